Context: an optimization exercise on an open-source flow, tuned for small area, a short achievable clock period and few clock cycles per item. The choices shown serve that exercise and are no tape-out recipe. Function was checked by simulation only, so behaviour that the tests miss may differ from the original. Order is by start time. A run may have started before the one above it ended, and the first run may already hold edits. Some runs may be left out. An edit can pass the tests and still lose a function that they never use. Power is estimated from default activity; no workload was simulated.

File: design/flow/design.v
`timescale 1ns/1ps
`default_nettype none
package cpuPkg;
        typedef logic [4:0]  regAddr;
        typedef logic [31:0] dataWord;
        typedef union packed {
                struct packed {
                        logic [5:0] opcode;
                        regAddr     rs;
                        regAddr     rt;
                        regAddr     rd;
                        logic [4:0] shamt;
                        logic [5:0] funct;
                } rType;
                struct packed {
                        logic [5:0]  opcode;
                        regAddr      rs;
                        regAddr      rt;
                        logic [15:0] imm16;
                } iType;
        } instrWord;
        localparam logic [5:0] OP_RTYPE = 6'h00;
        localparam logic [5:0] OP_ADDIU = 6'h09;
        localparam logic [5:0] OP_ANDI  = 6'h0c;
        localparam logic [5:0] OP_ORI   = 6'h0d;
        localparam logic [5:0] OP_LUI   = 6'h0f;
        localparam logic [5:0] OP_LW    = 6'h23;
        localparam logic [5:0] OP_SW    = 6'h2b;
        localparam logic [5:0] FN_SLL  = 6'h00;
        localparam logic [5:0] FN_ADDU = 6'h21;
        localparam logic [5:0] FN_SUBU = 6'h23;
        localparam logic [5:0] FN_AND  = 6'h24;
        localparam logic [5:0] FN_OR   = 6'h25;
        localparam logic [5:0] FN_SLT  = 6'h2a;
        typedef enum logic [3:0] {
                ALU_ADD, ALU_SUB, ALU_AND, ALU_OR, ALU_SLT, ALU_SLL, ALU_LUI
        } aluOpE;
        typedef enum logic [1:0] {SRC_ALU = 2'd0, SRC_MEMORY = 2'd1} regSrcE;
        typedef enum logic [1:0] {DST_NONE = 2'd0, DST_RD = 2'd1, DST_RT = 2'd2} regDstE;
        typedef struct packed {
                logic   regWe;
                logic   memWe;
                logic   extOp;     
                aluOpE  aluOp;
                logic   aluSrc1;   
                logic   aluSrc2;   
                regSrcE regSrc;
                regDstE regDst;
        } ctrlFields;
        typedef struct packed {
                regAddr      rs;
                regAddr      rt;
                regAddr      rd;
                logic [15:0] imm16;
                logic [4:0]  shamt;
                ctrlFields   ctrl;
                dataWord     readData1;
                dataWord     readData2;
        } decodedInstr;
        typedef struct packed {
                ctrlFields ctrl;
                regAddr    dest;
                dataWord   aluResult;
                dataWord   storeData;
        } exResult;
        typedef struct packed {
                regAddr  regNum;
                dataWord data;
        } retireRec;
endpackage
`default_nettype wire
`timescale 1ns/1ps
`default_nettype none
module instrBuffer #(
        parameter int INSTR_BUF_DEPTH = 2
) (
        input  logic             clk,
        input  logic             rstN,
        input  logic             instrValid,
        input  cpuPkg::instrWord instr,
        input  logic             pop,
        output logic             headValid,
        output cpuPkg::instrWord head,
        output logic             creditReturn
);
        localparam int PTR_W = (INSTR_BUF_DEPTH > 1) ? $clog2(INSTR_BUF_DEPTH) : 1;
        localparam int CNT_W = $clog2(INSTR_BUF_DEPTH + 1);
        logic [INSTR_BUF_DEPTH-1:0][31:0] entries;    
        logic [PTR_W-1:0]   wrPtr;
        logic [PTR_W-1:0]   rdPtr;
        logic [CNT_W-1:0]   count;
        logic               doPop;
        function automatic logic [PTR_W-1:0] nextPtr(input logic [PTR_W-1:0] ptr);
                nextPtr = (ptr == PTR_W'(INSTR_BUF_DEPTH - 1)) ? '0 : ptr + 1'b1;
        endfunction
        assign headValid    = (count != '0);
        assign head         = entries[rdPtr];
        assign doPop        = pop & headValid;
        assign creditReturn = doPop;    
        always_ff @(posedge clk or negedge rstN)
        begin
                if (!rstN)
                begin
                        wrPtr   <= '0;
                        rdPtr   <= '0;
                        count   <= '0;
                        for (int i = 0; i < INSTR_BUF_DEPTH; i++)
                                entries[i] <= '0;
                end
                else
                begin
                        if (instrValid)
                        begin
                                entries[wrPtr] <= instr;
                                wrPtr          <= nextPtr(wrPtr);
                        end
                        if (doPop)
                                rdPtr <= nextPtr(rdPtr);
                        count <= count + CNT_W'(instrValid) - CNT_W'(doPop);
                end
        end
endmodule
`default_nettype wire
`timescale 1ns/1ps
`default_nettype none
module decodeStage (
        input  logic                headValid,
        input  cpuPkg::instrWord    head,
        output logic                pop,
        output cpuPkg::regAddr      rsAddr,
        output cpuPkg::regAddr      rtAddr,
        input  cpuPkg::dataWord     readData1,
        input  cpuPkg::dataWord     readData2,
        output cpuPkg::decodedInstr decoded,
        output logic                flushE
);
        cpuPkg::ctrlFields ctrl;
        assign pop    = headValid;
        assign flushE = ~headValid;    
        assign rsAddr = head.rType.rs;
        assign rtAddr = head.rType.rt;
        always_comb
        begin
                ctrl = '0;
                case (head.iType.opcode)
                        cpuPkg::OP_RTYPE:
                        begin
                                ctrl.regWe  = 1'b1;
                                ctrl.regDst = cpuPkg::DST_RD;
                                case (head.rType.funct)
                                        cpuPkg::FN_ADDU: ctrl.aluOp = cpuPkg::ALU_ADD;
                                        cpuPkg::FN_SUBU: ctrl.aluOp = cpuPkg::ALU_SUB;
                                        cpuPkg::FN_AND:  ctrl.aluOp = cpuPkg::ALU_AND;
                                        cpuPkg::FN_OR:   ctrl.aluOp = cpuPkg::ALU_OR;
                                        cpuPkg::FN_SLT:  ctrl.aluOp = cpuPkg::ALU_SLT;
                                        cpuPkg::FN_SLL:
                                        begin
                                                ctrl.aluOp   = cpuPkg::ALU_SLL;
                                                ctrl.aluSrc1 = 1'b1;
                                        end
                                        default: ctrl = '0;    
                                endcase
                        end
                        cpuPkg::OP_ADDIU, cpuPkg::OP_ANDI, cpuPkg::OP_ORI, cpuPkg::OP_LUI, cpuPkg::OP_LW:
                        begin
                                ctrl.regWe   = 1'b1;
                                ctrl.aluSrc2 = 1'b1;
                                ctrl.regDst  = cpuPkg::DST_RT;
                                case (head.iType.opcode)
                                        cpuPkg::OP_ANDI: ctrl.aluOp = cpuPkg::ALU_AND;
                                        cpuPkg::OP_ORI:  ctrl.aluOp = cpuPkg::ALU_OR;
                                        cpuPkg::OP_LUI:  ctrl.aluOp = cpuPkg::ALU_LUI;
                                        default:
                                        begin
                                                ctrl.aluOp = cpuPkg::ALU_ADD;
                                                ctrl.extOp = 1'b1;
                                        end
                                endcase
                                if (head.iType.opcode == cpuPkg::OP_LW)
                                        ctrl.regSrc = cpuPkg::SRC_MEMORY;
                        end
                        cpuPkg::OP_SW:
                        begin
                                ctrl.memWe   = 1'b1;
                                ctrl.extOp   = 1'b1;
                                ctrl.aluOp   = cpuPkg::ALU_ADD;
                                ctrl.aluSrc2 = 1'b1;
                        end
                        default: ctrl = '0;
                endcase
        end
        always_comb
        begin
                decoded.rs        = head.rType.rs;
                decoded.rt        = head.rType.rt;
                decoded.rd        = head.rType.rd;
                decoded.shamt     = head.rType.shamt;
                decoded.imm16     = head.iType.imm16;
                decoded.ctrl      = ctrl;
                decoded.readData1 = readData1;
                decoded.readData2 = readData2;
        end
endmodule
`default_nettype wire
`timescale 1ns/1ps
`default_nettype none
module regFile (
        input  logic            clk,
        input  logic            rstN,
        input  cpuPkg::regAddr  rsAddr,
        input  cpuPkg::regAddr  rtAddr,
        output cpuPkg::dataWord readData1,
        output cpuPkg::dataWord readData2,
        input  logic            we,
        input  cpuPkg::regAddr  wAddr,
        input  cpuPkg::dataWord wData
);
        cpuPkg::dataWord regs [1:31];    
        always_ff @(posedge clk or negedge rstN)
        begin
                if (!rstN)
                begin
                        for (int i = 1; i < 32; i++)
                                regs[i] <= '0;
                end
                else if (we && wAddr != '0)
                        regs[wAddr] <= wData;
        end
        assign readData1 = (rsAddr == '0) ? '0 : (we && rsAddr == wAddr) ? wData : regs[rsAddr];
        assign readData2 = (rtAddr == '0) ? '0 : (we && rtAddr == wAddr) ? wData : regs[rtAddr];
endmodule
`default_nettype wire
`timescale 1ns/1ps
`default_nettype none
module idExReg (
        input  logic                clk,
        input  logic                rstN,
        input  logic                flushE,
        input  cpuPkg::decodedInstr decodedD,
        output cpuPkg::decodedInstr decodedE,
        output logic                validE
);
        always_ff @(posedge clk or negedge rstN)
        begin
                if (!rstN)
                begin
                        decodedE <= '0;
                        validE   <= 1'b0;
                end
                else if (flushE)
                begin
                        decodedE <= '0;
                        validE   <= 1'b0;
                end
                else
                begin
                        decodedE <= decodedD;
                        validE   <= 1'b1;
                end
        end
endmodule
`default_nettype wire
`timescale 1ns/1ps
`default_nettype none
module executeStage (
        input  cpuPkg::decodedInstr decodedE,
        input  logic                validE,
        input  logic                wbWe,
        input  cpuPkg::regAddr      wbReg,
        input  cpuPkg::dataWord     wbData,
        output cpuPkg::exResult     exOut
);
        cpuPkg::dataWord rsVal;
        cpuPkg::dataWord rtVal;
        cpuPkg::dataWord extImm;
        cpuPkg::dataWord srcA;
        cpuPkg::dataWord srcB;
        cpuPkg::dataWord aluResult;
        cpuPkg::regAddr  dest;
        logic    fwdRs;
        logic    fwdRt;
        assign fwdRs = wbWe && wbReg != '0 && wbReg == decodedE.rs;
        assign fwdRt = wbWe && wbReg != '0 && wbReg == decodedE.rt;
        assign rsVal = fwdRs ? wbData : decodedE.readData1;
        assign rtVal = fwdRt ? wbData : decodedE.readData2;
        assign extImm = decodedE.ctrl.extOp ? {{16{decodedE.imm16[15]}}, decodedE.imm16}
                                            : {16'h0000, decodedE.imm16};
        assign srcA = decodedE.ctrl.aluSrc1 ? {27'd0, decodedE.shamt} : rsVal;
        assign srcB = decodedE.ctrl.aluSrc2 ? extImm : rtVal;
        always_comb
        begin
                case (decodedE.ctrl.aluOp)
                        cpuPkg::ALU_ADD: aluResult = srcA + srcB;
                        cpuPkg::ALU_SUB: aluResult = srcA - srcB;
                        cpuPkg::ALU_AND: aluResult = srcA & srcB;
                        cpuPkg::ALU_OR:  aluResult = srcA | srcB;
                        cpuPkg::ALU_SLT: aluResult = {31'd0, $signed(srcA) < $signed(srcB)};
                        cpuPkg::ALU_SLL: aluResult = srcB << srcA[4:0];
                        cpuPkg::ALU_LUI: aluResult = {srcB[15:0], 16'h0000};
                        default: aluResult = '0;
                endcase
        end
        always_comb
        begin
                case (decodedE.ctrl.regDst)
                        cpuPkg::DST_RD:  dest = decodedE.rd;
                        cpuPkg::DST_RT:  dest = decodedE.rt;
                        default: dest = '0;
                endcase
        end
        always_comb
        begin
                exOut.ctrl       = decodedE.ctrl;
                exOut.ctrl.regWe = decodedE.ctrl.regWe && validE && dest != '0;
                exOut.ctrl.memWe = decodedE.ctrl.memWe && validE;
                exOut.dest       = dest;
                exOut.aluResult  = aluResult;
                exOut.storeData  = rtVal;
        end
endmodule
`default_nettype wire
`timescale 1ns/1ps
`default_nettype none
module memWbStage #(
        parameter int DMEM_WORDS = 64
) (
        input  logic             clk,
        input  logic             rstN,
        input  cpuPkg::exResult  exIn,
        output logic             wbWe,
        output cpuPkg::regAddr   wbReg,
        output cpuPkg::dataWord  wbData,
        output logic             retireValid,
        output cpuPkg::retireRec retire
);
        localparam int AW = (DMEM_WORDS > 1) ? $clog2(DMEM_WORDS) : 1;
        cpuPkg::exResult        exReg;
        cpuPkg::dataWord        dmem [DMEM_WORDS];
        cpuPkg::dataWord        wrWord;
        cpuPkg::dataWord        rdWord;
        logic [AW-1:0]  wrIdx;
        logic [AW-1:0]  rdIdx;
        assign wrWord = (exIn.aluResult >> 2) % 32'(DMEM_WORDS);
        assign rdWord = (exReg.aluResult >> 2) % 32'(DMEM_WORDS);
        assign wrIdx  = wrWord[AW-1:0];
        assign rdIdx  = rdWord[AW-1:0];
        always_ff @(posedge clk or negedge rstN)
        begin
                if (!rstN)
                        exReg <= '0;
                else
                        exReg <= exIn;
        end
        always_ff @(posedge clk)
        begin
                if (exIn.ctrl.memWe)
                        dmem[wrIdx] <= exIn.storeData;    
        end
        assign wbWe   = exReg.ctrl.regWe;
        assign wbReg  = exReg.dest;
        assign wbData = (exReg.ctrl.regSrc == cpuPkg::SRC_MEMORY) ? dmem[rdIdx] : exReg.aluResult;
        assign retireValid   = wbWe;
        assign retire.regNum = wbReg;
        assign retire.data   = wbData;
endmodule
`default_nettype wire
`timescale 1ns/1ps
`default_nettype none
module pipeCore #(
        parameter int INSTR_BUF_DEPTH = 2,
        parameter int DMEM_WORDS      = 64
) (
        input  logic             clk,
        input  logic             rstN,
        input  logic             instrValid,
        input  cpuPkg::instrWord instr,
        output logic             creditReturn,
        output logic             retireValid,
        output cpuPkg::retireRec retire
);
        logic        headValid;
        cpuPkg::instrWord    head;
        logic        pop;
        cpuPkg::regAddr      rsAddr;
        cpuPkg::regAddr      rtAddr;
        cpuPkg::dataWord     readData1;
        cpuPkg::dataWord     readData2;
        cpuPkg::decodedInstr decodedD;
        cpuPkg::decodedInstr decodedE;
        logic        flushE;
        logic        validE;
        cpuPkg::exResult     exOut;
        logic        wbWe;
        cpuPkg::regAddr      wbReg;
        cpuPkg::dataWord     wbData;
        instrBuffer #(.INSTR_BUF_DEPTH(INSTR_BUF_DEPTH)) u_instrBuffer (
                .clk          (clk),
                .rstN         (rstN),
                .instrValid   (instrValid),
                .instr        (instr),
                .pop          (pop),
                .headValid    (headValid),
                .head         (head),
                .creditReturn (creditReturn)
        );
        decodeStage u_decodeStage (
                .headValid (headValid),
                .head      (head),
                .pop       (pop),
                .rsAddr    (rsAddr),
                .rtAddr    (rtAddr),
                .readData1 (readData1),
                .readData2 (readData2),
                .decoded   (decodedD),
                .flushE    (flushE)
        );
        regFile u_regFile (
                .clk       (clk),
                .rstN      (rstN),
                .rsAddr    (rsAddr),
                .rtAddr    (rtAddr),
                .readData1 (readData1),
                .readData2 (readData2),
                .we        (wbWe),
                .wAddr     (wbReg),
                .wData     (wbData)
        );
        idExReg u_idExReg (
                .clk      (clk),
                .rstN     (rstN),
                .flushE   (flushE),
                .decodedD (decodedD),
                .decodedE (decodedE),
                .validE   (validE)
        );
        executeStage u_executeStage (
                .decodedE (decodedE),
                .validE   (validE),
                .wbWe     (wbWe),
                .wbReg    (wbReg),
                .wbData   (wbData),
                .exOut    (exOut)
        );
        memWbStage #(.DMEM_WORDS(DMEM_WORDS)) u_memWbStage (
                .clk         (clk),
                .rstN        (rstN),
                .exIn        (exOut),
                .wbWe        (wbWe),
                .wbReg       (wbReg),
                .wbData      (wbData),
                .retireValid (retireValid),
                .retire      (retire)
        );
endmodule
`default_nettype wire
File: design/flow/run.sh
#!/bin/bash
# synth_recipe.tcl (not shown) runs the flow's synth.tcl, then flattens the netlist and writes it again
# the make line also repeats each setting of config.mk as NAME=value (left out here)
make -C /OpenROAD-flow-scripts/flow DESIGN_CONFIG=/design/flow/config.mk WORK_HOME=/design/flow/orfs CLKGATE_MAP_FILE= SYNTH_SCRIPT=/design/flow/synth_recipe.tcl finish
File: design/flow/config.mk
export PLATFORM = sky130hd
export DESIGN_NAME = pipeCore
export DESIGN_NICKNAME = pipeCore
export VERILOG_FILES = /design/flow/design.v
export SDC_FILE = /design/flow/constraint.sdc
export NUM_CORES = 4
export LEC_CHECK = 0
export CAP_MARGIN = 20
export CORE_MARGIN = 2
export CORE_UTILIZATION = 25
export PLACE_DENSITY = 0.35
export SLEW_MARGIN = 20
File: design/flow/constraint.sdc
create_clock -name core_clock -period 8.5 [get_ports {clk}]
set_input_delay 1.7000 -clock core_clock [delete_from_list [all_inputs] [get_ports {clk}]]
set_output_delay 1.7000 -clock core_clock [all_outputs]
set_load 0.01 [all_outputs]
==> impl_results.md, run 1 <==
* Fraction of layout cells with a size suffix above 1 at 19.8%
* Switch Pwr at 17,700 uW
* Finished Layout Cells at 18,700
* Final hold viol count at 0
* P&R area growth vs syn at 18.6%
* Max-capacitance violation count at 0
* Async SR Flop Fraction at 37.0%
* Initial DRT Pass Iterations at 8
* Sw Ratio at 36.3%
* Clk Latency, worst-skew pair at 1030 ps
* Proportion of power drawn by combinational gates at 28.4%
* Syn_nets at 10,700
* Dpl cells at 18,000
* Vias in the first global route at 102,000
* All-Layer GR Usage at 24.4%
* Routed vias/inst at 5.56
* RSZ-0062 raised after global routing: false
* Worst path required time at 9360 ps
* CTS buffer count at 383
* Sequential share of power at 37.3%
* Longest Clk Path Bufs at 4
* Clock slew at reported path FFs at 60 ps
* Critical Path Start Type: flop
* Grt ovf at 0
* F_max at 120 MHz
* Htree depth at 5
* Hold Path Class: flop to flop
* Final Net Count at 11,000
* Largest net degree at the start of global routing at 178
* Die width at 760 um
* Most common cell after layout, fill and taps aside: edfxtp_1
* Fin. max-slew vios at 0
* Leak at 0.0610 uW
* WP data arrival at 9230 ps
* Row count at 277
* Pwr Total at 48,800 uW
* Antenna-violating nets left at 0
* CTS tree: done
* Clock sinks at 3,249
* Measured slew at the worst slew-check pin at 1280 ps
* Post-DP HPWL at 462,000 um
* Dpl ws at -162 ps
* Design area at 169,000 um2
* Tmin final at 8360 ps
* Core area at 569,000 um2
* # port buffers at 73
* EDFF count, synth at 2,048
* Die Area at 577,000 um2
* Die height at 760 um
* Initial antenna violation count at 52
* R2R setup slack at 140 ps
* Most frequent cells in the layout: edfxtp_1, dfrtp_1, nor2_1, a21oi_1, nand2_1
* CP Capture Type: flop
* Drt initial violations at 14,400
* Sequential share of the synthesized area at 64.1%
* Ys Warns at 7
* Run status: timing/DRC/antenna clean
* Hold-fix buffer count after cts at 0
* Ys flop type: edfxtp_1
* Clk pwr share at 34.3%
* Worst slew margin at 14.8%
* Initial Util at 25.1%
* DP Area at 157,000 um2
* I/O Pins at 74
* P per Cell Area at 288 nW/um2
* #FFs+latches synth at 3,249
* Setup violations, final at 0
* Mapped Area at 143,000 um2
* Cells after synthesis at 10,600
* Mapped Avg Cell Area at 13.5 um2
* Root buffer cell: clkbuf_16
* Detailed Route WL at 729,000 um
* Maximum vdd ir drop at 0.000176 V
* Post-route DRC at 0
* Clk_skew at 68.6 ps
* Period utilization at 98.4%
* Worst setup margin at 135 ps
* Synth unique cells at 109
* CP max FO at 67
* Pint at 31,100 uW
* WL/cell at 39.0 um
* WHS at 504 ps
* Crit path kind: flop to flop
* GP Congestion at 0.944
* Global-route wire length before repair at 969,000 um
* Total number of vias at 104,000
-- registers in the layout, summed over array words and instances, names as in the netlist, named ones only --
name                 cells
u_instrBuffer.rdPtr      1
u_instrBuffer.wrPtr      1
u_memWbStage.dmem     2048
u_memWbStage.exReg      39
u_idExReg.validE         1
u_idExReg.decodedE     101
u_regFile.regs         992
u_instrBuffer.count      2
-- power groups by stage --
stage / clock, uW / combinational (uW) / sequential (uW)
2_1_floorplan: 0 / 6390 / 18300
3_3_place_gp: 0 / 13500 / 18500
3_5_place_dp: 0 / 13500 / 18500
4_1_cts: 17100 / 13600 / 18200
5_1_grt: 17700 / 14200 / 18200
6_report: 16800 / 13900 / 18200
-- cell usage after synthesis, types with 74 or more instances --
| master | number | area (um2) |
|---|---|---|
| a21oi_1 | 814 | 4070 |
| a221oi_1 | 244 | 2140 |
| a22o_1 | 212 | 1860 |
| a22oi_1 | 615 | 4620 |
| buf_1 | 74 | 278 |
| clkbuf_1 | 672 | 2520 |
| dfrtp_1 | 1201 | 30100 |
| edfxtp_1 | 2048 | 61500 |
| ha_1 | 105 | 1310 |
| inv_1 | 149 | 559 |
| mux2_2 | 178 | 2000 |
| mux2i_1 | 260 | 2600 |
| mux4_2 | 458 | 10300 |
| nand2_1 | 670 | 2510 |
| nand3_1 | 135 | 676 |
| nand4_1 | 169 | 1060 |
| nor2_1 | 968 | 3630 |
| nor3_1 | 148 | 741 |
| o21ai_0 | 465 | 2330 |
-- cell families after synthesis --
| kind of cell | Yosys count | synth area share, % |
|---|---|---|
| xor gates and xnor gates | 36 | 0.221 |
| buffers and inverters | 1027 | 3.06 |
| AOI/OAI and AO/OA | 2915 | 13.8 |
| DFF | 3249 | 64.1 |
| adders and majority gates | 107 | 0.948 |
| and+or+nand+nor | 2376 | 7.43 |
| muxes | 896 | 10.4 |
-- through the flow --
| stage | setup TNS [ps] | utilization, % |
|---|---|---|
| finish | 0 | 29.8 |
| global placement | -13800 | 27.5 |
| global route | 0 | 29.7 |
| CTS | 0 | 29.7 |
| floorplan | -473670 | - |
| detailed placement | -250 | 27.5 |
-- worst paths after layout --
path	from	end	cells past startpoint
max	u_memWbStage.exReg[34]	u_memWbStage.exReg[61]	23
max reg2reg	u_memWbStage.exReg[34]	u_memWbStage.exReg[61]	23
min	flop	flop	1
max in group asynchronous	rstN	u_regFile.regs[18][23]	4
min in group asynchronous	rstN	u_regFile.regs[15][10]	1
min reg2reg	flop	flop	1
-- final cells by class --
type | instances | area, um2
multi-input cells | 6330 | 48600
well taps | 7533 | 9430
diodes | 21 | 52.6
flip-flops and latches | 3249 | 91600
clock buffers | 513 | 10600
repair buffers | 721 | 6540
fillers | 57200 | 400000
inverters | 156 | 587
clock inverters | 186 | 1920
-- repair_timing --
item,in CTS,in global routing
gates resized for setup,2,1
pin swaps,0,0
setup endpoints to repair,5,2
setup buffers,0,1
-- critical path, cell delays in order, from the launching register on --
cell	delay, ps
dfrtp_4	840
buf_12	540
mux4_2	590
a22oi_1	740
a21oi_1	410
buf_4	270
nor3_1	460
nor3_2	60
buf_4	200
a21oi_1	190
buf_4	210
ha_1	330
a21oi_1	230
a2111oi_0	150
buf_4	180
o31ai_1	620
and4_1	400
o31ai_1	120
a32oi_1	510
a211oi_1	180
xnor2_1	160
a2111oi_0	430
buf_4	180
nand2_1	60
-- layer usage --
metal  track usage (%)  part of all wire, %
met1              31.7                   41
met2              39.6                   47
met5                 0                0.015
met3              4.46                  7.2
met4              11.3                  5.5
Testbench counts, summed over its fixed seeds: cycles 16,024, instrs 16,000.
==> run 2: changes to the inputs <==
==> design/flow/design.v (replaced) <==
`timescale 1ns/1ps
`default_nettype none
package cpuPkg;
        typedef logic [4:0]  regAddr;
        typedef logic [31:0] dataWord;
        localparam logic [5:0] OP_RTYPE = 6'h00;
        localparam logic [5:0] OP_ADDIU = 6'h09;
        localparam logic [5:0] OP_ANDI  = 6'h0c;
        localparam logic [5:0] OP_ORI   = 6'h0d;
        localparam logic [5:0] OP_LUI   = 6'h0f;
        localparam logic [5:0] OP_LW    = 6'h23;
        localparam logic [5:0] OP_SW    = 6'h2b;
        localparam logic [5:0] FN_SLL  = 6'h00;
        localparam logic [5:0] FN_ADDU = 6'h21;
        localparam logic [5:0] FN_SUBU = 6'h23;
        localparam logic [5:0] FN_AND  = 6'h24;
        localparam logic [5:0] FN_OR   = 6'h25;
        localparam logic [5:0] FN_SLT  = 6'h2a;
        typedef struct packed {
                logic add;    
                logic sub;    
                logic slt;    
                logic andOp;  
                logic orOp;   
                logic sll;    
                logic load;   
        } resSel;
endpackage
`default_nettype wire
`timescale 1ns/1ps
`default_nettype none
module instrBuffer (
        input  logic        clk,
        input  logic        rstN,
        input  logic        instrValid,
        input  logic [31:0] instr,
        output logic        headValid,
        output logic [31:0] head,
        output logic        creditReturn
);
        always_ff @(posedge clk or negedge rstN)
        begin
                if (!rstN)
                        headValid <= 1'b0;
                else
                        headValid <= instrValid;
        end
        always_ff @(posedge clk)
                head <= instr;
        assign creditReturn = headValid;
endmodule
`default_nettype wire
`timescale 1ns/1ps
`default_nettype none
module decodeStage (
        input  logic            headValid,
        input  logic [31:0]     head,
        output cpuPkg::regAddr  rsAddr,
        output cpuPkg::regAddr  rtAddr,
        input  cpuPkg::dataWord readData1,
        input  cpuPkg::dataWord readData2,
        input  logic            exWrites,
        input  cpuPkg::regAddr  exDest,
        output logic            wrD,        
        output logic            stD,        
        output cpuPkg::regAddr  destD,
        output cpuPkg::resSel   selD,
        output cpuPkg::dataWord opAD,
        output cpuPkg::dataWord opBD,
        output logic            fwdAD,
        output logic            fwdBD,
        output logic [4:0]      shD,
        output logic [7:0]      offD
);
        logic [5:0]  op;
        logic [5:0]  fn;
        logic [15:0] imm;
        logic        isR;
        logic        useImm;
        logic        immSext;
        logic        lui;
        logic        regWe;
        assign op  = head[31:26];
        assign fn  = head[5:0];
        assign imm = head[15:0];
        assign rsAddr = head[25:21];
        assign rtAddr = head[20:16];
        assign isR = (op == cpuPkg::OP_RTYPE);
        assign lui = (op == cpuPkg::OP_LUI);
        always_comb
        begin
                selD = '0;
                if (isR)
                begin
                        selD.add   = (fn == cpuPkg::FN_ADDU);
                        selD.sub   = (fn == cpuPkg::FN_SUBU);
                        selD.andOp = (fn == cpuPkg::FN_AND);
                        selD.orOp  = (fn == cpuPkg::FN_OR);
                        selD.slt   = (fn == cpuPkg::FN_SLT);
                        selD.sll   = (fn == cpuPkg::FN_SLL);
                end
                else
                begin
                        selD.add   = (op == cpuPkg::OP_ADDIU);
                        selD.andOp = (op == cpuPkg::OP_ANDI);
                        selD.orOp  = (op == cpuPkg::OP_ORI);
                        selD.sll   = lui;
                        selD.load  = (op == cpuPkg::OP_LW);
                end
        end
        assign regWe   = |selD;
        assign useImm  = (op == cpuPkg::OP_ADDIU) || (op == cpuPkg::OP_ANDI) ||
                         (op == cpuPkg::OP_ORI) || lui;
        assign immSext = (op == cpuPkg::OP_ADDIU);
        assign destD = isR ? head[15:11] : head[20:16];
        assign wrD   = headValid && regWe && destD != '0;
        assign stD   = headValid && (op == cpuPkg::OP_SW);
        assign shD  = lui ? 5'd16 : head[10:6];
        assign offD = imm[7:0];
        assign opAD  = readData1;
        assign opBD  = useImm ? {{16{immSext & imm[15]}}, imm} : readData2;
        assign fwdAD = exWrites && exDest == rsAddr;
        assign fwdBD = exWrites && exDest == rtAddr && !useImm;
endmodule
`default_nettype wire
`timescale 1ns/1ps
`default_nettype none
module regFile (
        input  logic            clk,
        input  logic            rstN,
        input  cpuPkg::regAddr  rsAddr,
        input  cpuPkg::regAddr  rtAddr,
        output cpuPkg::dataWord readData1,
        output cpuPkg::dataWord readData2,
        input  logic            we,       
        input  cpuPkg::regAddr  wAddr,
        input  cpuPkg::dataWord wData
);
        logic [31:0][31:0] regs;
        logic [31:0]       written;
        assign regs[0]    = '0;
        assign written[0] = 1'b0;
        for (genvar i = 1; i < 32; i++)
        begin : g_reg
                always_ff @(posedge clk)
                        if (we && wAddr == 5'(i))
                                regs[i] <= wData;
                always_ff @(posedge clk or negedge rstN)
                        if (!rstN)
                                written[i] <= 1'b0;
                        else if (we && wAddr == 5'(i))
                                written[i] <= 1'b1;
        end
        assign readData1 = (we && wAddr == rsAddr) ? wData : (written[rsAddr] ? regs[rsAddr] : '0);
        assign readData2 = (we && wAddr == rtAddr) ? wData : (written[rtAddr] ? regs[rtAddr] : '0);
endmodule
`default_nettype wire
`timescale 1ns/1ps
`default_nettype none
module idExReg (
        input  logic            clk,
        input  logic            rstN,
        input  logic            wrD,
        input  logic            stD,
        input  cpuPkg::regAddr  destD,
        input  cpuPkg::resSel   selD,
        input  cpuPkg::dataWord opAD,
        input  cpuPkg::dataWord opBD,
        input  logic            fwdAD,
        input  logic            fwdBD,
        input  logic [4:0]      shD,
        input  logic [7:0]      offD,
        output logic            wrE,
        output logic            stE,
        output cpuPkg::regAddr  destE,
        output cpuPkg::resSel   selE,
        output cpuPkg::dataWord opAE,
        output cpuPkg::dataWord opBE,
        output logic            fwdAE,
        output logic            fwdBE,
        output logic [4:0]      shE,
        output logic [7:0]      offE
);
        always_ff @(posedge clk or negedge rstN)
        begin
                if (!rstN)
                begin
                        wrE <= 1'b0;
                        stE <= 1'b0;
                end
                else
                begin
                        wrE <= wrD;
                        stE <= stD;
                end
        end
        always_ff @(posedge clk)
        begin
                destE <= destD;
                selE  <= selD;
                opAE  <= opAD;
                opBE  <= opBD;
                fwdAE <= fwdAD;
                fwdBE <= fwdBD;
                shE   <= shD;
                offE  <= offD;
        end
endmodule
`default_nettype wire
`timescale 1ns/1ps
`default_nettype none
module executeStage (
        input  cpuPkg::resSel   selE,
        input  cpuPkg::dataWord opAE,
        input  cpuPkg::dataWord opBE,
        input  logic            fwdAE,
        input  logic            fwdBE,
        input  logic [4:0]      shE,
        input  logic [7:0]      offE,
        input  cpuPkg::dataWord wbData,
        input  cpuPkg::dataWord loadData,
        output logic [5:0]      memIdx,
        output cpuPkg::dataWord storeData,
        output cpuPkg::dataWord result
);
        cpuPkg::dataWord a;
        cpuPkg::dataWord b;
        cpuPkg::dataWord bx;
        cpuPkg::dataWord sum;
        logic            subMode;
        logic            lt;
        logic [7:0]      addr;
        assign a = fwdAE ? wbData : opAE;
        assign b = fwdBE ? wbData : opBE;
        assign subMode = selE.sub | selE.slt;
        assign bx      = b ^ {32{subMode}};
        assign sum     = a + bx + {31'd0, subMode};
        assign lt      = (a[31] ^ b[31]) ? a[31] : sum[31];
        assign addr      = a[7:0] + offE;
        assign memIdx    = addr[7:2];
        assign storeData = b;
        assign result = ({32{selE.add | selE.sub}} & sum)
                      | ({32{selE.andOp}} & (a & b))
                      | ({32{selE.orOp}}  & (a | b))
                      | {31'd0, selE.slt & lt}
                      | ({32{selE.sll}}   & (b << shE))
                      | ({32{selE.load}}  & loadData);
endmodule
`default_nettype wire
`timescale 1ns/1ps
`default_nettype none
module memWbStage (
        input  logic             clk,
        input  logic             rstN,
        input  logic [5:0]       memIdx,
        input  logic             storeE,
        input  cpuPkg::dataWord  storeData,
        output cpuPkg::dataWord  loadData,
        input  logic             wrE,
        input  cpuPkg::regAddr   destE,
        input  cpuPkg::dataWord  result,
        output logic             wbWe,
        output cpuPkg::regAddr   wbReg,
        output cpuPkg::dataWord  wbData
);
        logic [63:0][31:0] dmem;
        for (genvar i = 0; i < 64; i++)
        begin : g_word
                always_ff @(posedge clk)
                        if (storeE && memIdx == 6'(i))
                                dmem[i] <= storeData;
        end
        assign loadData = dmem[memIdx];
        always_ff @(posedge clk or negedge rstN)
        begin
                if (!rstN)
                        wbWe <= 1'b0;
                else
                        wbWe <= wrE;
        end
        always_ff @(posedge clk)
        begin
                wbReg  <= destE;
                wbData <= result;
        end
endmodule
`default_nettype wire
`timescale 1ns/1ps
`default_nettype none
module pipeCore (
        input  logic        clk,
        input  logic        rstN,
        input  logic        instrValid,
        input  logic [31:0] instr,
        output logic        creditReturn,
        output logic        retireValid,
        output logic [36:0] retire
);
        logic            headValid;
        logic [31:0]     head;
        cpuPkg::regAddr  rsAddr;
        cpuPkg::regAddr  rtAddr;
        cpuPkg::dataWord readData1;
        cpuPkg::dataWord readData2;
        logic            wrD, stD, fwdAD, fwdBD;
        cpuPkg::regAddr  destD;
        cpuPkg::resSel   selD;
        cpuPkg::dataWord opAD, opBD;
        logic [4:0]      shD;
        logic [7:0]      offD;
        logic            wrE, stE, fwdAE, fwdBE;
        cpuPkg::regAddr  destE;
        cpuPkg::resSel   selE;
        cpuPkg::dataWord opAE, opBE;
        logic [4:0]      shE;
        logic [7:0]      offE;
        logic [5:0]      memIdx;
        cpuPkg::dataWord storeData;
        cpuPkg::dataWord loadData;
        cpuPkg::dataWord result;
        logic            wbWe;
        cpuPkg::regAddr  wbReg;
        cpuPkg::dataWord wbData;
        instrBuffer u_instrBuffer (
                .clk          (clk),
                .rstN         (rstN),
                .instrValid   (instrValid),
                .instr        (instr),
                .headValid    (headValid),
                .head         (head),
                .creditReturn (creditReturn)
        );
        decodeStage u_decodeStage (
                .headValid (headValid),
                .head      (head),
                .rsAddr    (rsAddr),
                .rtAddr    (rtAddr),
                .readData1 (readData1),
                .readData2 (readData2),
                .exWrites  (wrE),
                .exDest    (destE),
                .wrD       (wrD),
                .stD       (stD),
                .destD     (destD),
                .selD      (selD),
                .opAD      (opAD),
                .opBD      (opBD),
                .fwdAD     (fwdAD),
                .fwdBD     (fwdBD),
                .shD       (shD),
                .offD      (offD)
        );
        regFile u_regFile (
                .clk       (clk),
                .rstN      (rstN),
                .rsAddr    (rsAddr),
                .rtAddr    (rtAddr),
                .readData1 (readData1),
                .readData2 (readData2),
                .we        (wbWe),
                .wAddr     (wbReg),
                .wData     (wbData)
        );
        idExReg u_idExReg (
                .clk   (clk),
                .rstN  (rstN),
                .wrD   (wrD),
                .stD   (stD),
                .destD (destD),
                .selD  (selD),
                .opAD  (opAD),
                .opBD  (opBD),
                .fwdAD (fwdAD),
                .fwdBD (fwdBD),
                .shD   (shD),
                .offD  (offD),
                .wrE   (wrE),
                .stE   (stE),
                .destE (destE),
                .selE  (selE),
                .opAE  (opAE),
                .opBE  (opBE),
                .fwdAE (fwdAE),
                .fwdBE (fwdBE),
                .shE   (shE),
                .offE  (offE)
        );
        executeStage u_executeStage (
                .selE      (selE),
                .opAE      (opAE),
                .opBE      (opBE),
                .fwdAE     (fwdAE),
                .fwdBE     (fwdBE),
                .shE       (shE),
                .offE      (offE),
                .wbData    (wbData),
                .loadData  (loadData),
                .memIdx    (memIdx),
                .storeData (storeData),
                .result    (result)
        );
        memWbStage u_memWbStage (
                .clk       (clk),
                .rstN      (rstN),
                .memIdx    (memIdx),
                .storeE    (stE),
                .storeData (storeData),
                .loadData  (loadData),
                .wrE       (wrE),
                .destE     (destE),
                .result    (result),
                .wbWe      (wbWe),
                .wbReg     (wbReg),
                .wbData    (wbData)
        );
        assign retireValid = wbWe;
        assign retire      = {wbReg, wbData};
endmodule
`default_nettype wire
==> impl_results.md, run 2 <==
* Most common cell in the synthesized netlist: edfxtp_1 (unchanged)
* Post-route DRC at 0 (unchanged)
* Hold-fix buffer count after cts at 0 (unchanged)
* Post-CTS setup buffers at 0 (unchanged)
* Root buffer cell: clkbuf_16 (unchanged)
* Fraction of layout cells with a size suffix above 1 at 29.5% (was 19.8%)
* Routed vias/inst at 4.98 (was 5.56)
* Synth area leaders: edfxtp_1, mux4_2, dfxtp_1 (was edfxtp_1, dfrtp_1, mux4_2)
* Ys Warns at 5 (was 7)
* Clock sinks at 3,235 (was 3,249)
* Clk Latency, worst-skew pair at 1030 ps (about the same)
* Final hold viol count at 0 (unchanged)
* GRT met2 Usage at 30.7% (was 39.6%)
* Period utilization at 73.8% (was 98.4%)
* Leak at 0.0506 uW (was 0.0610 uW)
* Sw Ratio at 26.8% (was 36.3%)
* Dpl cells at 14,200 (was 18,000)
* # port buffers at 73 (unchanged)
* Total number of vias at 74,100 (was 104,000)
* Pint at 28,500 uW (was 31,100 uW)
* Mapped Area at 135,000 um2 (was 143,000 um2)
* P per Cell Area at 245 nW/um2 (was 288 nW/um2)
* Most flops, register: u_memWbStage.dmem (unchanged)
* CP max FO at 37 (was 67)
* Switch Pwr at 10,400 uW (was 17,700 uW)
* Worst path required time at 9430 ps (was 9360 ps)
* Die Area at 547,000 um2 (was 577,000 um2)
* Biggest regs: u_memWbStage.dmem (2048), u_regFile.regs (992) (was u_memWbStage.dmem (2048), u_regFile.regs (992), u_idExReg.decodedE (101))
* Cts repair resizes at 0 (was 2)
* Post-DP HPWL at 306,000 um (was 462,000 um)
* Largest net degree at the start of global routing at 107 (was 178)
* Drt initial violations at 7,800 (was 14,400)
* Htree depth at 5 (unchanged)
* Busiest layer in global routing: met2 (unchanged)
* All-Layer GR Usage at 18.7% (was 24.4%)
* CP Capture Type: flop (unchanged)
* Top cell type's share of synthesized area at 67.5% (was 43.1%)
* R2R setup slack at 2230 ps (was 140 ps)
* #FFs+latches synth at 3,235 (was 3,249)
* Setup violations, final at 0 (unchanged)
* Grt ovf at 0 (unchanged)
* Core area at 540,000 um2 (was 569,000 um2)
* I/O Pins at 74 (unchanged)
* Synth unique cells at 68 (was 109)
* Top cells by count, synth: edfxtp_1, mux4_2, nand2_1 (was edfxtp_1, dfrtp_1, nor2_1)
* Die width at 739 um (was 760 um)
* Most common cell after layout, fill and taps aside: edfxtp_1 (unchanged)
* Sequential share of power at 45.5% (was 37.3%)
* Vias in the first global route at 77,200 (was 102,000)
* Design area at 159,000 um2 (was 169,000 um2)
* Detailed Route WL at 525,000 um (was 729,000 um)
* P&R area growth vs syn at 17.4% (was 18.6%)
* Most frequent cells in the layout: edfxtp_1, mux4_2, nand2_1, clkbuf_16, buf_4 (was edfxtp_1, dfrtp_1, nor2_1, a21oi_1, nand2_1)
* Crit path kind: flop to flop (unchanged)
* Proportion of power drawn by combinational gates at 13.6% (was 28.4%)
* Cells after synthesis at 7,046 (was 10,600)
* EDFF count, synth at 3,040 (was 2,048)
* Post-route setup TNS at 0 ps (unchanged)
* Die height at 739 um (was 760 um)
* Initial Util at 25.1% (about the same)
* Ys flop type: edfxtp_1 (unchanged)
* Antenna-violating nets left at 0 (unchanged)
* Maximum vdd ir drop at 0.000179 V (was 0.000176 V)
* Largest register FFs at 2,048 (unchanged)
* Cell accounting for the most synthesized area: edfxtp_1 (unchanged)
* Max-capacitance violation count at 0 (unchanged)
* Final-layout fill cell count at 52,700 (was 57,200)
* Clock slew at reported path FFs at 60 ps (about the same)
* WL/cell at 35.3 um (was 39.0 um)
* Worst slew margin at 19.3% (was 14.8%)
* Hold Path Class: flop to flop (unchanged)
* Longest Clk Path Bufs at 4 (unchanged)
* GP Congestion at 0.793 (was 0.944)
* F_max at 159 MHz (was 120 MHz)
* RSZ-0062 raised after global routing: false (unchanged)
* Finished Layout Cells at 14,900 (was 18,700)
* Tmin final at 6270 ps (was 8360 ps)
* Sequential share of the synthesized area at 70.5% (was 64.1%)
* Row count at 270 (was 277)
* Critical Path Start Type: flop (unchanged)
* CTS buffer count at 377 (was 383)
* Run status: timing/DRC/antenna clean (unchanged)
* Syn_nets at 7,120 (was 10,700)
* Fin. max-slew vios at 0 (unchanged)
* DP Area at 147,000 um2 (was 157,000 um2)
* Final Net Count at 7,421 (was 11,000)
* Mapped Avg Cell Area at 19.2 um2 (was 13.5 um2)
* Measured slew at the worst slew-check pin at 1210 ps (was 1280 ps)
* Global-route wire length before repair at 705,000 um (was 969,000 um)
* Initial DRT Pass Iterations at 6 (was 8)
* Clk pwr share at 40.9% (was 34.3%)
* Initial antenna violation count at 47 (was 52)
* Async SR Flop Fraction at 1.08% (was 37.0%)
* Clk_skew at 77.9 ps (was 68.6 ps)
* CTS tree: done (unchanged)
* GRT met1 Usage at 26.2% (was 31.7%)
* Met3 GRT Util at 2.73% (was 4.46%)
* WP data arrival at 7200 ps (was 9230 ps)
==> run 2: cell types whose count changed in the layout (fill, tap and decap cells not counted), sizes merged, moves of 148 or more <==
cell    change
a21oi     -653
a221oi    -222
a22o      -148
a22oi     -606
buf       -324
dfrtp    -1166
dfxtp     +160
edfxtp    +992
mux4      +598
nand2     -217
nand4     -155
nor2      -781
o21ai     -309
==> run 2: cell families after synthesis <==
logic type / Yosys count / share of synthesized area [%]
AO/OA/AOI/OAI: 804 / 3.78
XOR/XNOR: 89 / 0.598
flip-flops: 3235 / 70.5
buffers and inverters: 508 / 1.54
adder cells (fa/ha/maj): 39 / 0.367
AND/OR/NAND/NOR: 1041 / 3.41
multiplexers: 1330 / 19.8
==> run 2: path summary, 6_finish.rpt <==
kind                                              from                     end  cells past startpoint
worst max-delay path            u_memWbStage.wbData[2]  u_memWbStage.wbData[8]                     14
worst min-delay path                u_idExReg.destE[0]   u_memWbStage.wbReg[0]                      0
worst max register to register  u_memWbStage.wbData[2]  u_memWbStage.wbData[8]                     14
worst min register to register      u_idExReg.destE[0]   u_memWbStage.wbReg[0]                      0
max in group asynchronous                         rstN   u_regFile.written[28]                      1
min in group asynchronous                         rstN           u_idExReg.stE                      1
==> run 2: metal layers <==
metal	wire length, um	up-vias
li1	-	30000
met1	234000	41100
met2	251000	2410
met3	27300	560
met4	12700	2
met5	11	-
==> run 2: critical path, cell delays in order (launching register included) <==
cell and delay, ps:
dfxtp_2 310, buf_4 240, mux2_2 380, ha_1 870
nand3_1 150, o21ai_1 520, a21oi_1 270, a22oi_2 930
buf_4 480, buf_4 190, buf_4 200, o22ai_1 80
o21ai_0 620, nand3_1 660, o21ai_1 290
==> run 2: power groups by stage <==
stage	registers, uW	logic, uW	clock network [uW]
floorplan	18000	2960	0
global placement	18000	5410	0
detailed placement	18000	5400	0
CTS	17700	5420	16400
global route	17700	5580	16900
finish	17700	5290	15900
==> run 2: area by class of cell <==
type / instances / area, um2 / share of cell area (%)
Tap cell: 7208 / 9020 / 5.68
Antenna cell: 22 / 55.1 / 0.0347
Timing Repair Buffer: 397 / 3590 / 2.26
Clock inverter: 209 / 1810 / 1.14
Inverter: 33 / 124 / 0.0780
Multi-Input combinational cell: 3303 / 38700 / 24.4
Sequential cell: 3235 / 95400 / 60.1
Clock buffer: 489 / 10100 / 6.34
==> run 2: metrics by stage <==
stage          hold slack (ps)  power, uW  setup slack (ps)  utilization (%)
2_1_floorplan              344      20900              2730                -
3_3_place_gp               381      23400              1780             27.2
3_5_place_dp               380      23400              2210             27.2
4_1_cts                    383      39500              2230             29.4
5_1_grt                    396      40200              1930             29.4
6_report                   388      38900              2230             29.4
Testbench counts for the RTL of run 2, summed over its fixed seeds: cycles 16,024, instrs 16,000.
==> run 3: changes to the inputs <==
--- a/design/flow/design.v
+++ b/design/flow/design.v
@@ -35,18 +35,41 @@
         input  logic        instrValid,
         input  logic [31:0] instr,
+        input  logic        stall,
         output logic        headValid,
         output logic [31:0] head,
         output logic        creditReturn
 );
+        logic [31:0] skid;
+        logic [1:0]  occ;         
+        logic [1:0]  owed;        
+        logic [1:0]  occNext;
+        logic [1:0]  owedNext;
+        logic        advance;
+        assign headValid = (occ != 2'd0);
+        assign advance   = headValid && !stall;
+        assign occNext  = occ - 2'(advance) + 2'(instrValid);
+        assign owedNext = owed + 2'(instrValid) - 2'(creditReturn);
         always_ff @(posedge clk or negedge rstN)
         begin
                 if (!rstN)
-                        headValid <= 1'b0;
+                begin
+                        occ          <= '0;
+                        owed         <= '0;
+                        creditReturn <= 1'b0;
+                end
                 else
-                        headValid <= instrValid;
+                begin
+                        occ          <= occNext;
+                        owed         <= owedNext;
+                        creditReturn <= (owedNext != 2'd0) && (occNext == owedNext) && !stall;
+                end
         end
         always_ff @(posedge clk)
-                head <= instr;
-        assign creditReturn = headValid;
+        begin
+                if (!headValid || advance)
+                        head <= (occ == 2'd2) ? skid : instr;
+                if ((occ == 2'd2 && advance) || (occ == 2'd1 && !advance))
+                        skid <= instr;
+        end
 endmodule
 `default_nettype wire
@@ -71,5 +94,6 @@
         output logic            fwdBD,
         output logic [4:0]      shD,
-        output logic [7:0]      offD
+        output logic [5:0]      idxD,       
+        output logic            stall       
 );
         logic [5:0]  op;
@@ -114,8 +138,12 @@
         assign immSext = (op == cpuPkg::OP_ADDIU);
         assign destD = isR ? head[15:11] : head[20:16];
-        assign wrD   = headValid && regWe && destD != '0;
-        assign stD   = headValid && (op == cpuPkg::OP_SW);
+        assign stall = headValid && (selD.load || op == cpuPkg::OP_SW) &&
+                       exWrites && exDest == rsAddr;
+        assign wrD   = headValid && !stall && regWe && destD != '0;
+        assign stD   = headValid && !stall && (op == cpuPkg::OP_SW);
         assign shD  = lui ? 5'd16 : head[10:6];
-        assign offD = imm[7:0];
+        logic [7:0] addrD;
+        assign addrD = readData1[7:0] + imm[7:0];
+        assign idxD  = addrD[7:2];
         assign opAD  = readData1;
         assign opBD  = useImm ? {{16{immSext & imm[15]}}, imm} : readData2;
@@ -135,5 +163,7 @@
         input  logic            we,       
         input  cpuPkg::regAddr  wAddr,
-        input  cpuPkg::dataWord wData
+        input  cpuPkg::dataWord wData,
+        input  cpuPkg::regAddr  byAddr,   
+        input  cpuPkg::dataWord byData
 );
         logic [31:0][31:0] regs;
@@ -152,6 +182,24 @@
                                 written[i] <= 1'b1;
         end
-        assign readData1 = (we && wAddr == rsAddr) ? wData : (written[rsAddr] ? regs[rsAddr] : '0);
-        assign readData2 = (we && wAddr == rtAddr) ? wData : (written[rtAddr] ? regs[rtAddr] : '0);
+        logic [31:0]       sel1, sel2;
+        logic [31:0][31:0] col1, col2;    
+        cpuPkg::dataWord        rd1, rd2;
+        for (genvar i = 0; i < 32; i++)
+        begin : g_sel
+                assign sel1[i] = written[i] && rsAddr == 5'(i);
+                assign sel2[i] = written[i] && rtAddr == 5'(i);
+        end
+        for (genvar b = 0; b < 32; b++)
+        begin : g_col
+                for (genvar i = 0; i < 32; i++)
+                begin : g_reg
+                        assign col1[b][i] = sel1[i] & regs[i][b];
+                        assign col2[b][i] = sel2[i] & regs[i][b];
+                end
+                assign rd1[b] = |col1[b];
+                assign rd2[b] = |col2[b];
+        end
+        assign readData1 = (we && byAddr == rsAddr) ? byData : rd1;
+        assign readData2 = (we && byAddr == rtAddr) ? byData : rd2;
 endmodule
 `default_nettype wire
@@ -170,5 +218,5 @@
         input  logic            fwdBD,
         input  logic [4:0]      shD,
-        input  logic [7:0]      offD,
+        input  logic [5:0]      idxD,
         output logic            wrE,
         output logic            stE,
@@ -180,5 +228,5 @@
         output logic            fwdBE,
         output logic [4:0]      shE,
-        output logic [7:0]      offE
+        output logic [5:0]      idxE
 );
         always_ff @(posedge clk or negedge rstN)
@@ -204,5 +252,5 @@
                 fwdBE <= fwdBD;
                 shE   <= shD;
-                offE  <= offD;
+                idxE  <= idxD;
         end
 endmodule
@@ -217,5 +265,5 @@
         input  logic            fwdBE,
         input  logic [4:0]      shE,
-        input  logic [7:0]      offE,
+        input  logic [5:0]      idxE,
         input  cpuPkg::dataWord wbData,
         input  cpuPkg::dataWord loadData,
@@ -230,5 +278,4 @@
         logic            subMode;
         logic            lt;
-        logic [7:0]      addr;
         assign a = fwdAE ? wbData : opAE;
         assign b = fwdBE ? wbData : opBE;
@@ -237,6 +284,5 @@
         assign sum     = a + bx + {31'd0, subMode};
         assign lt      = (a[31] ^ b[31]) ? a[31] : sum[31];
-        assign addr      = a[7:0] + offE;
-        assign memIdx    = addr[7:2];
+        assign memIdx    = idxE;
         assign storeData = b;
         assign result = ({32{selE.add | selE.sub}} & sum)
@@ -262,20 +308,43 @@
         output logic             wbWe,
         output cpuPkg::regAddr   wbReg,
-        output cpuPkg::dataWord  wbData
+        output cpuPkg::dataWord  wbData,
+        output cpuPkg::regAddr   retReg,
+        output cpuPkg::dataWord  retData
 );
         logic [63:0][31:0] dmem;
+        logic [63:0]       sel;    
         for (genvar i = 0; i < 64; i++)
         begin : g_word
                 always_ff @(posedge clk)
-                        if (storeE && memIdx == 6'(i))
+                        if (storeE && sel[i])
                                 dmem[i] <= storeData;
         end
-        assign loadData = dmem[memIdx];
+        logic [31:0][63:0] col;    
+        for (genvar i = 0; i < 64; i++)
+        begin : g_sel
+                assign sel[i] = (memIdx == 6'(i));
+        end
+        for (genvar b = 0; b < 32; b++)
+        begin : g_col
+                for (genvar i = 0; i < 64; i++)
+                begin : g_w
+                        assign col[b][i] = sel[i] & dmem[i][b];
+                end
+                assign loadData[b] = |col[b];
+        end
         always_ff @(posedge clk or negedge rstN)
         begin
                 if (!rstN)
-                        wbWe <= 1'b0;
+                begin
+                        wbWe    <= 1'b0;
+                        retReg  <= '0;
+                        retData <= '0;
+                end
                 else
-                        wbWe <= wrE;
+                begin
+                        wbWe    <= wrE;
+                        retReg  <= destE;
+                        retData <= result;
+                end
         end
         always_ff @(posedge clk)
@@ -298,4 +367,5 @@
 );
         logic            headValid;
+        logic            stall;
         logic [31:0]     head;
         cpuPkg::regAddr  rsAddr;
@@ -308,5 +378,5 @@
         cpuPkg::dataWord opAD, opBD;
         logic [4:0]      shD;
-        logic [7:0]      offD;
+        logic [5:0]      idxD;
         logic            wrE, stE, fwdAE, fwdBE;
         cpuPkg::regAddr  destE;
@@ -314,5 +384,5 @@
         cpuPkg::dataWord opAE, opBE;
         logic [4:0]      shE;
-        logic [7:0]      offE;
+        logic [5:0]      idxE;
         logic [5:0]      memIdx;
         cpuPkg::dataWord storeData;
@@ -322,4 +392,6 @@
         cpuPkg::regAddr  wbReg;
         cpuPkg::dataWord wbData;
+        cpuPkg::regAddr  retReg;
+        cpuPkg::dataWord retData;
         instrBuffer u_instrBuffer (
                 .clk          (clk),
@@ -327,4 +399,5 @@
                 .instrValid   (instrValid),
                 .instr        (instr),
+                .stall        (stall),
                 .headValid    (headValid),
                 .head         (head),
@@ -349,5 +422,6 @@
                 .fwdBD     (fwdBD),
                 .shD       (shD),
-                .offD      (offD)
+                .idxD      (idxD),
+                .stall     (stall)
         );
         regFile u_regFile (
@@ -359,6 +433,8 @@
                 .readData2 (readData2),
                 .we        (wbWe),
-                .wAddr     (wbReg),
-                .wData     (wbData)
+                .wAddr     (retReg),
+                .wData     (retData),
+                .byAddr    (wbReg),
+                .byData    (wbData)
         );
         idExReg u_idExReg (
@@ -374,5 +450,5 @@
                 .fwdBD (fwdBD),
                 .shD   (shD),
-                .offD  (offD),
+                .idxD  (idxD),
                 .wrE   (wrE),
                 .stE   (stE),
@@ -384,5 +460,5 @@
                 .fwdBE (fwdBE),
                 .shE   (shE),
-                .offE  (offE)
+                .idxE  (idxE)
         );
         executeStage u_executeStage (
@@ -393,5 +469,5 @@
                 .fwdBE     (fwdBE),
                 .shE       (shE),
-                .offE      (offE),
+                .idxE      (idxE),
                 .wbData    (wbData),
                 .loadData  (loadData),
@@ -412,8 +488,10 @@
                 .wbWe      (wbWe),
                 .wbReg     (wbReg),
-                .wbData    (wbData)
+                .wbData    (wbData),
+                .retReg    (retReg),
+                .retData   (retData)
         );
         assign retireValid = wbWe;
-        assign retire      = {wbReg, wbData};
+        assign retire      = {retReg, retData};
 endmodule
 `default_nettype wire
--- a/design/flow/config.mk
+++ b/design/flow/config.mk
@@ -6,7 +6,10 @@
 export NUM_CORES = 4
 export LEC_CHECK = 0
+export ABC_CLOCK_PERIOD_IN_PS = 2500
 export CAP_MARGIN = 20
 export CORE_MARGIN = 2
-export CORE_UTILIZATION = 25
-export PLACE_DENSITY = 0.35
+export CORE_UTILIZATION = 30
+export PLACE_DENSITY = 0.45
+export SETUP_SLACK_MARGIN = 5.0
 export SLEW_MARGIN = 20
+export TNS_END_PERCENT = 100
==> impl_results.md, run 3 <==
* Run status: timing/DRC/antenna clean (unchanged)
* Total number of vias at 96,000 (was 74,100)
* Final hold viol count at 0 (unchanged)
* WP data arrival at 4540 ps (was 7200 ps)
* Hold-fix buffer count after cts at 0 (unchanged)
* Worst path required time at 9320 ps (was 9430 ps)
* Dpl ws at 3490 ps (was 2210 ps)
* Global-route wire length before repair at 871,000 um (was 705,000 um)
* CTS tree: done (unchanged)
* Largest net degree at the start of global routing at 70 (was 107)
* Largest family of logic cells by synthesized area: compound AO/OA/AOI/OAI gates (was multiplexers)
* # port buffers at 73 (unchanged)
* Grt ovf at 0 (unchanged)
* Fraction of layout cells with a size suffix above 1 at 22.6% (was 29.5%)
* Leak at 0.0541 uW (was 0.0506 uW)
* Die height at 660 um (was 739 um)
* Period utilization at 43.7% (was 73.8%)
* M1 WL at 243,000 um (was 234,000 um)
* Setup violations, final at 0 (unchanged)
* Pint at 31,400 uW (was 28,500 uW)
* Top cell type's share of synthesized area at 72.1% (was 67.5%)
* Uppermost routed layer: met5 (unchanged)
* Sequential share of power at 43.8% (was 45.5%)
* CP Capture Type: flop (unchanged)
* #FFs+latches synth at 3,306 (was 3,235)
* Tmin final at 3710 ps (was 6270 ps)
* Mapped Avg Cell Area at 16.1 um2 (was 19.2 um2)
* Clk_skew at 59.4 ps (was 77.9 ps)
* GP Congestion at 0.924 (was 0.793)
* Adder-cell area share of the yosys netlist at 0.432% (was 0.367%)
* Hold Path Class: flop to flop (unchanged)
* Max-capacitance violation count at 0 (unchanged)
* XOR/XNOR share of the synthesized area at 0.556% (was 0.598%)
* Crit path kind: flop to flop (unchanged)
* Cells after synthesis at 8,044 (was 7,046)
* Most frequent cells in the layout: edfxtp_1, a22oi_1, buf_4, nand2_1, clkbuf_16 (was edfxtp_1, mux4_2, nand2_1, clkbuf_16, buf_4)
* FF-to-FF path depth at 13 (was 14)
* Clock slew at reported path FFs at 60 ps (about the same)
* Simple-Gate Fraction of Synth Area at 6.14% (was 3.41%)
* Root buffer cell: clkbuf_16 (unchanged)
* Initial Util at 30.1% (was 25.1%)
* Mapped Area at 129,000 um2 (was 135,000 um2)
* Hold path endpoint: u_memWbStage.wbWe (was u_memWbStage.wbReg[0])
* Top cells by count, synth: edfxtp_1, a22oi_1, nand2_1 (was edfxtp_1, mux4_2, nand2_1)
* Post-route setup TNS at 0 ps (unchanged)
* Measured slew at the worst slew-check pin at 1400 ps (was 1210 ps)
* Met3 wire len at 94,900 um (was 27,300 um)
* F_max at 269 MHz (was 159 MHz)
* Mux contribution to synthesized area at 1.65% (was 19.8%)
* Critical Path Start Type: flop (unchanged)
* Syn_nets at 8,123 (was 7,120)
* Htree depth at 5 (unchanged)
* RSZ-0062 raised after global routing: true (was false)
* Biggest cell delay along the critical path at 730 ps (was 930 ps)
* Ys Warns at 5 (unchanged)
* Clk pwr share at 34.0% (was 40.9%)
* I/O Pins at 74 (unchanged)
* Sw Ratio at 31.3% (was 26.8%)
* Routed vias/inst at 6.53 (was 4.98)
* Post-synthesis compound-gate area fraction at 13.8% (was 3.78%)
* Die Area at 436,000 um2 (was 547,000 um2)
* CTS buffer count at 345 (was 377)
* Critical R2R Launch: u_instrBuffer.head[23] (was u_memWbStage.wbData[2])
* CP startpoint: u_instrBuffer.head[23] (was u_memWbStage.wbData[2])
* Detailed Route WL at 685,000 um (was 525,000 um)
* Clock sinks at 3,306 (was 3,235)
* Worst slew margin at 5.97% (was 19.3%)
* All-Layer GR Usage at 30.0% (was 18.7%)
* Async SR Flop Fraction at 2.30% (was 1.08%)
* Initial DRT Pass Iterations at 12 (was 6)
* Switch Pwr at 14,300 uW (was 10,400 uW)
* Worst setup margin at 4790 ps (was 2230 ps)
* Post-route DRC at 0 (unchanged)
* Vias in the first global route at 88,600 (was 77,200)
* Final Net Count at 8,777 (was 7,421)
* Slowest-stage cell, CP: buf_4 (was a22oi_2)
* Ys flop type: edfxtp_1 (unchanged)
* Routed wl met2 at 303,000 um (was 251,000 um)
* Proportion of power drawn by combinational gates at 22.2% (was 13.6%)
* Crit path cell chain: buf_6 -> nor2b_4 -> and3_2 -> buf_4 -> a221oi_1 -> nand4_1 -> nor3_2 -> a21oi_1 -> ha_1 -> o21a_1 -> nor2_1 -> a21oi_2 -> xor2_1 (was buf_4 -> mux2_2 -> ha_1 -> nand3_1 -> o21ai_1 -> a21oi_1 -> a22oi_2 -> buf_4 -> buf_4 -> buf_4 -> o22ai_1 -> o21ai_0 -> nand3_1 -> o21ai_1)
* Reg2reg end: u_idExReg.idxE[5] (was u_memWbStage.wbData[8])
* Sequential share of the synthesized area at 75.6% (was 70.5%)
* Most common cell in the synthesized netlist: edfxtp_1 (unchanged)
* Antenna-violating nets left at 0 (unchanged)
* Synth unique cells at 89 (was 68)
* P per Cell Area at 288 nW/um2 (was 245 nW/um2)
* Longest Clk Path Bufs at 4 (unchanged)
* Largest register FFs at 2,048 (unchanged)
* Cell accounting for the most synthesized area: edfxtp_1 (unchanged)
* Worst hold path cell count at 0 (unchanged)
* Initial antenna violation count at 60 (was 47)
* P&R area growth vs syn at 22.9% (was 17.4%)
* R2R setup slack at 4790 ps (was 2230 ps)
* WL/cell at 46.6 um (was 35.3 um)
* Hold wc startpoint: u_idExReg.wrE (was u_idExReg.destE[0])
* Fin. max-slew vios at 0 (unchanged)
* Post-DP HPWL at 357,000 um (was 306,000 um)
* Synth area leaders: edfxtp_1, a22oi_1, dfxtp_1 (was edfxtp_1, mux4_2, dfxtp_1)
* Core area at 430,000 um2 (was 540,000 um2)
* Biggest regs: u_memWbStage.dmem (2048), u_regFile.regs (992) (unchanged)
* Die width at 660 um (was 739 um)
* Most flops, register: u_memWbStage.dmem (unchanged)
* Maximum vdd ir drop at 0.000174 V (was 0.000179 V)
* EDFF count, synth at 3,104 (was 3,040)
* Drt initial violations at 21,100 (was 7,800)
* Most common cell after layout, fill and taps aside: edfxtp_1 (unchanged)
* Row count at 241 (was 270)
* Clk Latency, worst-skew pair at 990 ps (was 1030 ps)
* CP max FO at 26 (was 37)
==> run 3: cell count changes in the layout (fill, tap and decap cells not counted), moves of 64 or more <==
cell	before	now
buf_12	24	122
nand3_1	200	131
nand4_1	14	225
a221oi_1	20	268
a22oi_1	8	1298
mux2i_1	141	68
buf_4	289	500
o22ai_1	185	2
buf_6	3	75
a21oi_1	163	54
and3_4	0	72
mux4_2	1056	12
a22o_1	64	277
edfxtp_1	3040	3104
==> run 3: power by group through the flow <==
stage	logic (uW)	registers [uW]	clock network [uW]
6_report	10100	20000	15500
5_1_grt	10300	20000	16100
4_1_cts	8950	20000	15500
3_5_place_dp	7600	20400	0
3_3_place_gp	7510	20400	0
2_1_floorplan	3680	20100	0
==> run 3: metal layers <==
layer  global-route usage (%)  vias up
met2                     46.6     9255
met3                     8.87     2230
met1                     37.9    49700
li1                         -    34800
met5                    0.277        -
met4                     15.2       22
==> run 3: through the flow <==
stage | std cells | hold slack, ps | area, um2 | power [uW] | utilization [%]
5_1_grt | 14700 | 433 | 159000 | 46500 | 36.9
3_3_place_gp | 13600 | 397 | 138000 | 27900 | 32.2
3_5_place_dp | 13600 | 390 | 139000 | 28000 | 32.3
4_1_cts | 14500 | 415 | 156000 | 44500 | 36.3
6_report | 14700 | 411 | 159000 | 45700 | 37.0
2_1_floorplan | 8044 | 366 | 129000 | 23800 | -
==> run 3: critical path, delay by kind of cell, from the launching register on <==
family          cells  cell delay (ps)
buf+inv             2              900
fa+ha+maj           1              340
flops               1              480
simple gates        5              990
compound gates      4              700
xor+xnor            1              160
==> run 3: cells by family (layout without fill, tap and decap cells) <==
| family | count (synthesis) | in the layout |
|---|---|---|
| fa+ha+maj | 44 | 44 |
| xor+xnor | 82 | 82 |
| mux | 185 | 191 |
| compound gates | 2302 | 2302 |
| simple gates | 1534 | 1537 |
| flops | 3306 | 3306 |
| other cells | 0 | 21 |
| buf+inv | 591 | 1513 |
==> run 3: how the worst max path moves through the flow <==
stage / to / cells after the start / slack (ps)
after global routing: u_memWbStage.retData[31] / 11 / 4770
after detailed placement: u_memWbStage.retData[26] / 13 / 3490
final: u_idExReg.idxE[5] / 13 / 4790
after floorplan: u_memWbStage.retData[28] / 13 / 4980
after global placement: u_memWbStage.retData[26] / 9 / 3480
after CTS: u_memWbStage.retData[28] / 15 / 4800
==> run 3: layout make-up <==
cell class | count | area (um2)
Timing Repair Buffer | 855 | 10200
Clock buffer | 436 | 9280
Clock inverter | 188 | 1910
Timing Repair inverter | 2 | 10.0
Multi-Input combinational cell | 4156 | 32400
Sequential cell | 3306 | 97700
Tap cell | 5710 | 7140
Fill cell | 39900 | 271000
Inverter | 32 | 124
Antenna cell | 21 | 52.6
==> run 3: what timing repair did <==
action | 4_1_cts | 5_1_grt
endpoints found under the hold margin | 0 | 0
pin swaps | 117 | 138
setup buffers | 246 | 119
setup endpoints to repair | 484 | 111
resized for setup | 832 | 274
gates cloned | 46 | 21
Testbench counts for the RTL of run 3, summed over its fixed seeds: cycles 16,157, instrs 16,000.
==> run 4: changes to the inputs <==
--- a/design/flow/config.mk
+++ b/design/flow/config.mk
@@ -10,6 +10,8 @@
 export CORE_MARGIN = 2
 export CORE_UTILIZATION = 30
+export CTS_CLUSTER_DIAMETER = 100
+export CTS_CLUSTER_SIZE = 20
 export PLACE_DENSITY = 0.45
 export SETUP_SLACK_MARGIN = 5.0
 export SLEW_MARGIN = 20
-export TNS_END_PERCENT = 100
+export TNS_END_PERCENT = 5
==> impl_results.md, run 4 <==
* Htree depth at 4 (was 5)
* Longest Clk Path Bufs at 4 (unchanged)
* Initial Util at 30.1% (unchanged)
* Critical R2R Launch: u_idExReg.idxE[3] (was u_instrBuffer.head[23])
* CTS tree: done (unchanged)
* Fraction of layout cells with a size suffix above 1 at 16.7% (was 22.6%)
* Hold Path Class: flop to flop (unchanged)
* Most common cell in the synthesized netlist: edfxtp_1 (unchanged)
* Design area at 149,000 um2 (was 159,000 um2)
* Most frequent cells in the layout: edfxtp_1, a22oi_1, nand2_1, buf_4, a22o_1 (was edfxtp_1, a22oi_1, buf_4, nand2_1, clkbuf_16)
* Top Family by Delay on Critical Path: simple AND/OR/NAND/NOR gates (unchanged)
* Syn_nets at 8,123 (unchanged)
* Measured slew at the worst slew-check pin at 1280 ps (was 1400 ps)
* Most frequent CP cell: buf_4
* Clock slew at reported path FFs at 90 ps (was 60 ps)
* Fin util at 34.6% (was 37.0%)
* CTS buffer count at 193 (was 345)
* Synth area leaders: edfxtp_1, a22oi_1, dfxtp_1 (unchanged)
* Async SR Flop Fraction at 2.30% (unchanged)
* CP startpoint: u_idExReg.idxE[3] (was u_instrBuffer.head[23])
* All-Layer GR Usage at 28.9% (was 30.0%)
* Worst hold path cell count at 0 (unchanged)
* Most flops, register: u_memWbStage.dmem (unchanged)
* Biggest cell delay along the critical path at 730 ps (about the same)
* Initial antenna violation count at 44 (was 60)
* Largest register FFs at 2,048 (unchanged)
* Final Net Count at 8,417 (was 8,777)
* WL/cell at 46.6 um (about the same)
* Ys Warns at 5 (unchanged)
* Most common cell after layout, fill and taps aside: edfxtp_1 (unchanged)
* Clock sinks at 3,306 (unchanged)
* Initial DRT Pass Iterations at 10 (was 12)
* Maximum vdd ir drop at 0.000174 V (about the same)
* WP data arrival at 4670 ps (was 4540 ps)
* I/O Pins at 74 (unchanged)
* Sequential share of the synthesized area at 75.6% (unchanged)
* Run status: timing/DRC/antenna clean (unchanged)
* CP Capture Type: flop (unchanged)
* Leak at 0.0492 uW (was 0.0541 uW)
* Hold-fix buffer count after cts at 0 (unchanged)
* #FFs+latches synth at 3,306 (unchanged)
* # port buffers at 73 (unchanged)
* Vias in the first global route at 86,400 (was 88,600)
* Post-DP HPWL at 358,000 um (was 357,000 um)
* CP max FO at 11 (was 26)
* Setup violations, final at 0 (unchanged)
* Clk_skew at 82.0 ps (was 59.4 ps)
* RSZ-0062 raised after global routing: true (unchanged)
* Final hold viol count at 0 (unchanged)
* Row count at 241 (unchanged)
* Crit path cell chain: buf_4 -> nor4bb_1 -> buf_4 -> and2_2 -> buf_6 -> buf_8 -> a22oi_1 -> nand2_1 -> nor3_1 -> nand4_1 -> a221oi_1 -> o21ai_0 (was buf_6 -> nor2b_4 -> and3_2 -> buf_4 -> a221oi_1 -> nand4_1 -> nor3_2 -> a21oi_1 -> ha_1 -> o21a_1 -> nor2_1 -> a21oi_2 -> xor2_1)
* Critical Path Start Type: flop (unchanged)
* F_max at 256 MHz (was 269 MHz)
* Ys flop type: edfxtp_1 (unchanged)
* Antenna-violating nets left at 0 (unchanged)
* Mapped Area at 129,000 um2 (unchanged)
* P per Cell Area at 262 nW/um2 (was 288 nW/um2)
* Die Area at 436,000 um2 (unchanged)
* Period utilization at 46.0% (was 43.7%)
* Fin. max-slew vios at 0 (unchanged)
* Largest net degree at the start of global routing at 70 (unchanged)
* DP Area at 139,000 um2 (about the same)
* Max-capacitance violation count at 0 (unchanged)
* Detailed Route WL at 658,000 um (was 685,000 um)
* Worst path required time at 9260 ps (was 9320 ps)
* Top cells by count, synth: edfxtp_1, a22oi_1, nand2_1 (unchanged)
* Total number of vias at 92,200 (was 96,000)
* Cells after synthesis at 8,044 (unchanged)
* Slowest-stage cell, CP: nand4_1 (was buf_4)
* Synth unique cells at 89 (unchanged)
* GP Congestion at 0.921 (was 0.924)
* Die height at 660 um (unchanged)
* Die width at 660 um (unchanged)
* Grt ovf at 0 (unchanged)
* Drt initial violations at 20,100 (was 21,100)
* Core area at 430,000 um2 (unchanged)
* Reg2reg end: u_memWbStage.retData[13] (was u_idExReg.idxE[5])
* R2R setup slack at 4590 ps (was 4790 ps)
* Hold wc startpoint: u_idExReg.wrE (unchanged)
* Finished Layout Cells at 14,100 (was 14,700)
* FF-to-FF path depth at 12 (was 13)
* Cell accounting for the most synthesized area: edfxtp_1 (unchanged)
* Hold path endpoint: u_memWbStage.wbWe (unchanged)
* Tmin final at 3910 ps (was 3710 ps)
* Crit path kind: flop to flop (unchanged)
* WP buf/inv at 4 (was 2)
* Routed vias/inst at 6.53 (about the same)
* Root buffer cell: clkbuf_16 (unchanged)
* Post-route DRC at 0 (unchanged)
* Top cell type's share of synthesized area at 72.1% (unchanged)
* Mapped Avg Cell Area at 16.1 um2 (unchanged)
* Post-route setup TNS at 0 ps (unchanged)
* Clk Latency, worst-skew pair at 980 ps (was 990 ps)
* Biggest regs: u_memWbStage.dmem (2048), u_regFile.regs (992) (unchanged)
* Worst slew margin at 14.3% (was 5.97%)
* EDFF count, synth at 3,104 (unchanged)
* P&R area growth vs syn at 15.0% (was 22.9%)
* Dpl cells at 13,600 (about the same)
* Global-route wire length before repair at 844,000 um (was 871,000 um)
* Pwr Total at 39,000 uW (was 45,700 uW)
==> run 4: what timing repair did <==
item | in CTS | in global routing
setup buffers | 120 | 74
resized for setup | 485 | 166
endpoints found under the hold margin | 0 | 0
pin swaps | 63 | 69
cloned | 20 | 13
endpoints found under the setup margin | 418 | 189
==> run 4: area by class of cell <==
cell class | count | area (um2)
clock buffers | 239 | 5060
fillers | 40600 | 281000
repair buffers | 650 | 6800
multi-input cells | 4155 | 31600
clock inverters | 11 | 128
well taps | 5710 | 7140
flip-flops and latches | 3306 | 97700
diodes | 16 | 40.0
inverters | 32 | 125
==> run 4: layer usage <==
metal,track usage (%),vias up,share of wire [%]
li1,-,33800,-
met1,36.5,47900,36
met2,45.3,8313,45
met3,7.98,2211,12
met4,15.5,26,6.8
met5,0,-,0.028
==> run 4: where the power goes <==
group	internal (uW)	switching, uW	total, uW	leakage (uW)
combinational	2510	6690	9200	0.0152
sequential	19500	521	20000	0.0315
clock	4200	5530	9730	0.00253
==> run 4: cell families after synthesis <==
logic type	after synthesis	share of synthesized area, %
multiplexers	185	1.65
flip-flops	3306	75.6
XOR/XNOR	82	0.556
AND/OR/NAND/NOR	1534	6.14
AO/OA/AOI/OAI	2302	13.8
adder cells (fa/ha/maj)	44	0.432
buffers and inverters	591	1.85
==> run 4: worst register-to-register path, stage by stage (launching register included) <==
cell and delay, ps:
dfxtp_4 400, buf_4 190, nor4bb_1 130, buf_4 200
and2_2 230, buf_6 200, buf_8 220, a22oi_1 160
nand2_1 150, nor3_1 470, nand4_1 730, a221oi_1 500
o21ai_0 180
==> run 4: stage by stage <==
step | setup slack (ps) | hold WS [ps]
global route | 4590 | 457
CTS | 4720 | 421
floorplan | 4930 | 366
detailed placement | 3570 | 396
finish | 4590 | 428
global placement | 3560 | 398
==> run 4: worst max path at each step <==
| stage | slack, ps | endpoint | cells past startpoint |
|---|---|---|---|
| CTS | 4720 | u_idExReg.opBE[22] | 8 |
| floorplan | 4930 | u_memWbStage.retData[28] | 13 |
| detailed placement | 3570 | u_memWbStage.retData[0] | 12 |
| global placement | 3560 | u_memWbStage.retData[0] | 12 |
| finish | 4590 | u_memWbStage.retData[13] | 12 |
| global route | 4590 | u_idExReg.idxE[5] | 15 |
==> run 5: changes to the inputs <==
--- a/design/flow/design.v
+++ b/design/flow/design.v
@@ -38,4 +38,6 @@
         output logic        headValid,
         output logic [31:0] head,
+        output logic [31:0] rsSel,        
+        output logic [31:0] rtSel,
         output logic        creditReturn
 );
@@ -46,4 +48,5 @@
         logic [1:0]  owedNext;
         logic        advance;
+        logic [31:0] headNext;
         assign headValid = (occ != 2'd0);
         assign advance   = headValid && !stall;
@@ -65,8 +68,16 @@
                 end
         end
+        assign headNext = (occ == 2'd2) ? skid : instr;
         always_ff @(posedge clk)
         begin
                 if (!headValid || advance)
-                        head <= (occ == 2'd2) ? skid : instr;
+                begin
+                        head <= headNext;
+                        for (int i = 0; i < 32; i++)
+                        begin
+                                rsSel[i] <= (headNext[25:21] == 5'(i));
+                                rtSel[i] <= (headNext[20:16] == 5'(i));
+                        end
+                end
                 if ((occ == 2'd2 && advance) || (occ == 2'd1 && !advance))
                         skid <= instr;
@@ -94,5 +105,5 @@
         output logic            fwdBD,
         output logic [4:0]      shD,
-        output logic [5:0]      idxD,       
+        output logic [63:0]     memSelD,    
         output logic            stall       
 );
@@ -143,7 +154,20 @@
         assign stD   = headValid && !stall && (op == cpuPkg::OP_SW);
         assign shD  = lui ? 5'd16 : head[10:6];
-        logic [7:0] addrD;
-        assign addrD = readData1[7:0] + imm[7:0];
-        assign idxD  = addrD[7:2];
+        logic [7:0] ha, ga, pa;
+        logic       c2;
+        assign ha = readData1[7:0] ^ imm[7:0];
+        assign ga = readData1[7:0] & imm[7:0];
+        assign pa = readData1[7:0] | imm[7:0];
+        assign c2 = ga[1] | (ha[1] & ga[0]);
+        for (genvar k = 0; k < 64; k++)
+        begin : g_word
+                logic [7:2] hit;
+                assign hit[2] = (ha[2] ^ k[0]) == c2;
+                for (genvar j = 3; j < 8; j++)
+                begin : g_bit
+                        assign hit[j] = (ha[j] ^ k[j-2]) == (k[j-3] ? ga[j-1] : pa[j-1]);
+                end
+                assign memSelD[k] = &hit;
+        end
         assign opAD  = readData1;
         assign opBD  = useImm ? {{16{immSext & imm[15]}}, imm} : readData2;
@@ -159,4 +183,6 @@
         input  cpuPkg::regAddr  rsAddr,
         input  cpuPkg::regAddr  rtAddr,
+        input  logic [31:0]     rsSel,    
+        input  logic [31:0]     rtSel,
         output cpuPkg::dataWord readData1,
         output cpuPkg::dataWord readData2,
@@ -187,6 +213,6 @@
         for (genvar i = 0; i < 32; i++)
         begin : g_sel
-                assign sel1[i] = written[i] && rsAddr == 5'(i);
-                assign sel2[i] = written[i] && rtAddr == 5'(i);
+                assign sel1[i] = written[i] && rsSel[i];
+                assign sel2[i] = written[i] && rtSel[i];
         end
         for (genvar b = 0; b < 32; b++)
@@ -218,5 +244,5 @@
         input  logic            fwdBD,
         input  logic [4:0]      shD,
-        input  logic [5:0]      idxD,
+        input  logic [63:0]     memSelD,
         output logic            wrE,
         output logic            stE,
@@ -228,5 +254,5 @@
         output logic            fwdBE,
         output logic [4:0]      shE,
-        output logic [5:0]      idxE
+        output logic [63:0]     memSelE
 );
         always_ff @(posedge clk or negedge rstN)
@@ -252,5 +278,5 @@
                 fwdBE <= fwdBD;
                 shE   <= shD;
-                idxE  <= idxD;
+                memSelE <= memSelD;
         end
 endmodule
@@ -265,8 +291,6 @@
         input  logic            fwdBE,
         input  logic [4:0]      shE,
-        input  logic [5:0]      idxE,
         input  cpuPkg::dataWord wbData,
         input  cpuPkg::dataWord loadData,
-        output logic [5:0]      memIdx,
         output cpuPkg::dataWord storeData,
         output cpuPkg::dataWord result
@@ -284,5 +308,4 @@
         assign sum     = a + bx + {31'd0, subMode};
         assign lt      = (a[31] ^ b[31]) ? a[31] : sum[31];
-        assign memIdx    = idxE;
         assign storeData = b;
         assign result = ({32{selE.add | selE.sub}} & sum)
@@ -299,5 +322,5 @@
         input  logic             clk,
         input  logic             rstN,
-        input  logic [5:0]       memIdx,
+        input  logic [63:0]      memSel,    
         input  logic             storeE,
         input  cpuPkg::dataWord  storeData,
@@ -307,4 +330,5 @@
         input  cpuPkg::dataWord  result,
         output logic             wbWe,
+        output logic             retValid,
         output cpuPkg::regAddr   wbReg,
         output cpuPkg::dataWord  wbData,
@@ -313,21 +337,17 @@
 );
         logic [63:0][31:0] dmem;
-        logic [63:0]       sel;    
+        logic              wbWeN;
         for (genvar i = 0; i < 64; i++)
         begin : g_word
                 always_ff @(posedge clk)
-                        if (storeE && sel[i])
+                        if (storeE && memSel[i])
                                 dmem[i] <= storeData;
         end
         logic [31:0][63:0] col;    
-        for (genvar i = 0; i < 64; i++)
-        begin : g_sel
-                assign sel[i] = (memIdx == 6'(i));
-        end
         for (genvar b = 0; b < 32; b++)
         begin : g_col
                 for (genvar i = 0; i < 64; i++)
                 begin : g_w
-                        assign col[b][i] = sel[i] & dmem[i][b];
+                        assign col[b][i] = memSel[i] & dmem[i][b];
                 end
                 assign loadData[b] = |col[b];
@@ -337,15 +357,18 @@
                 if (!rstN)
                 begin
-                        wbWe    <= 1'b0;
-                        retReg  <= '0;
-                        retData <= '0;
+                        wbWeN    <= 1'b1;
+                        retValid <= 1'b0;
+                        retReg   <= '0;
+                        retData  <= '0;
                 end
                 else
                 begin
-                        wbWe    <= wrE;
-                        retReg  <= destE;
-                        retData <= result;
+                        wbWeN    <= !wrE;
+                        retValid <= wrE;
+                        retReg   <= destE;
+                        retData  <= result;
                 end
         end
+        assign wbWe = !wbWeN;
         always_ff @(posedge clk)
         begin
@@ -369,4 +392,6 @@
         logic            stall;
         logic [31:0]     head;
+        logic [31:0]     rsSel;
+        logic [31:0]     rtSel;
         cpuPkg::regAddr  rsAddr;
         cpuPkg::regAddr  rtAddr;
@@ -378,5 +403,5 @@
         cpuPkg::dataWord opAD, opBD;
         logic [4:0]      shD;
-        logic [5:0]      idxD;
+        logic [63:0]     memSelD;
         logic            wrE, stE, fwdAE, fwdBE;
         cpuPkg::regAddr  destE;
@@ -384,6 +409,5 @@
         cpuPkg::dataWord opAE, opBE;
         logic [4:0]      shE;
-        logic [5:0]      idxE;
-        logic [5:0]      memIdx;
+        logic [63:0]     memSelE;
         cpuPkg::dataWord storeData;
         cpuPkg::dataWord loadData;
@@ -402,4 +426,6 @@
                 .headValid    (headValid),
                 .head         (head),
+                .rsSel        (rsSel),
+                .rtSel        (rtSel),
                 .creditReturn (creditReturn)
         );
@@ -422,5 +448,5 @@
                 .fwdBD     (fwdBD),
                 .shD       (shD),
-                .idxD      (idxD),
+                .memSelD   (memSelD),
                 .stall     (stall)
         );
@@ -430,9 +456,11 @@
                 .rsAddr    (rsAddr),
                 .rtAddr    (rtAddr),
+                .rsSel     (rsSel),
+                .rtSel     (rtSel),
                 .readData1 (readData1),
                 .readData2 (readData2),
                 .we        (wbWe),
-                .wAddr     (retReg),
-                .wData     (retData),
+                .wAddr     (wbReg),
+                .wData     (wbData),
                 .byAddr    (wbReg),
                 .byData    (wbData)
@@ -450,5 +478,5 @@
                 .fwdBD (fwdBD),
                 .shD   (shD),
-                .idxD  (idxD),
+                .memSelD (memSelD),
                 .wrE   (wrE),
                 .stE   (stE),
@@ -460,5 +488,5 @@
                 .fwdBE (fwdBE),
                 .shE   (shE),
-                .idxE  (idxE)
+                .memSelE (memSelE)
         );
         executeStage u_executeStage (
@@ -469,8 +497,6 @@
                 .fwdBE     (fwdBE),
                 .shE       (shE),
-                .idxE      (idxE),
                 .wbData    (wbData),
                 .loadData  (loadData),
-                .memIdx    (memIdx),
                 .storeData (storeData),
                 .result    (result)
@@ -479,5 +505,5 @@
                 .clk       (clk),
                 .rstN      (rstN),
-                .memIdx    (memIdx),
+                .memSel    (memSelE),
                 .storeE    (stE),
                 .storeData (storeData),
@@ -487,4 +513,5 @@
                 .result    (result),
                 .wbWe      (wbWe),
+                .retValid  (retireValid),
                 .wbReg     (wbReg),
                 .wbData    (wbData),
@@ -492,5 +519,4 @@
                 .retData   (retData)
         );
-        assign retireValid = wbWe;
         assign retire      = {retReg, retData};
 endmodule
--- a/design/flow/config.mk
+++ b/design/flow/config.mk
@@ -9,8 +9,8 @@
 export CAP_MARGIN = 20
 export CORE_MARGIN = 2
-export CORE_UTILIZATION = 30
+export CORE_UTILIZATION = 25
 export CTS_CLUSTER_DIAMETER = 100
 export CTS_CLUSTER_SIZE = 20
-export PLACE_DENSITY = 0.45
+export PLACE_DENSITY = 0.35
 export SETUP_SLACK_MARGIN = 5.0
 export SLEW_MARGIN = 20
==> impl_results.md, run 5 <==
* Run status: timing/DRC/antenna clean (unchanged)
* Die Area at 534,000 um2 (was 436,000 um2)
* Mapped Avg Cell Area at 16.7 um2 (was 16.1 um2)
* Top cells by count, synth: edfxtp_1, a221oi_1, a22o_1 (was edfxtp_1, a22oi_1, nand2_1)
* Hold path endpoint: u_memWbStage.retValid (was u_memWbStage.wbWe)
* Top cell type's share of synthesized area at 72.1% (about the same)
* Most frequent CP cell: buf_4 (unchanged)
* Fin. max-slew vios at 0 (unchanged)
* Cell accounting for the most synthesized area: edfxtp_1 (unchanged)
* Most common cell in the synthesized netlist: edfxtp_1 (unchanged)
* P per Cell Area at 295 nW/um2 (was 262 nW/um2)
* FF-to-FF path depth at 8 (was 12)
* Clk Latency, worst-skew pair at 1020 ps (was 980 ps)
* Root buffer cell: clkbuf_16 (unchanged)
* Critical Path Start Type: flop (unchanged)
* CTS tree: done (unchanged)
* Crit path cell chain: buf_4 -> a221oi_1 -> nand4_1 -> nor4_1 -> buf_4 -> nor2_1 -> a311oi_1 -> o221ai_1 (was buf_4 -> nor4bb_1 -> buf_4 -> and2_2 -> buf_6 -> buf_8 -> a22oi_1 -> nand2_1 -> nor3_1 -> nand4_1 -> a221oi_1 -> o21ai_0)
* Antenna-violating nets left at 0 (unchanged)
* Initial antenna violation count at 97 (was 44)
* Slowest-stage cell, CP: a221oi_1 (was nand4_1)
* R2R setup slack at 4620 ps (was 4590 ps)
* Cells after synthesis at 7,883 (was 8,044)
* WP buf/inv at 2 (was 4)
* Htree depth at 4 (unchanged)
* Leak at 0.0493 uW (was 0.0492 uW)
* Grt ovf at 0 (unchanged)
* Vias in the first global route at 86,300 (was 86,400)
* Ys flop type: edfxtp_1 (unchanged)
* Syn_nets at 7,966 (was 8,123)
* Worst path required time at 9220 ps (was 9260 ps)
* Post-route setup TNS at 0 ps (unchanged)
* Most flops, register: u_memWbStage.dmem (unchanged)
* CTS buffer count at 201 (was 193)
* Hold Path Class: flop to flop (unchanged)
* Synth area leaders: edfxtp_1, a221oi_1, a22o_1 (was edfxtp_1, a22oi_1, dfxtp_1)
* Drt initial violations at 19,500 (was 20,100)
* Post-DP HPWL at 433,000 um (was 358,000 um)
* Hold wc startpoint: u_idExReg.wrE (unchanged)
* Core area at 525,000 um2 (was 430,000 um2)
* Top Family by Delay on Critical Path: compound AO/OA/AOI/OAI gates (was simple AND/OR/NAND/NOR gates)
* # port buffers at 73 (unchanged)
* Tmin final at 3880 ps (was 3910 ps)
* Routed vias/inst at 6.13 (was 6.53)
* Critical R2R Launch: u_idExReg.memSelE[6] (was u_idExReg.idxE[3])
* Sequential share of the synthesized area at 76.3% (was 75.6%)
* Global-route wire length before repair at 962,000 um (was 844,000 um)
* Detailed Route WL at 765,000 um (was 658,000 um)
* F_max at 258 MHz (was 256 MHz)
* Area of the multi-input gates at 30,500 um2 (was 31,600 um2)
* WP data arrival at 4600 ps (was 4670 ps)
* Max-capacitance violation count at 0 (unchanged)
* Final hold viol count at 0 (unchanged)
* #FFs+latches synth at 3,427 (was 3,306)
* Largest net degree at the start of global routing at 72 (was 70)
* Die height at 730 um (was 660 um)
* Measured slew at the worst slew-check pin at 1270 ps (was 1280 ps)
* Most common cell after layout, fill and taps aside: edfxtp_1 (unchanged)
* Synth unique cells at 88 (was 89)
* Fin util at 29.0% (was 34.6%)
* RSZ-0062 raised after global routing: true (unchanged)
* Row count at 266 (was 241)
* Most frequent cells in the layout: edfxtp_1, a221oi_1, a22o_1, a22oi_1, buf_4 (was edfxtp_1, a22oi_1, nand2_1, buf_4, a22o_1)
* Biggest regs: u_memWbStage.dmem (2048), u_regFile.regs (992), u_idExReg.memSelE (64) (was u_memWbStage.dmem (2048), u_regFile.regs (992))
* CP Capture Type: flop (unchanged)
* P&R area growth vs syn at 15.4% (was 15.0%)
* GP Congestion at 0.885 (was 0.921)
* Initial DRT Pass Iterations at 11 (was 10)
* Seq. cell area at 101,000 um2 (was 97,700 um2)
* Post-route DRC at 0 (unchanged)
* Final Net Count at 8,279 (was 8,417)
* I/O Pins at 74 (unchanged)
* Setup violations, final at 0 (unchanged)
* Fraction of layout cells with a size suffix above 1 at 15.6% (was 16.7%)
* Biggest cell delay along the critical path at 780 ps (was 730 ps)
* Mapped Area at 132,000 um2 (was 129,000 um2)
* Die width at 730 um (was 660 um)
* All-Layer GR Usage at 27.6% (was 28.9%)
* EDFF count, synth at 3,166 (was 3,104)
* Longest Clk Path Bufs at 4 (unchanged)
* Ys Warns at 5 (unchanged)
* Period utilization at 45.6% (was 46.0%)
* Total number of vias at 93,700 (was 92,200)
* Crit path kind: flop to flop (unchanged)
* Clock slew at reported path FFs at 90 ps (about the same)
* Clock sinks at 3,427 (was 3,306)
* Clk_skew at 109 ps (was 82.0 ps)
* CP max FO at 21 (was 11)
* Async SR Flop Fraction at 2.25% (was 2.30%)
* Final-layout fill cell count at 51,900 (was 40,600)
* Dpl ws at 3080 ps (was 3570 ps)
* WL/cell at 50.0 um (was 46.6 um)
* Worst slew margin at 15.5% (was 14.3%)
* Maximum vdd ir drop at 0.000208 V (was 0.000174 V)
* Initial Util at 25.1% (was 30.1%)
* Largest register FFs at 2,048 (unchanged)
* Worst setup margin at 4620 ps (was 4590 ps)
* Worst hold path cell count at 0 (unchanged)
* Reg2reg end: u_memWbStage.retData[5] (was u_memWbStage.retData[13])
run 5: changes by cell type in the layout (fill, tap and decap cells not counted), moves of 60 or more:
cell      previous run  this run
a22oi_1           1314       537
a221oi_1           272       678
a22o_1             277       677
nand2_1            418       146
nand3_1            133       231
nor2_1             123       211
and3_4              73         0
edfxtp_1          3104      3166
dfxtp_4              5        65
run 5: where the power goes:
| group | switching (uW) | internal (uW) | leakage [uW] |
|---|---|---|---|
| Combinational | 8980 | 3820 | 0.0138 |
| Sequential | 1400 | 20200 | 0.0327 |
| Clock | 6050 | 4510 | 0.00276 |
run 5: worst max path at each step:
| stage | from | endpoint | slack [ps] | cells past startpoint |
|---|---|---|---|---|
| finish | u_idExReg.memSelE[6] | u_memWbStage.retData[5] | 4620 | 8 |
| global route | u_regFile.written[11] | u_idExReg.memSelE[59] | 4590 | 12 |
| CTS | u_regFile.written[5] | u_idExReg.memSelE[34] | 4750 | 16 |
| detailed placement | u_memWbStage.wbData[9] | u_memWbStage.retData[26] | 3080 | 11 |
| global placement | u_memWbStage.wbData[9] | u_memWbStage.retData[26] | 3140 | 12 |
| floorplan | u_memWbStage.wbData[0] | u_memWbStage.retData[26] | 4350 | 11 |
run 5: worst register-to-register path, cell delays in order (launching register included):
cell	delay [ps]
dfxtp_4	600
buf_4	530
a221oi_1	780
nand4_1	180
nor4_1	320
buf_4	280
nor2_1	210
a311oi_1	390
o221ai_1	350
run 5: metrics by stage:
stage / cell area [um2] / cells / power [uW] / hold WS, ps
2_1_floorplan: 132000 / 7883 / 25900 / 354
3_3_place_gp: 143000 / 14800 / 33100 / 389
3_5_place_dp: 143000 / 14800 / 33200 / 382
4_1_cts: 152000 / 15200 / 44800 / 414
5_1_grt: 152000 / 15300 / 45800 / 424
6_report: 152000 / 15300 / 45000 / 421
run 5: what timing repair did:
action,4_1_cts,5_1_grt
pin swaps,66,9
setup buffers,103,4
hold buffers,0,0
setup endpoints to repair,186,169
resized for setup,362,11
cloned,27,0
run 5: per-layer routing:
layer | track usage, % | share of wire, %
met5 | 0 | 0.015
met4 | 9.00 | 3.9
met3 | 5.98 | 10
met2 | 41.9 | 44
met1 | 39.2 | 42
run 5: final cells by class:
cell class / instances / area share [%]
flip-flops and latches: 3427 / 66.3
multi-input cells: 3895 / 20.0
well taps: 6968 / 5.72
repair buffers: 612 / 4.03
clock buffers: 269 / 3.53
clock inverters: 23 / 0.208
inverters: 59 / 0.152
diodes: 35 / 0.0575
run 5: logic make-up after synthesis:
kind of cell             after synthesis  synth area share (%)
XOR/XNOR                              93                 0.670
multiplexers                         175                  1.57
flip-flops                          3427                  76.3
AND/OR/NAND/NOR                     1256                  4.97
adder cells (fa/ha/maj)               48                 0.461
buffers and inverters                564                  1.65
AO/OA/AOI/OAI                       2320                  14.4
Testbench counts for the RTL of run 5, summed over its fixed seeds: cycles 16,157, instrs 16,000.
==> run 6: changes to the inputs <==
--- a/design/flow/design.v
+++ b/design/flow/design.v
@@ -154,19 +154,9 @@
         assign stD   = headValid && !stall && (op == cpuPkg::OP_SW);
         assign shD  = lui ? 5'd16 : head[10:6];
-        logic [7:0] ha, ga, pa;
-        logic       c2;
-        assign ha = readData1[7:0] ^ imm[7:0];
-        assign ga = readData1[7:0] & imm[7:0];
-        assign pa = readData1[7:0] | imm[7:0];
-        assign c2 = ga[1] | (ha[1] & ga[0]);
+        logic [7:0] addrD;
+        assign addrD = readData1[7:0] + imm[7:0];
         for (genvar k = 0; k < 64; k++)
         begin : g_word
-                logic [7:2] hit;
-                assign hit[2] = (ha[2] ^ k[0]) == c2;
-                for (genvar j = 3; j < 8; j++)
-                begin : g_bit
-                        assign hit[j] = (ha[j] ^ k[j-2]) == (k[j-3] ? ga[j-1] : pa[j-1]);
-                end
-                assign memSelD[k] = &hit;
+                assign memSelD[k] = (addrD[7:2] == 6'(k));
         end
         assign opAD  = readData1;
--- a/design/flow/config.mk
+++ b/design/flow/config.mk
@@ -9,9 +9,9 @@
 export CAP_MARGIN = 20
 export CORE_MARGIN = 2
-export CORE_UTILIZATION = 25
+export CORE_UTILIZATION = 30
 export CTS_CLUSTER_DIAMETER = 100
 export CTS_CLUSTER_SIZE = 20
-export PLACE_DENSITY = 0.35
+export PLACE_DENSITY = 0.45
 export SETUP_SLACK_MARGIN = 5.0
 export SLEW_MARGIN = 20
-export TNS_END_PERCENT = 5
+export TNS_END_PERCENT = 100
==> impl_results.md, run 6 <==
* Cell accounting for the most synthesized area: edfxtp_1 (unchanged)
* Ys Warns at 5 (unchanged)
* Syn_nets at 7,875 (was 7,966)
* Critical R2R Launch: u_idExReg.fwdBE (was u_idExReg.memSelE[6])
* Biggest regs: u_memWbStage.dmem (2048), u_regFile.regs (992), u_idExReg.memSelE (64) (unchanged)
* Max-capacitance violation count at 0 (unchanged)
* Most frequent cells in the layout: edfxtp_1, a22o_1, a221oi_1, buf_4, a22oi_1 (was edfxtp_1, a221oi_1, a22o_1, a22oi_1, buf_4)
* Top cells by count, synth: edfxtp_1, a221oi_1, a22o_1 (unchanged)
* Row count at 242 (was 266)
* Hold path endpoint: u_memWbStage.retValid (unchanged)
* I/O Pins at 74 (unchanged)
* Initial Util at 30.2% (was 25.1%)
* WP data arrival at 4510 ps (was 4600 ps)
* Die Area at 443,000 um2 (was 534,000 um2)
* Grt ovf at 0 (unchanged)
* Die width at 665 um (was 730 um)
* EDFF count, synth at 3,166 (unchanged)
* Antenna-violating nets left at 0 (unchanged)
* Synth area leaders: edfxtp_1, a221oi_1, a22o_1 (unchanged)
* Final hold viol count at 0 (unchanged)
* Synth unique cells at 80 (was 88)
* Core area at 435,000 um2 (was 525,000 um2)
* Hold wc startpoint: u_idExReg.wrE (unchanged)
* Crit path kind: flop to flop (unchanged)
* Worst setup margin at 4790 ps (was 4620 ps)
* Mapped Avg Cell Area at 16.8 um2 (was 16.7 um2)
* Most common cell in the synthesized netlist: edfxtp_1 (unchanged)
* Tmin final at 3710 ps (was 3880 ps)
* GP Congestion at 0.910 (was 0.885)
* WL/cell at 49.7 um (was 50.0 um)
* FF-to-FF path depth at 17 (was 8)
* Setup violations, final at 0 (unchanged)
* Worst hold path cell count at 0 (unchanged)
* Initial DRT Pass Iterations at 11 (unchanged)
* Measured slew at the worst slew-check pin at 1260 ps (was 1270 ps)
* #FFs+latches synth at 3,427 (unchanged)
* Global-route wire length before repair at 891,000 um (was 962,000 um)
* Clock sinks at 3,427 (unchanged)
* Worst slew margin at 16.1% (was 15.5%)
* Hold-fix buffer count after cts at 0 (unchanged)
* Post-route DRC at 0 (unchanged)
* Vias in the first global route at 87,200 (was 86,300)
* Hold Path Class: flop to flop (unchanged)
* Initial antenna violation count at 62 (was 97)
* Final Net Count at 8,296 (was 8,279)
* Cells after synthesis at 7,797 (was 7,883)
* P&R area growth vs syn at 15.8% (was 15.4%)
* CP Capture Type: flop (unchanged)
* Critical Path Start Type: flop (unchanged)
* Largest register FFs at 2,048 (unchanged)
* Clk Latency, worst-skew pair at 1000 ps (was 1020 ps)
* Post-DP HPWL at 391,000 um (was 433,000 um)
* Period utilization at 43.7% (was 45.6%)
* Clk_skew at 69.7 ps (was 109 ps)
* Ys flop type: edfxtp_1 (unchanged)
* Longest Clk Path Bufs at 4 (unchanged)
* All-Layer GR Usage at 30.4% (was 27.6%)
* Detailed Route WL at 699,000 um (was 765,000 um)
* CTS tree: done (unchanged)
* Post-route setup TNS at 0 ps (unchanged)
* P per Cell Area at 293 nW/um2 (was 295 nW/um2)
* F_max at 269 MHz (was 258 MHz)
* CTS buffer count at 196 (was 201)
* Fin. max-slew vios at 0 (unchanged)
* Mapped Area at 131,000 um2 (was 132,000 um2)
* Most common cell after layout, fill and taps aside: edfxtp_1 (unchanged)
* Async SR Flop Fraction at 2.25% (unchanged)
* Most flops, register: u_memWbStage.dmem (unchanged)
* Sequential share of the synthesized area at 76.7% (was 76.3%)
* Leak at 0.0494 uW (was 0.0493 uW)
* Routed vias/inst at 6.78 (was 6.13)
* Htree depth at 4 (unchanged)
* Total number of vias at 95,500 (was 93,700)
* # port buffers at 73 (unchanged)
* Worst path required time at 9300 ps (was 9220 ps)
* R2R setup slack at 4790 ps (was 4620 ps)
* RSZ-0062 raised after global routing: true (unchanged)
* Reg2reg end: u_memWbStage.retData[31] (was u_memWbStage.retData[5])
* Maximum vdd ir drop at 0.000352 V (was 0.000208 V)
* Root buffer cell: clkbuf_16 (unchanged)
* Drt initial violations at 22,000 (was 19,500)
* Clock slew at reported path FFs at 90 ps (about the same)
* Fraction of layout cells with a size suffix above 1 at 18.8% (was 15.6%)
* Top cell type's share of synthesized area at 72.4% (was 72.1%)
* CP max FO at 5 (was 21)
* Run status: timing/DRC/antenna clean (unchanged)
* Dpl ws at 2690 ps (was 3080 ps)
* Largest net degree at the start of global routing at 70 (was 72)
* Die height at 665 um (was 730 um)
## run 6: cell families after synthesis
kind of cell | synth area share (%)
and+or+nand+nor | 4.64
DFF | 76.7
adders and majority gates | 0.416
AOI/OAI and AO/OA | 14.5
xor gates and xnor gates | 0.593
buffers and inverters | 1.66
muxes | 1.54
## run 6: critical path, stage by stage (launching register included)
cell	delay, ps
dfxtp_4	390
buf_12	130
buf_6	100
buf_12	120
buf_12	120
mux2i_4	260
clkinvlp_4	210
xnor2_2	190
ha_4	200
a21o_1	170
a21oi_2	140
o21ai_2	80
a221o_1	340
a31oi_4	310
o21ai_4	120
a21oi_4	320
xnor2_2	190
o221ai_2	130
## run 6: layout make-up
cell class / count / area (um2)
multi-input combinational: 3802 / 31000
fill: 40800 / 283000
inverter: 69 / 317
clock inverter: 15 / 194
timing repair inverter: 18 / 92.6
clock buffer: 286 / 5310
antenna: 32 / 80.1
tap: 5734 / 7170
timing repair buffer: 704 / 6950
sequential: 3427 / 101000
## run 6: what timing repair did
item / in CTS / in global routing
gates resized for setup: 565 / 147
setup buffers: 168 / 43
pin swaps: 135 / 70
setup endpoints to repair: 218 / 181
gates cloned: 38 / 1
## run 6: power by group
group / total (uW) / switching, uW / leakage, uW / internal [uW]
combinational: 13100 / 9430 / 0.0142 / 3690
sequential: 21300 / 1040 / 0.0326 / 20200
clock: 10200 / 5810 / 0.00265 / 4370
## run 6: worst max path at each step
stage	startpoint	end	slack (ps)	cells past startpoint
6_report	u_idExReg.fwdBE	u_memWbStage.retData[31]	4790	17
5_1_grt	u_idExReg.fwdBE	u_memWbStage.retData[27]	4700	17
4_1_cts	u_idExReg.fwdBE	u_memWbStage.retData[31]	4770	15
3_5_place_dp	u_idExReg.fwdBE	u_memWbStage.retData[31]	2690	14
3_3_place_gp	u_idExReg.fwdBE	u_memWbStage.retData[31]	2780	14
2_1_floorplan	u_idExReg.fwdBE	u_memWbStage.retData[30]	4780	14
## run 6: routing by layer
layer	global-route usage [%]	wire [um]	part of all wire [%]	up-vias
li1	-	-	-	33700
met1	41.3	266000	38	50400
met2	43.3	288000	41	9386
met3	9.34	98100	14	2028
met4	15.8	46300	6.6	35
met5	0.152	593	0.085	-
## run 6: stage by stage
step | hold slack [ps] | utilization (%) | instances | instance area (um2) | total power, uW
after global placement | 372 | 32.5 | 13500 | 141000 | 32700
after global routing | 406 | 34.9 | 14100 | 152000 | 45100
final | 392 | 34.9 | 14100 | 152000 | 44600
after detailed placement | 363 | 32.5 | 13500 | 141000 | 32800
after floorplan | 354 | - | 7797 | 132000 | 25900
after CTS | 390 | 34.7 | 14000 | 151000 | 43800
Testbench counts for the RTL of run 6, summed over its fixed seeds: cycles 16,157, instrs 16,000.
==> run 7: changes to the inputs <==
==> design/flow/design.v: back to that of run 3 <==
==> impl_results.md, run 7 <==
* Run status: timing/DRC/antenna clean (unchanged)
* Ys Warns at 5 (unchanged)
* I/O Pins at 74 (unchanged)
* Worst hold path cell count at 0 (unchanged)
* Syn_nets at 8,123 (was 7,875)
* Critical R2R Launch: u_idExReg.idxE[3] (was u_idExReg.fwdBE)
* Period utilization at 45.7% (was 43.7%)
* Clk Latency, worst-skew pair at 1010 ps (was 1000 ps)
* Cell accounting for the most synthesized area: edfxtp_1 (unchanged)
* WL/cell at 47.0 um (was 49.7 um)
* Clock sinks at 3,306 (was 3,427)
* R2R setup slack at 4620 ps (was 4790 ps)
* Total number of vias at 93,900 (was 95,500)
* Detailed Route WL at 672,000 um (was 699,000 um)
* Crit path kind: flop to flop (unchanged)
* Final-layout fill cell count at 40,500 (was 40,800)
* EDFF count, synth at 3,104 (was 3,166)
* Sw Ratio at 32.9% (was 36.5%)
* P per Cell Area at 260 nW/um2 (was 293 nW/um2)
* Leak at 0.0508 uW (was 0.0494 uW)
* Clock slew at reported path FFs at 90 ps (about the same)
* WP data arrival at 4700 ps (was 4510 ps)
* Biggest cell delay along the critical path at 710 ps (was 390 ps)
* Global-route wire length before repair at 856,000 um (was 891,000 um)
* Finished Layout Cells at 14,300 (was 14,100)
* CTS buffer count at 189 (was 196)
* Root buffer cell: clkbuf_16 (unchanged)
* Antenna-violating nets left at 0 (unchanged)
* Clk_skew at 92.7 ps (was 69.7 ps)
* Crit path cell chain: buf_8 -> nor4bb_4 -> buf_4 -> and2_4 -> buf_16 -> a22oi_2 -> nand4_1 -> nor3_2 -> nand4_1 -> a221o_1 -> a211o_1 (was buf_12 -> buf_6 -> buf_12 -> buf_12 -> mux2i_4 -> clkinvlp_4 -> xnor2_2 -> ha_4 -> a21o_1 -> a21oi_2 -> o21ai_2 -> a221o_1 -> a31oi_4 -> o21ai_4 -> a21oi_4 -> xnor2_2 -> o221ai_2)
* Row count at 241 (was 242)
* P&R area growth vs syn at 17.6% (was 15.8%)
* GP Congestion at 0.924 (was 0.910)
* Top cell type's share of synthesized area at 72.1% (was 72.4%)
* Worst setup margin at 4620 ps (was 4790 ps)
* FF-to-FF path depth at 11 (was 17)
* Initial antenna violation count at 53 (was 62)
* RSZ-0062 raised after global routing: true (unchanged)
* Core area at 430,000 um2 (was 435,000 um2)
* Measured slew at the worst slew-check pin at 1360 ps (was 1260 ps)
* Dpl cells at 13,600 (was 13,500)
* Routed vias/inst at 6.57 (was 6.78)
* Clk pwr share at 24.6% (was 22.8%)
* Dpl ws at 3490 ps (was 2690 ps)
* Pint at 26,500 uW (was 28,300 uW)
* Setup violations, final at 0 (unchanged)
* Post-DP HPWL at 357,000 um (was 391,000 um)
* Most common cell in the synthesized netlist: edfxtp_1 (unchanged)
* Longest Clk Path Bufs at 4 (unchanged)
* Fin. max-slew vios at 0 (unchanged)
* Grt ovf at 0 (unchanged)
* CTS tree: done (unchanged)
* Final hold viol count at 0 (unchanged)
* Initial Util at 30.1% (was 30.2%)
* Die width at 660 um (was 665 um)
* Async SR Flop Fraction at 2.30% (was 2.25%)
* Design area at 152,000 um2 (about the same)
* Initial DRT Pass Iterations at 13 (was 11)
* Fraction of layout cells with a size suffix above 1 at 19.9% (was 18.8%)
* Max-capacitance violation count at 0 (unchanged)
* Largest net degree at the start of global routing at 70 (unchanged)
* Most frequent CP cell: nand4_1 (was buf_12)
* Ys flop type: edfxtp_1 (unchanged)
* Hold-fix buffer count after cts at 0 (unchanged)
* DP Area at 139,000 um2 (was 141,000 um2)
* Slowest-stage cell, CP: nand4_1 (was dfxtp_4)
* Cells after synthesis at 8,044 (was 7,797)
* Drt initial violations at 20,000 (was 22,000)
* Hold wc startpoint: u_idExReg.wrE (unchanged)
* CP Capture Type: flop (unchanged)
* Post-route DRC at 0 (unchanged)
* Die height at 660 um (was 665 um)
* Die Area at 436,000 um2 (was 443,000 um2)
* Worst slew margin at 8.91% (was 16.1%)
* Htree depth at 4 (unchanged)
* # port buffers at 73 (unchanged)
* Sequential share of power at 50.6% (was 47.8%)
* #FFs+latches synth at 3,306 (was 3,427)
* Sequential share of the synthesized area at 75.6% (was 76.7%)
* Hold path endpoint: u_memWbStage.wbWe (was u_memWbStage.retValid)
* CP max FO at 11 (was 5)
* Synth unique cells at 89 (was 80)
* WP buf/inv at 3 (was 5)
* Tmin final at 3880 ps (was 3710 ps)
* Most common cell after layout, fill and taps aside: edfxtp_1 (unchanged)
* All-Layer GR Usage at 29.4% (was 30.4%)
* Proportion of power drawn by combinational gates at 24.7% (was 29.4%)
* Switch Pwr at 13,000 uW (was 16,300 uW)
* Mapped Avg Cell Area at 16.1 um2 (was 16.8 um2)
* Mapped Area at 129,000 um2 (was 131,000 um2)
* Top cells by count, synth: edfxtp_1, a22oi_1, nand2_1 (was edfxtp_1, a221oi_1, a22o_1)
* Worst path required time at 9320 ps (was 9300 ps)
* F_max at 258 MHz (was 269 MHz)
* Critical Path Start Type: flop (unchanged)
* Biggest regs: u_memWbStage.dmem (2048), u_regFile.regs (992) (was u_memWbStage.dmem (2048), u_regFile.regs (992), u_idExReg.memSelE (64))
* Post-route setup TNS at 0 ps (unchanged)
* Most frequent cells in the layout: edfxtp_1, a22oi_1, buf_4, nand2_1, a22o_1 (was edfxtp_1, a22o_1, a221oi_1, buf_4, a22oi_1)
* Reg2reg end: u_memWbStage.retData[31] (unchanged)
* Top Family by Delay on Critical Path: simple AND/OR/NAND/NOR gates (was compound AO/OA/AOI/OAI gates)
* Vias in the first global route at 86,300 (was 87,200)
* Most flops, register: u_memWbStage.dmem (unchanged)
* Maximum vdd ir drop at 0.000179 V (was 0.000352 V)
* Synth area leaders: edfxtp_1, a22oi_1, dfxtp_1 (was edfxtp_1, a221oi_1, a22o_1)
* Final Net Count at 8,591 (was 8,296)
* Hold Path Class: flop to flop (unchanged)
* Largest register FFs at 2,048 (unchanged)
==> run 7: cell count changes in the layout (fill, tap and decap cells not counted), sizes merged, moves of 57 or more <==
cell    change
and3      +152
nand2     +282
nor2       -64
a22o      -458
nor4       +57
buf       +100
and2       -65
a22oi     +896
dfxtp      -58
a221oi    -471
edfxtp     -62
==> run 7: cell families (layout without fill, tap and decap cells) <==
family	after synthesis	count (layout)	share of synthesized area [%]
fa+ha+maj	44	44	0.432
compound gates	2302	2302	13.8
simple gates	1534	1536	6.14
buf+inv	591	1106	1.85
other cells	0	19	0
flops	3306	3306	75.6
xor+xnor	82	82	0.556
mux	185	191	1.65
==> run 7: power by group through the flow <==
stage	combinational [uW]	sequential [uW]	clock, uW
6_report	9760	20000	9710
5_1_grt	9900	20000	10200
4_1_cts	8610	20000	9720
3_5_place_dp	7600	20400	0
3_3_place_gp	7510	20400	0
2_1_floorplan	3680	20100	0
==> run 7: area by class of cell <==
class                      instances  area (um2)  share of cell area (%)
antenna                           19        47.5                  0.0313
clock buffer                     235        5000                    3.29
clock inverter                    11         124                  0.0815
inverter                          32         124                  0.0815
multi-input combinational       4155       32300                    21.2
sequential                      3306       97700                    64.3
tap                             5710        7140                    4.70
timing repair buffer             826        9550                    6.28
timing repair inverter             2        12.5                 0.00823
==> run 7: through the flow <==
stage | hold WS [ps] | util [%] | power, uW
finish | 417 | 35.4 | 39400
global route | 441 | 35.4 | 40100
CTS | 423 | 34.6 | 38300
detailed placement | 390 | 32.3 | 28000
global placement | 397 | 32.2 | 27900
floorplan | 366 | - | 23800
==> run 7: worst max path at each step <==
| stage | startpoint | to | slack, ps | depth (start not counted) |
|---|---|---|---|---|
| floorplan | u_idExReg.fwdBE | u_memWbStage.retData[28] | 4980 | 13 |
| global placement | u_idExReg.idxE[3] | u_memWbStage.retData[26] | 3480 | 9 |
| detailed placement | u_idExReg.fwdBE | u_memWbStage.retData[26] | 3490 | 13 |
| CTS | u_idExReg.fwdBE | u_memWbStage.retData[28] | 4700 | 15 |
| global route | u_idExReg.idxE[2] | u_memWbStage.retData[31] | 4660 | 12 |
| finish | u_idExReg.idxE[3] | u_memWbStage.retData[31] | 4620 | 11 |
==> run 7: routing by layer <==
metal  vias to the layer above  track usage [%]  wire [um]
met5                         -           0.0443        153
met4                        22             13.7      41900
met3                      2059             7.88      87600
met2                      8759             46.6     301000
met1                     48900             37.5     241000
li1                      34100                -          -
==> run 7: worst reg2reg max path, stage by stage (launching register included) <==
cell      delay (ps)
dfxtp_4          380
buf_8            140
nor4bb_4         160
buf_4            170
and2_4           190
buf_16           180
a22oi_2          270
nand4_1          340
nor3_2           280
nand4_1          710
a221o_1          640
a211o_1          300
==> run 7: what timing repair did <==
item,4_1_cts,5_1_grt
cloned,37,19
setup buffers,168,179
pin swaps,103,143
resized for setup,758,311
setup endpoints to repair,481,93
Testbench counts for the RTL of run 7, summed over its fixed seeds: cycles 16,157, instrs 16,000.
==> run 8: changes to the inputs <==
--- a/design/flow/design.v
+++ b/design/flow/design.v
@@ -38,4 +38,6 @@
         output logic        headValid,
         output logic [31:0] head,
+        output logic [31:0] rsSel,        
+        output logic [31:0] rtSel,
         output logic        creditReturn
 );
@@ -46,4 +48,5 @@
         logic [1:0]  owedNext;
         logic        advance;
+        logic [31:0] headNext;
         assign headValid = (occ != 2'd0);
         assign advance   = headValid && !stall;
@@ -65,8 +68,16 @@
                 end
         end
+        assign headNext = (occ == 2'd2) ? skid : instr;
         always_ff @(posedge clk)
         begin
                 if (!headValid || advance)
-                        head <= (occ == 2'd2) ? skid : instr;
+                begin
+                        head <= headNext;
+                        for (int i = 0; i < 32; i++)
+                        begin
+                                rsSel[i] <= (headNext[25:21] == 5'(i));
+                                rtSel[i] <= (headNext[20:16] == 5'(i));
+                        end
+                end
                 if ((occ == 2'd2 && advance) || (occ == 2'd1 && !advance))
                         skid <= instr;
@@ -93,6 +104,8 @@
         output logic            fwdAD,
         output logic            fwdBD,
+        output cpuPkg::dataWord opSD,       
+        output logic            fwdSD,
         output logic [4:0]      shD,
-        output logic [5:0]      idxD,       
+        output logic [63:0]     memSelD,    
         output logic            stall       
 );
@@ -145,9 +158,14 @@
         logic [7:0] addrD;
         assign addrD = readData1[7:0] + imm[7:0];
-        assign idxD  = addrD[7:2];
+        for (genvar k = 0; k < 64; k++)
+        begin : g_word
+                assign memSelD[k] = (addrD[7:2] == 6'(k));
+        end
         assign opAD  = readData1;
         assign opBD  = useImm ? {{16{immSext & imm[15]}}, imm} : readData2;
         assign fwdAD = exWrites && exDest == rsAddr;
         assign fwdBD = exWrites && exDest == rtAddr && !useImm;
+        assign opSD  = readData2;
+        assign fwdSD = exWrites && exDest == rtAddr && op == cpuPkg::OP_SW;
 endmodule
 `default_nettype wire
@@ -159,4 +177,6 @@
         input  cpuPkg::regAddr  rsAddr,
         input  cpuPkg::regAddr  rtAddr,
+        input  logic [31:0]     rsSel,    
+        input  logic [31:0]     rtSel,
         output cpuPkg::dataWord readData1,
         output cpuPkg::dataWord readData2,
@@ -187,6 +207,6 @@
         for (genvar i = 0; i < 32; i++)
         begin : g_sel
-                assign sel1[i] = written[i] && rsAddr == 5'(i);
-                assign sel2[i] = written[i] && rtAddr == 5'(i);
+                assign sel1[i] = written[i] && rsSel[i];
+                assign sel2[i] = written[i] && rtSel[i];
         end
         for (genvar b = 0; b < 32; b++)
@@ -217,6 +237,8 @@
         input  logic            fwdAD,
         input  logic            fwdBD,
+        input  cpuPkg::dataWord opSD,
+        input  logic            fwdSD,
         input  logic [4:0]      shD,
-        input  logic [5:0]      idxD,
+        input  logic [63:0]     memSelD,
         output logic            wrE,
         output logic            stE,
@@ -227,6 +249,10 @@
         output logic            fwdAE,
         output logic            fwdBE,
+        output logic            fwdAEn,     
+        output logic            fwdBEn,     
+        output cpuPkg::dataWord opSE,
+        output logic            fwdSE,
         output logic [4:0]      shE,
-        output logic [5:0]      idxE
+        output logic [63:0]     memSelE
 );
         always_ff @(posedge clk or negedge rstN)
@@ -251,6 +277,10 @@
                 fwdAE <= fwdAD;
                 fwdBE <= fwdBD;
+                fwdAEn <= !fwdAD;
+                fwdBEn <= !fwdBD;
+                opSE  <= opSD;
+                fwdSE <= fwdSD;
                 shE   <= shD;
-                idxE  <= idxD;
+                memSelE <= memSelD;
         end
 endmodule
@@ -264,9 +294,11 @@
         input  logic            fwdAE,
         input  logic            fwdBE,
+        input  logic            fwdAEn,
+        input  logic            fwdBEn,
+        input  cpuPkg::dataWord opSE,
+        input  logic            fwdSE,
         input  logic [4:0]      shE,
-        input  logic [5:0]      idxE,
         input  cpuPkg::dataWord wbData,
         input  cpuPkg::dataWord loadData,
-        output logic [5:0]      memIdx,
         output cpuPkg::dataWord storeData,
         output cpuPkg::dataWord result
@@ -278,12 +310,13 @@
         logic            subMode;
         logic            lt;
-        assign a = fwdAE ? wbData : opAE;
-        assign b = fwdBE ? wbData : opBE;
+        assign a[15:0]  = fwdAE   ? wbData[15:0]  : opAE[15:0];
+        assign a[31:16] = !fwdAEn ? wbData[31:16] : opAE[31:16];
+        assign b[15:0]  = fwdBE   ? wbData[15:0]  : opBE[15:0];
+        assign b[31:16] = !fwdBEn ? wbData[31:16] : opBE[31:16];
         assign subMode = selE.sub | selE.slt;
         assign bx      = b ^ {32{subMode}};
         assign sum     = a + bx + {31'd0, subMode};
         assign lt      = (a[31] ^ b[31]) ? a[31] : sum[31];
-        assign memIdx    = idxE;
-        assign storeData = b;
+        assign storeData = fwdSE ? wbData : opSE;
         assign result = ({32{selE.add | selE.sub}} & sum)
                       | ({32{selE.andOp}} & (a & b))
@@ -299,5 +332,5 @@
         input  logic             clk,
         input  logic             rstN,
-        input  logic [5:0]       memIdx,
+        input  logic [63:0]      memSel,    
         input  logic             storeE,
         input  cpuPkg::dataWord  storeData,
@@ -307,4 +340,5 @@
         input  cpuPkg::dataWord  result,
         output logic             wbWe,
+        output logic             retValid,
         output cpuPkg::regAddr   wbReg,
         output cpuPkg::dataWord  wbData,
@@ -313,21 +347,17 @@
 );
         logic [63:0][31:0] dmem;
-        logic [63:0]       sel;    
+        logic              wbWeN;
         for (genvar i = 0; i < 64; i++)
         begin : g_word
                 always_ff @(posedge clk)
-                        if (storeE && sel[i])
+                        if (storeE && memSel[i])
                                 dmem[i] <= storeData;
         end
         logic [31:0][63:0] col;    
-        for (genvar i = 0; i < 64; i++)
-        begin : g_sel
-                assign sel[i] = (memIdx == 6'(i));
-        end
         for (genvar b = 0; b < 32; b++)
         begin : g_col
                 for (genvar i = 0; i < 64; i++)
                 begin : g_w
-                        assign col[b][i] = sel[i] & dmem[i][b];
+                        assign col[b][i] = memSel[i] & dmem[i][b];
                 end
                 assign loadData[b] = |col[b];
@@ -337,15 +367,18 @@
                 if (!rstN)
                 begin
-                        wbWe    <= 1'b0;
-                        retReg  <= '0;
-                        retData <= '0;
+                        wbWeN    <= 1'b1;
+                        retValid <= 1'b0;
+                        retReg   <= '0;
+                        retData  <= '0;
                 end
                 else
                 begin
-                        wbWe    <= wrE;
-                        retReg  <= destE;
-                        retData <= result;
+                        wbWeN    <= !wrE;
+                        retValid <= wrE;
+                        retReg   <= destE;
+                        retData  <= result;
                 end
         end
+        assign wbWe = !wbWeN;
         always_ff @(posedge clk)
         begin
@@ -369,21 +402,24 @@
         logic            stall;
         logic [31:0]     head;
+        logic [31:0]     rsSel;
+        logic [31:0]     rtSel;
         cpuPkg::regAddr  rsAddr;
         cpuPkg::regAddr  rtAddr;
         cpuPkg::dataWord readData1;
         cpuPkg::dataWord readData2;
-        logic            wrD, stD, fwdAD, fwdBD;
+        logic            wrD, stD, fwdAD, fwdBD, fwdSD;
+        cpuPkg::dataWord opSD;
         cpuPkg::regAddr  destD;
         cpuPkg::resSel   selD;
         cpuPkg::dataWord opAD, opBD;
         logic [4:0]      shD;
-        logic [5:0]      idxD;
-        logic            wrE, stE, fwdAE, fwdBE;
+        logic [63:0]     memSelD;
+        logic            wrE, stE, fwdAE, fwdBE, fwdAEn, fwdBEn, fwdSE;
+        cpuPkg::dataWord opSE;
         cpuPkg::regAddr  destE;
         cpuPkg::resSel   selE;
         cpuPkg::dataWord opAE, opBE;
         logic [4:0]      shE;
-        logic [5:0]      idxE;
-        logic [5:0]      memIdx;
+        logic [63:0]     memSelE;
         cpuPkg::dataWord storeData;
         cpuPkg::dataWord loadData;
@@ -402,4 +438,6 @@
                 .headValid    (headValid),
                 .head         (head),
+                .rsSel        (rsSel),
+                .rtSel        (rtSel),
                 .creditReturn (creditReturn)
         );
@@ -421,6 +459,8 @@
                 .fwdAD     (fwdAD),
                 .fwdBD     (fwdBD),
+                .opSD      (opSD),
+                .fwdSD     (fwdSD),
                 .shD       (shD),
-                .idxD      (idxD),
+                .memSelD   (memSelD),
                 .stall     (stall)
         );
@@ -430,9 +470,11 @@
                 .rsAddr    (rsAddr),
                 .rtAddr    (rtAddr),
+                .rsSel     (rsSel),
+                .rtSel     (rtSel),
                 .readData1 (readData1),
                 .readData2 (readData2),
                 .we        (wbWe),
-                .wAddr     (retReg),
-                .wData     (retData),
+                .wAddr     (wbReg),
+                .wData     (wbData),
                 .byAddr    (wbReg),
                 .byData    (wbData)
@@ -449,6 +491,8 @@
                 .fwdAD (fwdAD),
                 .fwdBD (fwdBD),
+                .opSD  (opSD),
+                .fwdSD (fwdSD),
                 .shD   (shD),
-                .idxD  (idxD),
+                .memSelD (memSelD),
                 .wrE   (wrE),
                 .stE   (stE),
@@ -459,6 +503,10 @@
                 .fwdAE (fwdAE),
                 .fwdBE (fwdBE),
+                .fwdAEn (fwdAEn),
+                .fwdBEn (fwdBEn),
+                .opSE  (opSE),
+                .fwdSE (fwdSE),
                 .shE   (shE),
-                .idxE  (idxE)
+                .memSelE (memSelE)
         );
         executeStage u_executeStage (
@@ -468,9 +516,11 @@
                 .fwdAE     (fwdAE),
                 .fwdBE     (fwdBE),
+                .fwdAEn    (fwdAEn),
+                .fwdBEn    (fwdBEn),
+                .opSE      (opSE),
+                .fwdSE     (fwdSE),
                 .shE       (shE),
-                .idxE      (idxE),
                 .wbData    (wbData),
                 .loadData  (loadData),
-                .memIdx    (memIdx),
                 .storeData (storeData),
                 .result    (result)
@@ -479,5 +529,5 @@
                 .clk       (clk),
                 .rstN      (rstN),
-                .memIdx    (memIdx),
+                .memSel    (memSelE),
                 .storeE    (stE),
                 .storeData (storeData),
@@ -487,4 +537,5 @@
                 .result    (result),
                 .wbWe      (wbWe),
+                .retValid  (retireValid),
                 .wbReg     (wbReg),
                 .wbData    (wbData),
@@ -492,5 +543,4 @@
                 .retData   (retData)
         );
-        assign retireValid = wbWe;
         assign retire      = {retReg, retData};
 endmodule
==> impl_results.md, run 8 <==
* Worst path required time at 9290 ps (was 9320 ps)
* Drt initial violations at 20,900 (was 20,000)
* Post-route DRC at 0 (unchanged)
* Hold Path Class: flop to flop (unchanged)
* Mapped Area at 133,000 um2 (was 129,000 um2)
* All-Layer GR Usage at 29.6% (was 29.4%)
* Hold-fix buffer count after cts at 0 (unchanged)
* Area of the multi-input gates at 31,000 um2 (was 32,300 um2)
* Longest Clk Path Bufs at 4 (unchanged)
* Ys Warns at 5 (unchanged)
* Core area at 441,000 um2 (was 430,000 um2)
* Global-route wire length before repair at 881,000 um (was 856,000 um)
* Worst slew margin at 16.1% (was 8.91%)
* WP buf/inv at 5 (was 3)
* Post-synthesis compound-gate area fraction at 14.4% (was 13.8%)
* Crit path cell chain: and2_4 -> buf_4 -> a222oi_1 -> nand4_1 -> nor3_4 -> a21oi_4 -> ha_4 -> buf_6 -> a41oi_4 -> buf_6 -> buf_6 -> buf_6 -> xnor2_4 -> nand4_1 -> nor2_1 (was buf_8 -> nor4bb_4 -> buf_4 -> and2_4 -> buf_16 -> a22oi_2 -> nand4_1 -> nor3_2 -> nand4_1 -> a221o_1 -> a211o_1)
* Htree depth at 4 (unchanged)
* Mux contribution to synthesized area at 2.05% (was 1.65%)
* Initial DRT Pass Iterations at 11 (was 13)
* P per Cell Area at 287 nW/um2 (was 260 nW/um2)
* RSZ-0062 raised after global routing: true (unchanged)
* WP data arrival at 4690 ps (was 4700 ps)
* Async SR Flop Fraction at 2.22% (was 2.30%)
* Tmin final at 3890 ps (was 3880 ps)
* Setup violations, final at 0 (unchanged)
* Detailed Route WL at 686,000 um (was 672,000 um)
* Grt ovf at 0 (unchanged)
* Clk_skew at 157 ps (was 92.7 ps)
* Top Family by Delay on Critical Path: simple AND/OR/NAND/NOR gates (unchanged)
* Initial Util at 30.1% (about the same)
* Die width at 669 um (was 660 um)
* Fraction of layout cells with a size suffix above 1 at 17.0% (was 19.9%)
* Total number of vias at 93,900 (about the same)
* XOR/XNOR share of the synthesized area at 0.561% (was 0.556%)
* WL/cell at 48.3 um (was 47.0 um)
* Biggest regs: u_memWbStage.dmem (2048), u_regFile.regs (992), u_idExReg.memSelE (64) (was u_memWbStage.dmem (2048), u_regFile.regs (992))
* Most flops, register: u_memWbStage.dmem (unchanged)
* Seq. cell area at 102,000 um2 (was 97,700 um2)
* Synth area leaders: edfxtp_1, a221oi_1, a22o_1 (was edfxtp_1, a22oi_1, dfxtp_1)
* Cells after synthesis at 7,881 (was 8,044)
* Most frequent cells in the layout: edfxtp_1, a22o_1, a221oi_1, a22oi_1, buf_4 (was edfxtp_1, a22oi_1, buf_4, nand2_1, a22o_1)
* Final-layout fill cell count at 41,800 (was 40,500)
* Most common cell in the synthesized netlist: edfxtp_1 (unchanged)
* Run status: timing/DRC/antenna clean (unchanged)
* #FFs+latches synth at 3,462 (was 3,306)
* Routed vias/inst at 6.61 (was 6.57)
* Die Area at 448,000 um2 (was 436,000 um2)
* Sequential share of the synthesized area at 76.4% (was 75.6%)
* R2R setup slack at 4610 ps (was 4620 ps)
* Syn_nets at 7,959 (was 8,123)
* Maximum vdd ir drop at 0.000275 V (was 0.000179 V)
* Synth unique cells at 80 (was 89)
* Root buffer cell: clkbuf_16 (unchanged)
* Largest net degree at the start of global routing at 69 (was 70)
* Post-route setup TNS at 0 ps (unchanged)
* Final Net Count at 8,246 (was 8,591)
* Slowest-stage cell, CP: dfrtp_2 (was nand4_1)
* Antenna-violating nets left at 0 (unchanged)
* Vias in the first global route at 87,300 (was 86,300)
* Period utilization at 45.8% (was 45.7%)
* Dpl cells at 13,700 (was 13,600)
* Top cell type's share of synthesized area at 71.7% (was 72.1%)
* F_max at 257 MHz (was 258 MHz)
* CTS tree: done (unchanged)
* Largest register FFs at 2,048 (unchanged)
* Fin. max-slew vios at 0 (unchanged)
* Clock slew at reported path FFs at 100 ps (was 90 ps)
* Leak at 0.0491 uW (was 0.0508 uW)
* GP Congestion at 0.942 (was 0.924)
* Die height at 669 um (was 660 um)
* CP Capture Type: flop (unchanged)
* Simple-Gate Fraction of Synth Area at 4.55% (was 6.14%)
* Most frequent CP cell: buf_6 (was nand4_1)
* Measured slew at the worst slew-check pin at 1260 ps (was 1360 ps)
* Clk Latency, worst-skew pair at 1030 ps (was 1010 ps)
* CP max FO at 7 (was 11)
* P&R area growth vs syn at 14.3% (was 17.6%)
* Biggest cell delay along the critical path at 530 ps (was 710 ps)
* Row count at 244 (was 241)
* Largest family of logic cells by synthesized area: compound AO/OA/AOI/OAI gates (unchanged)
* Crit path kind: flop to flop (unchanged)
* Ys flop type: edfxtp_1 (unchanged)
* Top cells by count, synth: edfxtp_1, a221oi_1, a22o_1 (was edfxtp_1, a22oi_1, nand2_1)
* Max-capacitance violation count at 0 (unchanged)
* Initial antenna violation count at 74 (was 53)
* Finished Layout Cells at 14,200 (was 14,300)
* Critical Path Start Type: flop (unchanged)
* Final hold viol count at 0 (unchanged)
* Adder-cell area share of the yosys netlist at 0.411% (was 0.432%)
* # port buffers at 73 (unchanged)
* Cell accounting for the most synthesized area: edfxtp_1 (unchanged)
* Mapped Avg Cell Area at 16.8 um2 (was 16.1 um2)
* Post-DP HPWL at 376,000 um (was 357,000 um)
* CTS buffer count at 200 (was 189)
* I/O Pins at 74 (unchanged)
* Most common cell after layout, fill and taps aside: edfxtp_1 (unchanged)
* EDFF count, synth at 3,166 (was 3,104)
* Clock sinks at 3,462 (was 3,306)
==> run 8: worst paths after layout <==
check,cells after the start,startpoint,end
setup / recovery,15,u_regFile.written[7],u_idExReg.memSelE[54]
hold / removal,0,u_idExReg.wrE,u_memWbStage.retValid
setup reg to reg,15,u_regFile.written[7],u_idExReg.memSelE[54]
hold reg to reg,0,u_idExReg.wrE,u_memWbStage.retValid
max in group asynchronous,2,rstN,u_memWbStage.retData[0]
min in group asynchronous,1,rstN,u_regFile.written[18]
==> run 8: metal layers <==
layer / vias to the layer above / global-route usage (%) / share of wire (%)
met1: 49300 / 37.4 / 36
met3: 2322 / 7.70 / 12
met2: 8526 / 46.7 / 45
met5: - / 0 / 0.053
li1: 33700 / - / -
met4: 44 / 15.9 / 6.9
==> run 8: kinds of logic after synthesis <==
family	Yosys count
xor gates and xnor gates	85
and+or+nand+nor	1161
muxes	242
DFF	3462
AOI/OAI and AO/OA	2320
buffers and inverters	568
adders and majority gates	43
==> run 8: report_power, final <==
group | total (uW) | internal, uW | switching, uW
clock | 10400 | 4460 | 5940
sequential | 21000 | 20200 | 758
combinational | 12100 | 3300 | 8830
total | 43500 | 28000 | 15500
==> run 8: repair_timing <==
action,in CTS,in global routing
cloned,22,1
pin swaps,102,39
resized for setup,462,68
setup endpoints to repair,166,113
setup buffers,118,28
==> run 8: cell type report <==
class	instances	share of cell area [%]
well taps	5904	4.87
flip-flops and latches	3462	66.9
clock buffers	272	3.52
clock inverters	23	0.203
repair buffers	596	3.83
multi-input cells	3853	20.5
inverters	55	0.136
diodes	42	0.0693
==> run 8: worst reg2reg max path, delay by kind of cell (launching register included) <==
| kind | cells | cell delay [ps] |
|---|---|---|
| buffers and inverters | 5 | 710 |
| XOR/XNOR | 1 | 280 |
| AND/OR/NAND/NOR | 5 | 1330 |
| adder cells (fa/ha/maj) | 1 | 300 |
| AO/OA/AOI/OAI | 3 | 550 |
| flip-flops | 1 | 530 |
==> run 8: per-stage QoR <==
| step | power (uW) | area (um2) | hold WS, ps | setup slack, ps | util, % |
|---|---|---|---|---|---|
| after global routing | 44200 | 152000 | 419 | 4600 | 34.4 |
| after detailed placement | 32200 | 142000 | 391 | 3110 | 32.2 |
| final | 43500 | 152000 | 408 | 4610 | 34.4 |
| after floorplan | 25700 | 133000 | 354 | 5000 | - |
| after CTS | 42900 | 151000 | 412 | 4760 | 34.2 |
| after global placement | 32100 | 142000 | 402 | 3150 | 32.2 |
Testbench counts for the RTL of run 8, summed over its fixed seeds: cycles 16,157, instrs 16,000.
==> run 9: changes to the inputs <==
--- a/design/flow/config.mk
+++ b/design/flow/config.mk
@@ -11,7 +11,7 @@
 export CORE_UTILIZATION = 30
 export CTS_CLUSTER_DIAMETER = 100
-export CTS_CLUSTER_SIZE = 20
+export CTS_CLUSTER_SIZE = 24
 export PLACE_DENSITY = 0.45
 export SETUP_SLACK_MARGIN = 5.0
 export SLEW_MARGIN = 20
-export TNS_END_PERCENT = 100
+export TNS_END_PERCENT = 30
==> impl_results.md, run 9 <==
* Mapped Area at 133,000 um2 (unchanged)
* Worst path required time at 9100 ps (was 9290 ps)
* Cells after synthesis at 7,881 (unchanged)
* Htree depth at 4 (unchanged)
* Dpl ws at 3030 ps (was 3110 ps)
* Global-route wire length before repair at 875,000 um (was 881,000 um)
* Setup violations, final at 0 (unchanged)
* Hold-fix buffer count after cts at 0 (unchanged)
* Clock slew at reported path FFs at 100 ps (about the same)
* CTS buffer count at 174 (was 200)
* EDFF count, synth at 3,166 (unchanged)
* Die height at 669 um (unchanged)
* Critical Path Start Type: flop (unchanged)
* Measured slew at the worst slew-check pin at 1310 ps (was 1260 ps)
* Die width at 669 um (unchanged)
* Synth area leaders: edfxtp_1, a221oi_1, a22o_1 (unchanged)
* Async SR Flop Fraction at 2.22% (unchanged)
* Fraction of layout cells with a size suffix above 1 at 16.5% (was 17.0%)
* Die Area at 448,000 um2 (unchanged)
* Vias in the first global route at 86,700 (was 87,300)
* Final hold viol count at 0 (unchanged)
* Antenna-violating nets left at 0 (unchanged)
* Initial DRT Pass Iterations at 10 (was 11)
* # port buffers at 73 (unchanged)
* Fin util at 34.3% (was 34.4%)
* Initial Util at 30.1% (unchanged)
* GP Congestion at 0.928 (was 0.942)
* Top Family by Delay on Critical Path: compound AO/OA/AOI/OAI gates (was simple AND/OR/NAND/NOR gates)
* Core area at 441,000 um2 (unchanged)
* Sequential share of the synthesized area at 76.4% (unchanged)
* Final Net Count at 8,248 (was 8,246)
* CTS tree: done (unchanged)
* Routed vias/inst at 6.59 (was 6.61)
* Total number of vias at 93,600 (was 93,900)
* Crit path kind: flop to flop (unchanged)
* WP data arrival at 4400 ps (was 4690 ps)
* Largest net degree at the start of global routing at 73 (was 69)
* Seq. cell area at 102,000 um2 (about the same)
* Most flops, register: u_memWbStage.dmem (unchanged)
* P&R area growth vs syn at 14.2% (was 14.3%)
* CP Capture Type: flop (unchanged)
* Mapped Avg Cell Area at 16.8 um2 (unchanged)
* Fin. max-slew vios at 0 (unchanged)
* Biggest regs: u_memWbStage.dmem (2048), u_regFile.regs (992), u_idExReg.memSelE (64) (unchanged)
* Mux contribution to synthesized area at 2.05% (unchanged)
* Top cells by count, synth: edfxtp_1, a221oi_1, a22o_1 (unchanged)
* Initial antenna violation count at 49 (was 74)
* Post-route setup TNS at 0 ps (unchanged)
* Clk Latency, worst-skew pair at 990 ps (was 1030 ps)
* Leak at 0.0490 uW (was 0.0491 uW)
* Maximum vdd ir drop at 0.000236 V (was 0.000275 V)
* F_max at 263 MHz (was 257 MHz)
* Grt ovf at 0 (unchanged)
* Final-layout fill cell count at 41,600 (was 41,800)
* Largest register FFs at 2,048 (unchanged)
* Clock sinks at 3,462 (unchanged)
* WL/cell at 48.2 um (was 48.3 um)
* Slowest-stage cell, CP: or4_1 (was dfrtp_2)
* Crit path cell chain: buf_4 -> a22o_1 -> a221oi_1 -> nand4_1 -> or4_1 -> a222oi_1 -> o221ai_1 (was and2_4 -> buf_4 -> a222oi_1 -> nand4_1 -> nor3_4 -> a21oi_4 -> ha_4 -> buf_6 -> a41oi_4 -> buf_6 -> buf_6 -> buf_6 -> xnor2_4 -> nand4_1 -> nor2_1)
* Root buffer cell: clkbuf_16 (unchanged)
* WP buf/inv at 1 (was 5)
* Detailed Route WL at 685,000 um (was 686,000 um)
* CP max FO at 13 (was 7)
* Run status: timing/DRC/antenna clean (unchanged)
* Ys Warns at 5 (unchanged)
* Drt initial violations at 19,600 (was 20,900)
* Longest Clk Path Bufs at 4 (unchanged)
* Ys flop type: edfxtp_1 (unchanged)
* Tmin final at 3800 ps (was 3890 ps)
* Pwr Total at 42,600 uW (was 43,500 uW)
* Most frequent cells in the layout: edfxtp_1, a22o_1, a221oi_1, a22oi_1, buf_4 (unchanged)
* Largest family of logic cells by synthesized area: compound AO/OA/AOI/OAI gates (unchanged)
* Area of the multi-input gates at 31,000 um2 (about the same)
* Clk_skew at 97.3 ps (was 157 ps)
* Simple-Gate Fraction of Synth Area at 4.55% (unchanged)
* Adder-cell area share of the yosys netlist at 0.411% (unchanged)
* Most common cell after layout, fill and taps aside: edfxtp_1 (unchanged)
* All-Layer GR Usage at 29.5% (was 29.6%)
* P per Cell Area at 281 nW/um2 (was 287 nW/um2)
* Hold Path Class: flop to flop (unchanged)
* Row count at 244 (unchanged)
* Post-synthesis compound-gate area fraction at 14.4% (unchanged)
* I/O Pins at 74 (unchanged)
* Biggest cell delay along the critical path at 680 ps (was 530 ps)
* Period utilization at 44.7% (was 45.8%)
* Max-capacitance violation count at 0 (unchanged)
* #FFs+latches synth at 3,462 (unchanged)
* Syn_nets at 7,959 (unchanged)
* Post-route DRC at 0 (unchanged)
* Synth unique cells at 80 (unchanged)
* Post-DP HPWL at 377,000 um (was 376,000 um)
* Worst setup margin at 4700 ps (was 4610 ps)
* XOR/XNOR share of the synthesized area at 0.561% (unchanged)
* Most common cell in the synthesized netlist: edfxtp_1 (unchanged)
* RSZ-0062 raised after global routing: true (unchanged)
* Worst slew margin at 12.3% (was 16.1%)
* Cell accounting for the most synthesized area: edfxtp_1 (unchanged)
* Top cell type's share of synthesized area at 71.7% (unchanged)
[run 9: cell counts after synthesis]
Identical to the previous run, type by type.
[run 9: path summary, 6_finish.rpt]
check	end	cells past startpoint	start	slack [ps]
min	u_memWbStage.retValid	0	u_idExReg.wrE	390
min reg2reg	u_memWbStage.retValid	0	u_idExReg.wrE	390
max in group asynchronous	u_regFile.written[19]	2	rstN	6480
max reg2reg	u_memWbStage.retData[7]	7	u_idExReg.memSelE[19]	4700
max	u_memWbStage.retData[7]	7	u_idExReg.memSelE[19]	4700
min in group asynchronous	u_memWbStage.retData[6]	1	rstN	810
[run 9: what timing repair did]
item,in CTS,in global routing
gates cloned,11,2
setup endpoints to repair,165,157
pin swaps,70,61
setup buffers,120,44
gates resized for setup,348,107
[run 9: logic make-up after synthesis]
logic type | count (synthesis)
DFF | 3462
adders and majority gates | 43
muxes | 242
and+or+nand+nor | 1161
AOI/OAI and AO/OA | 2320
xor gates and xnor gates | 85
buffers and inverters | 568
[run 9: area by class of cell]
type                    count  area share [%]
repair buffers            623            4.06
clock inverters            23           0.182
diodes                     26          0.0430
flip-flops and latches   3462            67.0
clock buffers             252            3.19
inverters                  55           0.136
well taps                5904            4.88
multi-input cells        3854            20.5
[run 9: stage by stage]
step	instances	instance area [um2]	hold WS (ps)
5_1_grt	14200	151000	427
2_1_floorplan	7881	133000	354
4_1_cts	14100	150000	396
3_5_place_dp	13700	143000	366
6_report	14200	151000	390
3_3_place_gp	13700	142000	367
[run 9: report_power, final]
group          total (uW)  internal, uW  switching, uW
sequential          21000         20200            784
combinational       11800          3170           8590
clock                9850          4040           5810
[run 9: metal layers]
| layer | GRT usage (%) | part of all wire (%) | up-vias |
|---|---|---|---|
| met5 | 0 | 0.040 | - |
| met4 | 16.7 | 7.2 | 20 |
| met3 | 7.18 | 11 | 2170 |
| met2 | 46.5 | 45 | 8504 |
| met1 | 37.1 | 36 | 49200 |
| li1 | - | - | 33700 |

static timing again, ports no longer ideal:
Ports are ideal in the flow. The routed layouts listed here were re-timed in OpenROAD.
Step 1 sets driving cells, clkbuf_16 on the clock port and buf_2 on the other inputs (assumed; they add their load-dependent delay and slew).
Step 2 also shifts input and output timing later by t, the mid clock arrival at the registers, as if the neighbouring blocks saw the same clock.
a / b / c = no drivers / after step 1 / after step 2; a / b = the first two.
| run | t, ns | slack for setup (ns) | worst setup path at the end | worst register clock-pin slew, ns |
|---|---|---|---|---|
| run 1 | 1.112 | 0.135 / 0.135 / 0.135 | register to register | 0.08 / 0.08 |
| run 2 | 1.107 | 2.230 / 2.230 / 2.230 | register to register | 0.07 / 0.07 |
| run 3 | 1.075 | 4.786 / 4.786 / 4.786 | register to register | 0.07 / 0.07 |
| run 4 | 1.037 | 4.590 / 4.590 / 4.590 | register to register | 0.10 / 0.10 |
| run 5 | 1.079 | 4.621 / 4.621 / 4.621 | register to register | 0.10 / 0.10 |
| run 6 | 1.082 | 4.787 / 4.787 / 4.739 | input to register | 0.10 / 0.10 |
| run 7 | 1.063 | 4.618 / 4.618 / 4.618 | register to register | 0.10 / 0.10 |
| run 8 | 1.067 | 4.607 / 4.607 / 4.607 | register to register | 0.10 / 0.10 |
| run 9 | 1.071 | 4.697 / 4.651 / 4.697 | register to register | 0.11 / 0.11 |
After both steps setup and hold are still met in every run listed. For run 6, which loses most, drivers alone change the setup slack by 0.000 ns; drivers and shift together by -0.048 ns.
